Background: an optimization exercise with open tools, aiming at small area, a short achievable clock period and few clock cycles. Do not read the settings as production practice. Function was checked by simulation only, so behaviour that the tests miss may differ from the original. Runs are listed by start time; runs that overlapped did not see each other's results, and the first one shown may already differ from the original design. The series may have gaps, and a smaller design here may also do less where the tests do not look. Power figures rest on the tool's default switching activity, not on a simulated workload.

## design.v

```verilog
module rsc_viterbi_decoder #(
  parameter int K    = 120,
  parameter int PM_W = 9
) (
  input  logic clock,
  input  logic aclr,
  input  logic start,
  input  logic in_valid,
  input  logic x_in,
  input  logic z_in,
  output logic busy,
  output logic out_valid,
  output logic c_out,
  output logic out_last
);
  localparam int NSYM = K + 3;
  localparam int CW   = $clog2(NSYM + 1);
  localparam int PL   = K - 3;    
  localparam int MW   = 4;        
  logic          busy_r, acc_r, em_r;
  logic [CW-1:0] cnt;
  logic          v1, f0, f1, f2, fsh, fa, fb, fl;
  logic          x1, z1;
  logic          phi;
  assign busy = busy_r;
  logic [MW-1:0] pm     [8];
  logic [MW-1:0] pm_nxt [8];
  logic [7:0]    d;
  logic [PL-1:0] st [8];
  logic [7:0]    s0, s1;
  logic          sh;
  logic [3:0]    ta;
  logic [1:0]    tb2;
  logic [2:0]    cur, wfin, hist;
  function automatic logic [1:0] bm0(logic [2:0] n, logic x, logic z);
    logic u, ze;
    u  = n[2] ^ n[0];
    ze = u ^ n[0] ^ n[1];
    bm0 = {1'b0, x ^ u} + {1'b0, z ^ ze};
  endfunction
  always_comb begin
    for (int k = 0; k < 4; k++) begin
      logic signed [MW-1:0] dl;
      logic lt_m2, lt_0, lt_p2;
      dl    = pm[2*k+1] - pm[2*k];
      lt_m2 = dl < -2;
      lt_0  = dl < 0;
      lt_p2 = dl < 2;
      for (int h = 0; h < 2; h++) begin
        logic [2:0] n;
        logic [1:0] b0, b1;
        logic dd;
        n  = 3'(k + 4*h);
        b0 = bm0(n, x1, z1);
        b1 = 2'd2 - b0;
        dd = (b0 == 2'd0) ? lt_m2 : (b0 == 2'd1) ? lt_0 : lt_p2;
        if (f0 && k == 0) dd = 1'b0;
        if (f1 && n[0] == 1'b0) dd = 1'b0;
        if (f2) dd = 1'b0;
        d[n] = dd;
        pm_nxt[n] = dd ? pm[2*k+1] + MW'(b1) : pm[2*k] + MW'(b0);
      end
    end
  end
  logic       p2, p1, p0;
  logic [2:0] w;
  logic       bit0, wnext;
  logic [1:0] i1;
  always_comb begin
    p2   = d[0];
    p1   = p2 ? tb2[1] : tb2[0];
    i1   = {p2, p1};
    p0   = ta[i1];
    w    = {p2, p1, p0};
    bit0 = st[w][PL-1] ^ phi;
    if (cnt < CW'(PL - 1))      wnext = st[cur][PL-2] ^ phi;
    else if (cnt == CW'(PL - 1)) wnext = wfin[0];
    else if (cnt == CW'(PL))     wnext = wfin[1];
    else                         wnext = wfin[2];
  end
  logic acc_now, shift_next, em_next;
  logic [2:0] cur_next;
  always_comb begin
    acc_now    = acc_r & in_valid;
    em_next    = (em_r & !(cnt == CW'(K - 1))) | (v1 & fl);
    cur_next   = (v1 & fl) ? w : {1'b0, cur[2:1]};
    shift_next = (v1 & fsh) | em_next;
  end
  always_ff @(posedge clock or posedge aclr) begin
    if (aclr) begin
      busy_r <= 1'b0; acc_r <= 1'b0; em_r <= 1'b0; cnt <= '0;
      v1 <= 1'b0; f0 <= 1'b0; f1 <= 1'b0; f2 <= 1'b0; fsh <= 1'b0; fa <= 1'b0; fb <= 1'b0; fl <= 1'b0;
      phi <= 1'b0;
      out_valid <= 1'b0; c_out <= 1'b0; out_last <= 1'b0;
    end else begin
      phi <= ~phi;
      v1  <= acc_now;
      f0  <= acc_now & (cnt == CW'(0));
      f1  <= acc_now & (cnt == CW'(1));
      f2  <= acc_now & (cnt == CW'(2));
      fsh <= acc_now & (cnt >= CW'(3)) & (cnt < CW'(K));
      fa  <= acc_now & (cnt == CW'(K));
      fb  <= acc_now & (cnt == CW'(K + 1));
      fl  <= acc_now & (cnt == CW'(K + 2));
      if (!busy_r) begin
        if (start) begin
          busy_r <= 1'b1;
          acc_r  <= 1'b1;
          cnt    <= '0;
        end
      end else if (acc_r) begin
        if (in_valid) begin
          cnt <= cnt + 1'b1;
          if (cnt == CW'(NSYM - 1)) acc_r <= 1'b0;
        end
      end
      if (v1 & fl) begin
        em_r      <= 1'b1;
        cnt       <= '0;
        out_valid <= 1'b1;
        c_out     <= bit0;
        out_last  <= 1'b0;
      end
      if (em_r) begin
        if (cnt == CW'(K - 1)) begin
          em_r      <= 1'b0;
          busy_r    <= 1'b0;
          out_valid <= 1'b0;
          c_out     <= 1'b0;
          out_last  <= 1'b0;
        end else begin
          cnt      <= cnt + 1'b1;
          c_out    <= wnext ^ hist[1] ^ hist[0];
          out_last <= (cnt == CW'(K - 2));
        end
      end
    end
  end
  always_ff @(posedge clock) begin
    x1 <= x_in;
    z1 <= z_in;
    if (!busy_r) begin
      for (int i = 0; i < 8; i++) pm[i] <= '0;
    end else if (v1) begin
      for (int i = 0; i < 8; i++) pm[i] <= pm_nxt[i];
    end
    if (v1 & fa) ta  <= d[3:0];
    if (v1 & fb) tb2 <= d[1:0];
    if (v1 & fl) begin
      wfin <= w;
      hist <= {bit0, 2'b00};
    end else if (em_r) begin
      hist <= {wnext, hist[2:1]};
    end
    cur <= cur_next;
    for (int n = 0; n < 8; n++) begin
      s1[n] <= shift_next & ((v1 & fsh) ? d[n] : cur_next[0]);
      s0[n] <= shift_next & ((v1 & fsh) ? !d[n] : !cur_next[0]);
    end
    sh <= !shift_next;
    for (int n = 0; n < 8; n++) begin
      st[n][0] <= ~(((s0[n] | s1[n]) & (s1[n] ^ phi)) | (sh & st[n][0]));
      for (int j = 1; j < PL; j++)
        st[n][j] <= ~((s0[n] & st[2*(n%4)][j-1]) | (s1[n] & st[2*(n%4)+1][j-1]) | (sh & st[n][j]));
    end
  end
endmodule
```

## run.sh

```bash
#!/bin/bash
# synth_recipe.tcl (not shown) runs the flow's synth.tcl, then flattens the netlist and writes it again
# the make line also repeats each setting of config.mk as NAME=value (left out here)
make -C /OpenROAD-flow-scripts/flow DESIGN_CONFIG=/design/flow/config.mk WORK_HOME=/design/flow/orfs CLKGATE_MAP_FILE= SYNTH_SCRIPT=/design/flow/synth_recipe.tcl finish
```

## config.mk

```make
export PLATFORM = sky130hd
export DESIGN_NAME = rsc_viterbi_decoder
export DESIGN_NICKNAME = rsc_viterbi_decoder
export VERILOG_FILES = /design/flow/design.v
export SDC_FILE = /design/flow/constraint.sdc
export NUM_CORES = 4
export LEC_CHECK = 0
export CAP_MARGIN = 20
export CORE_MARGIN = 2
export CORE_UTILIZATION = 40
export SLEW_MARGIN = 20
```

## constraint.sdc

```tcl
create_clock -name core_clock -period 7.5 [get_ports {clock}]
set_input_delay 1.5000 -clock core_clock [delete_from_list [all_inputs] [get_ports {clock}]]
set_output_delay 1.5000 -clock core_clock [all_outputs]
set_load 0.01 [all_outputs]
```

==> impl_metrics.ini, run 1 <==
[outcome]
status = timing/DRC/antenna clean

[setup_path]
startpoint_type = flip-flop
r2r-end = pm[5][2]$_SDFFE_PN0P_
ff2ff_path_depth = 9
rrSetupSlack_ns = 4.81
crit_type = reg2out
crit_fanout = 44
critPathLaunch = busy_r$_DFF_PP0_
r2r_start = x1$_DFF_P_
worstPathArrival_ns = 2.00
end_kind = output pin
cp.required_ns = 6.00
cp-endpoint = busy

[synth]
synth_top_area_share_pct = 56.2
synthesis.area_mm2 = 0.0353
synth_nets = 2898
synth.distinct_cells = 80
ys.flop_type = dfxtp_1
yosysMostFrequentCell = dfxtp_1
async_reset_ff_share_pct = 2.15
syn_inst = 2828
synth.avg_cell_area_um2 = 12.5
yosys_warnings = 4
synthTopCellsByCount = 992 x dfxtp_1, 928 x a222oi_1, 312 x clkbuf_1
ys_seq_area_share_pct = 58.6
synth_area_leader_cell = dfxtp_1
yosys-top-cells-area = dfxtp_1 56%, a222oi_1 26%, clkbuf_1 3.3%
synth-edff-count = 10
synth-seq-cells = 1024

[timing]
worstMarginPinSlew_ns = 1.15
tns_ns = 0
final_max_slew_viol_count = 0
maxSlewHeadroom_pct = 23.1
fin_skew_ns = 0.0288
rsz0062_at_grt = false
fmax_mhz = 286
fin_crit_ns = 3.50
post-route-period-util_pct = 46.6
setup-violations-final = 0
hold_viol = 0

[power]
p_leak_nw = 15.4
p_per_area_mw_per_mm2 = 567
ir_drop_v = 0.000294

[route]
wl_per_cell_um = 25.6
vias_per_cell = 7.24
drt_iter0_drc = 7600
route.detailed.drc = 0
first_pass_iters = 12
drtAntennaViolNets = 0
wirelength_um = 99000
vias = 28000

[place]
io_buffers = 9
dp_hpwl_um = 50800
gp_congestion = 0.854
dp.cells = 3675

[worst_hold_path]
hp-class = reg2reg

[cts]
cts_buffer_depth = 3
htree_num_levels = 3
cts_made_buffers = 103
clk_latency_ns = 0.67
cts_hold_buf = 0
post_cts_resized = 0
clock-root-buffer = clkbuf_16
cts_setup_buffers = 0
cts_tree = built
cts.clk_slew.worst_paths_ns = 0.06
cts.sinks = 1024

[grt]
antenna_found_initial = 0
grtUsageTotal_pct = 20.9
grt_pass1_wl_um = 156000
grt_pass1_vias = 27500
overflow = 0
grt_max_degree = 298

[floorplan]
fp.dieW_um = 301
pin_count = 10
coreArea_mm2 = 0.0872
dieArea_mm2 = 0.0907
die_h_um = 301
num_rows = 108
start_util_pct = 40.5

[cells_and_area]
synthToLayoutAreaGrowth_pct = 11.8
final_nets = 2697
diodes = 0
drive_gt1_share_pct = 8.59
final_cells = 3866
nFillCells = 7752

[run]
cap_viol_max_count = 0
==> registers in the layout, indices dropped and copies added, names as in the netlist, 2 cells and up <==
name,flops
cur,3
s1,8
hist,3
pm,32
wfin,3
cnt,7
st,936
ta,4
tb2,2
s0,8
==> worst min-delay path by stage <==
| stage | from | endpoint | slack, ns | cells past startpoint |
|---|---|---|---|---|
| floorplan | st[2][116]$_DFF_P_ | st[2][116]$_DFF_P_ | 0.42 | 1 |
| global placement | st[4][116]$_DFF_P_ | st[4][116]$_DFF_P_ | 0.44 | 1 |
| detailed placement | st[6][116]$_DFF_P_ | st[6][116]$_DFF_P_ | 0.43 | 1 |
| CTS | st[6][116]$_DFF_P_ | st[6][116]$_DFF_P_ | 0.45 | 1 |
| global route | st[1][116]$_DFF_P_ | st[1][116]$_DFF_P_ | 0.48 | 1 |
| finish | st[2][116]$_DFF_P_ | st[2][116]$_DFF_P_ | 0.45 | 1 |
==> power by group <==
| part | internal, mW | switching, mW |
|---|---|---|
| registers | 8.47 | 3.03 |
| clock network | 3.20 | 2.15 |
| logic | 2.87 | 2.65 |
==> worst max-delay path, stage by stage, from the launching register on <==
cell	delay [ns]
dfrtp_1	0.32
buf_4	0.39
clkdlybuf4s50_1	0.62
==> layer usage <==
metal  global-route usage, %  wire [um]  vias to the layer above
met4                    6.83       1750                        0
li1                        -          -                    12100
met3                    3.10       9480                      158
met2                    33.0      46000                     1615
met1                    29.3      41800                    14100
met5                       0          0                        -
==> cells in the final DEF, fill, tap and decap left out, drive strengths merged, types with 18 or more instances in the layout <==
cell type and instances:
inv 39, o21ai 37, a222oi 928, xor2 23, dfrtp 22, nand3 20
a21oi 24, clkbuf 152, buf 24, dfxtp 992, xnor2 22, nand2 40
ha 44, clkinv 18, nor2 46, fa 20
==> logic make-up after synthesis <==
| family | synth area share, % |
|---|---|
| buffers and inverters | 4.03 |
| adders and majority gates | 2.69 |
| xor gates and xnor gates | 1.22 |
| muxes | 0.648 |
| DFF | 58.6 |
| AOI/OAI and AO/OA | 29.7 |
| and+or+nand+nor | 3.09 |
==> stage by stage <==
stage / power [mW] / utilization, % / cell area [um^2] / hold slack (ns) / setup WS [ns]
after floorplan: 14.8 / - / 35300 / 0.416 / 5.08
after global placement: 16.6 / 41.1 / 35800 / 0.437 / 4.49
after detailed placement: 16.9 / 41.1 / 35800 / 0.434 / 4.47
after CTS: 22.3 / 45.2 / 39400 / 0.449 / 3.97
after global routing: 23.6 / 45.3 / 39500 / 0.477 / 3.90
final: 22.4 / 45.3 / 39500 / 0.448 / 4.00
==> layout make-up <==
| class | instances | area (um^2) | share of cell area, % |
|---|---|---|---|
| Tap cell | 1155 | 1450 | 3.66 |
| Clock inverter | 37 | 539 | 1.37 |
| Clock buffer | 152 | 3050 | 7.71 |
| Timing Repair Buffer | 33 | 352 | 0.891 |
| Inverter | 36 | 135 | 0.342 |
| Sequential cell | 1024 | 20800 | 52.6 |
| Multi-Input combinational cell | 1429 | 13200 | 33.4 |
Testbench counts, summed over its fixed seeds: cycles 47,040.
==> run 2: changes to the inputs <==
==> design.v (replaced) <==
module rsc_viterbi_decoder #(
  parameter int K    = 120,
  parameter int PM_W = 9
) (
  input  logic clock,
  input  logic aclr,
  input  logic start,
  input  logic in_valid,
  input  logic x_in,
  input  logic z_in,
  output logic busy,
  output logic out_valid,
  output logic c_out,
  output logic out_last
);
  localparam int NSYM = K + 3;
  localparam int CW   = $clog2(NSYM + 1);
  localparam int PL   = K - 3;    
  localparam int MW   = 4;        
  logic          busy_r, acc_r, em_r;   
  logic [CW-1:0] cnt;
  logic          phi;
  logic          take, f0, f1, f2, fsh, fa, fb, fl, em_last;
  logic [MW-1:0] pm     [8];
  logic [MW-1:0] pm_nxt [8];
  logic [7:0]    d;
  logic [PL-1:0] st [8];
  logic [7:0]    s0, s1;
  logic          sh;
  logic [3:0]    ta;
  logic [1:0]    tb2;
  logic [2:0]    cur, wfin, hist;
  always_comb begin
    take    = acc_r & in_valid;
    f0      = (cnt == CW'(0));
    f1      = (cnt == CW'(1));
    f2      = (cnt == CW'(2));
    fsh     = (cnt >= CW'(3)) & (cnt < CW'(K));
    fa      = (cnt == CW'(K));
    fb      = (cnt == CW'(K + 1));
    fl      = (cnt == CW'(K + 2));
    em_last = (cnt == CW'(K - 1));
  end
  always_comb begin
    for (int k = 0; k < 4; k++) begin
      logic [MW-1:0] a, b;
      logic [2:0] dh, ai, bi;
      logic lm, l0, le0, lo, cz, co, ct, dk, dk4, ck, ck4;
      a   = pm[2*k];
      b   = pm[2*k+1];
      dh  = b[3:1] - a[3:1];
      lm  = (dh == 3'b110);
      l0  = dh[2];
      le0 = dh[2] | (dh == 3'b000);
      ai  = a[3:1] + 3'd1;
      bi  = b[3:1] + 3'd1;
      lo  = a[0];
      co  = x_in ^ z_in ^ k[0] ^ k[1];
      ct  = (x_in ^ k[0]) & (z_in ^ k[1]);
      cz  = !co & !ct;
      dk  = cz ? lm : co ? l0 : le0;
      dk4 = cz ? le0 : co ? l0 : lm;
      if (f0 && k == 0) begin dk = 1'b0; dk4 = 1'b0; end
      if (f1 && k[0] == 1'b0) begin dk = 1'b0; dk4 = 1'b0; end
      if (f2) begin dk = 1'b0; dk4 = 1'b0; end
      ck  = dk  ? (cz | (co & lo)) : (ct | (co & lo));
      ck4 = dk4 ? (ct | (co & lo)) : (cz | (co & lo));
      d[k]   = dk;
      d[k+4] = dk4;
      pm_nxt[k]   = {dk  ? (ck  ? bi : b[3:1]) : (ck  ? ai : a[3:1]), lo ^ co};
      pm_nxt[k+4] = {dk4 ? (ck4 ? bi : b[3:1]) : (ck4 ? ai : a[3:1]), lo ^ co};
    end
  end
  logic       p1a, p1b, p0a, p0b, bita, bitb, p0, bit0, wnext;
  logic [2:0] wa, wb, w;
  always_comb begin
    p1a  = tb2[0];
    p1b  = tb2[1];
    p0a  = ta[{1'b0, p1a}];
    p0b  = ta[{1'b1, p1b}];
    wa   = {1'b0, p1a, p0a};
    wb   = {1'b1, p1b, p0b};
    bita = st[wa][PL-1];
    bitb = st[wb][PL-1];
    w    = d[0] ? wb : wa;
    p0   = d[0] ? p0b : p0a;
    bit0 = (d[0] ? bitb : bita) ^ phi;
    if (cnt < CW'(PL - 1))       wnext = st[cur][PL-2] ^ phi;
    else if (cnt == CW'(PL - 1)) wnext = wfin[0];
    else if (cnt == CW'(PL))     wnext = wfin[1];
    else                         wnext = wfin[2];
  end
  logic fin, shift_next, em_next, em_go;
  logic [2:0] cur_next;
  always_comb begin
    fin        = take & fl;
    em_go      = em_r & !em_last;
    em_next    = em_go | fin;
    cur_next   = fin ? w : {1'b0, cur[2:1]};
    shift_next = (take & fsh) | em_next;
  end
  always_ff @(posedge clock or posedge aclr) begin
    if (aclr) begin
      busy_r <= 1'b0; busy <= 1'b0; acc_r <= 1'b0; em_r <= 1'b0; cnt <= '0;
      phi <= 1'b0;
      out_valid <= 1'b0; c_out <= 1'b0; out_last <= 1'b0;
    end else begin
      phi <= ~phi;
      if (!busy_r) begin
        if (start) begin
          busy_r <= 1'b1;
          busy   <= 1'b1;
          acc_r  <= 1'b1;
          cnt    <= '0;
        end
      end else if (take) begin
        cnt <= cnt + 1'b1;
        if (fl) acc_r <= 1'b0;
      end
      if (fin) begin
        em_r <= 1'b1;
        cnt  <= '0;
      end
      if (em_r) begin
        if (em_last) begin
          em_r   <= 1'b0;
          busy_r <= 1'b0;
          busy   <= 1'b0;
        end else begin
          cnt <= cnt + 1'b1;
        end
      end
      out_valid <= em_next;
      c_out     <= fin ? bit0 : em_go & (wnext ^ hist[1] ^ hist[0]);
      out_last  <= em_r & (cnt == CW'(K - 2));
    end
  end
  always_ff @(posedge clock) begin
    if (!busy_r) begin
      for (int i = 0; i < 8; i++) pm[i] <= '0;
    end else if (take) begin
      for (int i = 0; i < 8; i++) pm[i] <= pm_nxt[i];
    end
    if (take & fa) ta  <= d[3:0];
    if (take & fb) tb2 <= d[1:0];
    if (fin) begin
      wfin <= w;
      hist <= {bit0, 2'b00};
    end else if (em_r) begin
      hist <= {wnext, hist[2:1]};
    end
    cur <= cur_next;
    for (int n = 0; n < 8; n++) begin
      s1[n] <= shift_next & ((take & fsh) ? d[n]  : cur_next[0]);
      s0[n] <= shift_next & ((take & fsh) ? !d[n] : !cur_next[0]);
    end
    sh <= !shift_next;
    for (int n = 0; n < 8; n++) begin
      st[n][0] <= ~(((s0[n] | s1[n]) & (s1[n] ^ phi)) | (sh & st[n][0]));
      for (int j = 1; j < PL; j++)
        st[n][j] <= ~((s0[n] & st[2*(n%4)][j-1]) | (s1[n] & st[2*(n%4)+1][j-1]) | (sh & st[n][j]));
    end
  end
endmodule
--- a/config.mk
+++ b/config.mk
@@ -7,5 +7,9 @@
 export LEC_CHECK = 0
+export ABC_CLOCK_PERIOD_IN_PS = 2500
 export CAP_MARGIN = 20
 export CORE_MARGIN = 2
-export CORE_UTILIZATION = 40
+export CORE_UTILIZATION = 60
+export CTS_CLUSTER_DIAMETER = 80
+export CTS_CLUSTER_SIZE = 25
+export SETUP_SLACK_MARGIN = 5
 export SLEW_MARGIN = 20
==> impl_metrics.ini, run 2 <==
[cells_and_area]
layout_common_cells = 965 x dfxtp_1, 928 x a222oi_1, 49 x clkbuf_16
drive_gt1_share_pct = 9.89
multi_input_area_mm2 = 0.0126
nFillCells = 4276
largest_reg_flops = 936
synthToLayoutAreaGrowth_pct = 6.96
final_common_cell = dfxtp_1
final_nets = 2524
regMostFlops = st
seq_area_mm2 = 0.0204
final_cells = 3254
reg_top3 = st (936), pm (26)
diodes = 0

[synth]
synth_top_area_share_pct = 58.2
synth-edff-count = 10
synth.distinct_cells = 61
ys.flop_type = dfxtp_1
yosys_warnings = 4
ys_seq_area_share_pct = 60.2
async_reset_ff_share_pct = 1.49
synth.avg_cell_area_um2 = 12.6
synthesis.area_mm2 = 0.0338
yosysMostFrequentCell = dfxtp_1
synth-seq-cells = 1009
synth_nets = 2729
syn_inst = 2693
yosys-top-cells-area = dfxtp_1 58%, a222oi_1 27%, clkbuf_1 3.4%
synthTopCellsByCount = 984 x dfxtp_1, 928 x a222oi_1, 306 x clkbuf_1
synth_area_leader_cell = dfxtp_1

[grt]
antenna_found_initial = 0
grt_max_degree = 293
grtUsageTotal_pct = 30.7
overflow = 0
grt_pass1_vias = 25800
grt_pass1_wl_um = 148000

[power]
p_sw_mw = 7.55
p_per_area_mw_per_mm2 = 562
p_leak_nw = 13.5
switching_share_pct = 37.1
clockPowerShare_pct = 14.2
seq_power_share_pct = 56.9
p_int_mw = 12.8
ir_drop_v = 0.000365
comb_power_share_pct = 28.9

[timing]
fin_skew_ns = 0.0254
setup-violations-final = 0
final_max_slew_viol_count = 0
tns_ns = 0
maxSlewHeadroom_pct = 20.9
setup_ws_ns = 4.73
fin_crit_ns = 2.77
hold_viol = 0
rsz0062_at_grt = true
post-route-period-util_pct = 36.9
worstMarginPinSlew_ns = 1.19
fmax_mhz = 361

[setup_path]
cp_slowest_cell = o31a_1
crit_type = in2reg
cp_cell_sequence = buf_12 -> clkinvlp_4 -> ha_4 -> buf_6 -> buf_6 -> nor2b_4 -> nor2_2 -> o31a_1 -> buf_4 -> a211oi_2 -> a211oi_2
cp.required_ns = 7.99
crit_fanout = 5
slowest_delay_ns = 0.37
worstPathArrival_ns = 3.26
end_kind = flip-flop
startpoint_type = primary input

[place]
dp.cells = 3147
place_worst_setup_slack_ns = 3.18
dp_hpwl_um = 48900
gp_congestion = 0.860
io_buffers = 9

[floorplan]
start_util_pct = 60.4
die_h_um = 242
dieArea_mm2 = 0.0583
pin_count = 10
num_rows = 87
fp.dieW_um = 242
coreArea_mm2 = 0.0561

[route]
first_pass_iters = 17
drt_iter0_drc = 6732
drtAntennaViolNets = 0
vias_per_cell = 8.17
vias = 26600
wirelength_um = 94700
route.detailed.drc = 0
wl_per_cell_um = 29.1

[cts]
cts_buffer_depth = 3
clk_latency_ns = 0.63
htree_num_levels = 2
cts_made_buffers = 47
cts_tree = built
clock-root-buffer = clkbuf_16
cts.sinks = 1009
cts.clk_slew.worst_paths_ns = 0.10

[worst_hold_path]
hp-class = reg2reg

[run]
cap_viol_max_count = 0

[outcome]
status = timing/DRC/antenna clean
-- run 2: cell types whose count changed after synthesis, moves of 8 or more --
cell      previous run  this run
a21o_1              14         2
a21oi_1             23        33
a311oi_1             8         0
a31oi_1             15         7
dfxtp_1            992       984
fa_1                20         8
ha_1                44        22
inv_1               33        24
o211ai_1             3        11
o21ai_0             34        24
o221ai_1             9         0
-- run 2: logic make-up (layout without fill, tap and decap cells) --
group / Yosys count / after routing / share of synthesized area (%)
fa+ha+maj: 30 / 30 / 1.29
flops: 1009 / 1009 / 60.2
mux: 28 / 28 / 0.924
buf+inv: 363 / 167 / 4.10
simple gates: 176 / 177 / 2.63
xor+xnor: 42 / 42 / 1.17
compound gates: 1045 / 1045 / 29.7
-- run 2: worst paths after layout --
kind	from	to	slack, ns	depth (start not counted)
setup / recovery	x_in	pm[5][1]$_SDFFE_PN0P_	4.73	11
hold / removal	st[5][116]$_DFF_P_	st[5][116]$_DFF_P_	0.45	1
setup reg to reg	pm[1][1]$_SDFFE_PN0P_	hist[2]$_DFFE_PP_	4.87	10
hold reg to reg	st[5][116]$_DFF_P_	st[5][116]$_DFF_P_	0.45	1
max in group asynchronous	aclr	out_valid$_DFF_PP0_	5.85	2
min in group asynchronous	aclr	busy$_DFF_PP0_	1.24	2
-- run 2: power by group through the flow --
| stage | logic, mW | clock network [mW] | registers [mW] |
|---|---|---|---|
| global placement | 4.92 | 0 | 11.5 |
| finish | 5.88 | 2.89 | 11.6 |
| global route | 6.42 | 3.13 | 11.9 |
| detailed placement | 5.15 | 0 | 11.6 |
| floorplan | 4.70 | 0 | 9.98 |
| CTS | 5.55 | 2.94 | 11.5 |
-- run 2: layer usage --
metal	global-route usage, %	vias to the layer above	part of all wire [%]
met2	52.1	1417	49
met3	3.07	137	8.6
met5	0	-	0
met1	41.5	13500	40
met4	9.81	0	2.0
li1	-	11500	-
-- run 2: repair_timing --
action                     CTS  global route
gates resized for setup    106            41
hold buffers                 0             0
setup buffers               34            11
gates cloned                 1             0
pin swaps                   36            35
hold endpoints to repair     0             0
setup endpoints to repair  185           132
-- run 2: metrics by stage --
step | instance area [um^2] | power, mW | util [%] | hold slack, ns
floorplan | 34000 | 14.7 | - | 0.412
global placement | 34000 | 16.4 | 60.7 | 0.426
detailed placement | 34000 | 16.7 | 60.7 | 0.436
CTS | 35900 | 20.0 | 64.1 | 0.450
global route | 36200 | 21.4 | 64.6 | 0.469
finish | 36200 | 20.4 | 64.6 | 0.449
-- run 2: cell type report --
cell class | count | share of cell area [%]
flip-flops and latches | 1009 | 56.5
multi-input cells | 1322 | 34.7
well taps | 756 | 2.61
inverters | 27 | 0.363
clock inverters | 4 | 0.218
clock buffers | 55 | 3.45
repair buffers | 81 | 2.17
-- run 2: worst max-delay path: cells and delay by family --
family / cells / cell delay [ns]
simple gates: 2 / 0.22
buf+inv: 5 / 0.56
compound gates: 3 / 0.64
fa+ha+maj: 1 / 0.33
Testbench counts for the RTL of run 2, summed over its fixed seeds: cycles 46,848.
==> run 3: changes to the inputs <==
--- a/config.mk
+++ b/config.mk
@@ -11,4 +11,4 @@
 export CORE_UTILIZATION = 60
-export CTS_CLUSTER_DIAMETER = 80
-export CTS_CLUSTER_SIZE = 25
+export CTS_CLUSTER_DIAMETER = 100
+export CTS_CLUSTER_SIZE = 30
 export SETUP_SLACK_MARGIN = 5
==> impl_metrics.ini, run 3 <==
[place]
io_buffers = 9
dp.cells = 3147
gp_congestion = 0.860
dp_hpwl_um = 48900
place_worst_setup_slack_ns = 3.18

[cts]
cts_buffer_depth = 3
cts.clk_slew.worst_paths_ns = 0.11
cts_tree = built
clock-root-buffer = clkbuf_16
clk_latency_ns = 0.61
htree_num_levels = 2
cts.sinks = 1009
cts_made_buffers = 40

[setup_path]
cp.required_ns = 7.96
startpoint_type = primary input
slowest_delay_ns = 0.31
end_kind = flip-flop
cp_slowest_cell = mux2_4
crit_type = in2reg
crit_fanout = 7
cp_cell_sequence = buf_12 -> clkinvlp_4 -> ha_4 -> buf_4 -> buf_6 -> buf_6 -> nor2b_4 -> nor2_4 -> mux2_4 -> o211ai_1 -> a21oi_1
worst_path_most_repeated_cell = buf_6
worstPathArrival_ns = 3.22

[power]
p_per_area_mw_per_mm2 = 558
power_mw = 20.1
ir_drop_v = 0.000494
p_leak_nw = 13.3

[synth]
synthTopCellsByCount = 984 x dfxtp_1, 928 x a222oi_1, 306 x clkbuf_1
synth-seq-cells = 1009
synth_top_area_share_pct = 58.2
synth.distinct_cells = 61
synthesis.area_mm2 = 0.0338
syn_inst = 2693
yosys_warnings = 4
yosysMostFrequentCell = dfxtp_1
synth_nets = 2729
ys.flop_type = dfxtp_1
ys_seq_area_share_pct = 60.2
synth_area_leader_cell = dfxtp_1
yosys-top-cells-area = dfxtp_1 58%, a222oi_1 27%, clkbuf_1 3.4%
async_reset_ff_share_pct = 1.49
synth.avg_cell_area_um2 = 12.6
synth-edff-count = 10

[timing]
maxSlewHeadroom_pct = 18.8
worstMarginPinSlew_ns = 1.22
hold_viol = 0
setup_ws_ns = 4.74
tns_ns = 0
post-route-period-util_pct = 36.8
fin_skew_ns = 0.0178
fin_crit_ns = 2.76
final_max_slew_viol_count = 0
setup-violations-final = 0
rsz0062_at_grt = true
fmax_mhz = 362

[route]
drt_iter0_drc = 6986
wirelength_um = 94700
vias_per_cell = 8.17
vias = 26500
first_pass_iters = 15
route.detailed.drc = 0
wl_per_cell_um = 29.2
drtAntennaViolNets = 0

[floorplan]
dieArea_mm2 = 0.0583
start_util_pct = 60.4
die_h_um = 242
coreArea_mm2 = 0.0561
pin_count = 10
num_rows = 87
fp.dieW_um = 242

[cells_and_area]
regMostFlops = st
diodes = 0
largest_reg_flops = 936
reg_top3 = st (936), pm (26)
synthToLayoutAreaGrowth_pct = 6.37
final_nets = 2518
final_common_cell = dfxtp_1
final_cells = 3244
layout_common_cells = 965 x dfxtp_1, 928 x a222oi_1, 49 x buf_4
nFillCells = 4264
drive_gt1_share_pct = 9.93
final_core_util_pct = 64.2

[grt]
overflow = 0
antenna_found_initial = 0
grt_max_degree = 293
grt_pass1_vias = 25700
grtUsageTotal_pct = 30.7
grt_pass1_wl_um = 147000

[worst_hold_path]
hp-class = reg2reg

[run]
cap_viol_max_count = 0

[outcome]
status = timing/DRC/antenna clean
-- run 3: cell counts after synthesis --
No cell type changed its count.
-- run 3: per-layer routing --
layer	global-route usage [%]	up-vias	routed length, um
li1	-	11500	-
met1	41.5	13500	37900
met2	51.9	1351	46700
met3	2.92	125	8100
met4	10.3	0	1930
met5	0	-	0
-- run 3: per-stage QoR --
stage / hold WS [ns] / instance area (um^2)
after floorplan: 0.412 / 34000
after global placement: 0.426 / 34000
after detailed placement: 0.436 / 34000
after CTS: 0.452 / 35600
after global routing: 0.471 / 36000
final: 0.454 / 36000
-- run 3: logic make-up after synthesis --
group                    count (synthesis)  share of synthesized area (%)
AO/OA/AOI/OAI                         1045                           29.7
flip-flops                            1009                           60.2
adder cells (fa/ha/maj)                 30                           1.29
AND/OR/NAND/NOR                        176                           2.63
XOR/XNOR                                42                           1.17
multiplexers                            28                          0.924
buffers and inverters                  363                           4.10
-- run 3: cell type report --
class / instances / area (um^2) / area share [%]
Tap cell: 756 / 946 / 2.63
Sequential cell: 1009 / 20400 / 56.8
Multi-Input combinational cell: 1322 / 12600 / 35.0
Clock buffer: 45 / 1040 / 2.89
Inverter: 27 / 126 / 0.351
Clock inverter: 3 / 45.0 / 0.125
Timing Repair Buffer: 82 / 790 / 2.19
-- run 3: final timing paths --
| check | startpoint | end | slack, ns | cells after the start |
|---|---|---|---|---|
| max | z_in | pm[5][2]$_SDFFE_PN0P_ | 4.74 | 11 |
| min | st[4][116]$_DFF_P_ | st[4][116]$_DFF_P_ | 0.45 | 1 |
| max reg2reg | pm[1][1]$_SDFFE_PN0P_ | hist[2]$_DFFE_PP_ | 4.88 | 10 |
| min reg2reg | st[4][116]$_DFF_P_ | st[4][116]$_DFF_P_ | 0.45 | 1 |
| max in group asynchronous | aclr | out_valid$_DFF_PP0_ | 5.83 | 2 |
| min in group asynchronous | aclr | c_out$_DFF_PP0_ | 1.26 | 2 |
-- run 3: critical path: cells and delay by family --
family	cells	cell delay, ns
buffers and inverters	5	0.54
adders and majority gates	1	0.28
and+or+nand+nor	2	0.33
muxes	1	0.31
AOI/OAI and AO/OA	2	0.27
-- run 3: what timing repair did --
action	4_1_cts	5_1_grt
setup buffers	31	15
resized for setup	101	60
setup endpoints to repair	185	114
cloned	1	0
hold buffers	0	0
pin swaps	39	41
-- run 3: report_power, final --
| part | switching, mW | leakage, nW | internal [mW] |
|---|---|---|---|
| clock | 1.60 | 0.532 | 1.01 |
| sequential | 3.22 | 8.58 | 8.36 |
| combinational | 2.68 | 4.23 | 3.23 |
==> run 4: changes to the inputs <==
--- a/design.v
+++ b/design.v
@@ -22,3 +22,5 @@
   logic          phi;
-  logic          take, f0, f1, f2, fsh, fa, fb, fl, em_last;
+  logic          take, em_last;
+  logic          v1, f0, f1, f2, fsh, fa, fb, fl;    
+  logic          x1, z1;
   logic [MW-1:0] pm     [8];
@@ -34,9 +36,2 @@
     take    = acc_r & in_valid;
-    f0      = (cnt == CW'(0));
-    f1      = (cnt == CW'(1));
-    f2      = (cnt == CW'(2));
-    fsh     = (cnt >= CW'(3)) & (cnt < CW'(K));
-    fa      = (cnt == CW'(K));
-    fb      = (cnt == CW'(K + 1));
-    fl      = (cnt == CW'(K + 2));
     em_last = (cnt == CW'(K - 1));
@@ -57,4 +52,4 @@
       lo  = a[0];
-      co  = x_in ^ z_in ^ k[0] ^ k[1];
-      ct  = (x_in ^ k[0]) & (z_in ^ k[1]);
+      co  = x1 ^ z1 ^ k[0] ^ k[1];
+      ct  = (x1 ^ k[0]) & (z1 ^ k[1]);
       cz  = !co & !ct;
@@ -95,3 +90,3 @@
   always_comb begin
-    fin        = take & fl;
+    fin        = v1 & fl;
     em_go      = em_r & !em_last;
@@ -99,3 +94,3 @@
     cur_next   = fin ? w : {1'b0, cur[2:1]};
-    shift_next = (take & fsh) | em_next;
+    shift_next = (v1 & fsh) | em_next;
   end
@@ -104,2 +99,3 @@
       busy_r <= 1'b0; busy <= 1'b0; acc_r <= 1'b0; em_r <= 1'b0; cnt <= '0;
+      v1 <= 1'b0; f0 <= 1'b0; f1 <= 1'b0; f2 <= 1'b0; fsh <= 1'b0; fa <= 1'b0; fb <= 1'b0; fl <= 1'b0;
       phi <= 1'b0;
@@ -108,2 +104,10 @@
       phi <= ~phi;
+      v1  <= take;
+      f0  <= take & (cnt == CW'(0));
+      f1  <= take & (cnt == CW'(1));
+      f2  <= take & (cnt == CW'(2));
+      fsh <= take & (cnt >= CW'(3)) & (cnt < CW'(K));
+      fa  <= take & (cnt == CW'(K));
+      fb  <= take & (cnt == CW'(K + 1));
+      fl  <= take & (cnt == CW'(K + 2));
       if (!busy_r) begin
@@ -117,3 +121,3 @@
         cnt <= cnt + 1'b1;
-        if (fl) acc_r <= 1'b0;
+        if (cnt == CW'(NSYM - 1)) acc_r <= 1'b0;
       end
@@ -138,9 +142,11 @@
   always_ff @(posedge clock) begin
+    x1 <= x_in;
+    z1 <= z_in;
     if (!busy_r) begin
       for (int i = 0; i < 8; i++) pm[i] <= '0;
-    end else if (take) begin
+    end else if (v1) begin
       for (int i = 0; i < 8; i++) pm[i] <= pm_nxt[i];
     end
-    if (take & fa) ta  <= d[3:0];
-    if (take & fb) tb2 <= d[1:0];
+    if (v1 & fa) ta  <= d[3:0];
+    if (v1 & fb) tb2 <= d[1:0];
     if (fin) begin
@@ -153,4 +159,4 @@
     for (int n = 0; n < 8; n++) begin
-      s1[n] <= shift_next & ((take & fsh) ? d[n]  : cur_next[0]);
-      s0[n] <= shift_next & ((take & fsh) ? !d[n] : !cur_next[0]);
+      s1[n] <= shift_next & ((v1 & fsh) ? d[n]  : cur_next[0]);
+      s0[n] <= shift_next & ((v1 & fsh) ? !d[n] : !cur_next[0]);
     end
==> impl_metrics.ini, run 4 <==
[timing]
final_max_slew_viol_count = 0
rsz0062_at_grt = true
setup-violations-final = 0
fmax_mhz = 376
post-route-period-util_pct = 35.5
hold_viol = 0
tns_ns = 0
worstMarginPinSlew_ns = 1.17
hold_slack_ns = 0.446
fin_skew_ns = 0.0453
maxSlewHeadroom_pct = 22.0
fin_crit_ns = 2.66

[synth]
synth-seq-cells = 1019
synth.distinct_cells = 58
ys.flop_type = dfxtp_1
synth_area_leader_cell = dfxtp_1
syn_inst = 2688
yosysMostFrequentCell = dfxtp_1
synthesis.area_mm2 = 0.0341
synth.avg_cell_area_um2 = 12.7
synth_top_area_share_pct = 57.9
synthTopCellsByCount = 986 x dfxtp_1, 928 x a222oi_1, 308 x clkbuf_1
synth-edff-count = 10
synth_nets = 2723
ys_seq_area_share_pct = 60.4
yosys-top-cells-area = dfxtp_1 58%, a222oi_1 27%, clkbuf_1 3.4%
async_reset_ff_share_pct = 2.26
yosys_warnings = 4

[setup_path]
crit_fanout = 1
cp.depth = 1
end_kind = output pin
startpoint_type = flip-flop
cp_slowest_cell = dfrtp_1
rrSetupSlack_ns = 5.04
critical-path-top-delay-family = flip-flops
crit_type = reg2out
r2r_start = pm[1][1]$_SDFFE_PN0P_
r2r-end = hist[2]$_DFFE_PP_
cp.required_ns = 6.00
cp_cell_sequence = buf_6
cp_num_buf_inv = 1
ff2ff_path_depth = 11
worstPathArrival_ns = 1.16
slowest_delay_ns = 0.42

[route]
route.detailed.drc = 0
vias_per_cell = 8.16
wirelength_um = 92100
drt_iter0_drc = 7345
wl_per_cell_um = 28.8
drtAntennaViolNets = 0
first_pass_iters = 17
vias = 26100

[grt]
busiest_layer = met2
met2_usage_pct = 47.4
grtUsageTotal_pct = 29.6
met1_usage_pct = 42.7
grt_pass1_wl_um = 143000
grt_pass1_vias = 24900
overflow = 0
grt_max_degree = 287
met3_usage_pct = 3.32
antenna_found_initial = 0

[cells_and_area]
nFillCells = 4390
final_cells = 3201
regMostFlops = st
largest_reg_flops = 936
layout_common_cells = 963 x dfxtp_1, 928 x a222oi_1, 49 x nand2_1
diodes = 0
final_common_cell = dfxtp_1
seq_area_mm2 = 0.0207
multi_input_area_mm2 = 0.0123
drive_gt1_share_pct = 6.50
reg_top3 = st (936), pm (26)
final_nets = 2474
synthToLayoutAreaGrowth_pct = 4.26

[floorplan]
start_util_pct = 60.6
die_h_um = 242
pin_count = 10
fp.dieW_um = 242
coreArea_mm2 = 0.0563
dieArea_mm2 = 0.0588
num_rows = 87

[place]
dp.cells = 3139
dp_hpwl_um = 46900
io_buffers = 9
gp_congestion = 0.774

[worst_hold_path]
hold_depth = 1
hp-class = reg2reg
min_from = st[2][116]$_DFF_P_
hold_end = st[2][116]$_DFF_P_

[run]
cap_viol_max_count = 0

[cts]
clk_latency_ns = 0.63
htree_num_levels = 2
clock-root-buffer = clkbuf_16
cts_tree = built
cts_hold_buf = 0
cts_buffer_depth = 3
cts.clk_slew.worst_paths_ns = 0.11
cts_made_buffers = 40
cts.sinks = 1019

[power]
p_per_area_mw_per_mm2 = 562
ir_drop_v = 0.000365
p_leak_nw = 13.6

[outcome]
status = timing/DRC/antenna clean
[run 4: layout make-up]
class	instances	share of cell area, %
sequential	1019	58.2
multi-input combinational	1306	34.5
clock buffer	45	2.99
tap	756	2.66
timing repair buffer	45	1.25
inverter	27	0.296
clock inverter	3	0.148
[run 4: worst max-delay path by stage]
stage / end / slack [ns] / from
after global placement: cnt[6]$_DFF_PP0_ / 4.40 / in_valid
after global routing: c_out / 4.81 / c_out$_DFF_PP0_
after floorplan: s0[0]$_DFF_P_ / 5.05 / pm[1][1]$_SDFFE_PN0P_
after CTS: c_out / 4.81 / c_out$_DFF_PP0_
final: c_out / 4.84 / c_out$_DFF_PP0_
after detailed placement: cnt[3]$_DFF_PP0_ / 4.36 / in_valid
[run 4: timing repair]
action,in CTS,in global routing
setup endpoints to repair,303,147
gates cloned,0,1
endpoints found under the hold margin,0,0
pin swaps,7,8
gates resized for setup,38,25
setup buffers,8,4
[run 4: routing by layer]
| metal | wire, um | up-vias |
|---|---|---|
| li1 | - | 11400 |
| met1 | 38500 | 13200 |
| met2 | 43500 | 1436 |
| met3 | 8590 | 97 |
| met4 | 1470 | 0 |
| met5 | 0 | - |
[run 4: through the flow]
stage	instance area (um^2)	util [%]	power (mW)	setup WS [ns]
after floorplan	34100	-	14.8	5.05
after global placement	34100	60.7	16.6	4.40
after detailed placement	34100	60.7	16.9	4.36
after CTS	35400	62.9	19.7	4.81
after global routing	35600	63.2	21.1	4.81
final	35600	63.2	20.0	4.84
[run 4: kinds of logic (layout without fill, tap and decap cells)]
group	after synthesis	after routing	share of synthesized area, %
AO/OA/AOI/OAI	1037	1037	29.5
XOR/XNOR	38	38	1.10
adder cells (fa/ha/maj)	29	29	1.24
buffers and inverters	363	120	4.02
flip-flops	1019	1019	60.4
multiplexers	41	41	1.31
AND/OR/NAND/NOR	161	161	2.44
[run 4: report_power, final]
part / switching, mW / internal [mW]
logic: 2.59 / 3.05
clock network: 1.63 / 1.04
registers: 3.22 / 8.45
total: 7.44 / 12.5
Testbench counts for the RTL of run 4, summed over its fixed seeds: cycles 47,040.
==> run 5: changes to the inputs <==
--- a/config.mk
+++ b/config.mk
@@ -10,3 +10,3 @@
 export CORE_MARGIN = 2
-export CORE_UTILIZATION = 60
+export CORE_UTILIZATION = 72
 export CTS_CLUSTER_DIAMETER = 100
==> impl_metrics.ini, run 5 <==
[synth]
async_reset_ff_share_pct = 2.26
ys.flop_type = dfxtp_1
yosysMostFrequentCell = dfxtp_1
synthTopCellsByCount = 986 x dfxtp_1, 928 x a222oi_1, 308 x clkbuf_1
syn_inst = 2688
synth_top_area_share_pct = 57.9
synth-edff-count = 10
yosys_warnings = 4
synthesis.area_mm2 = 0.0341
synth-seq-cells = 1019
synth.distinct_cells = 58
synth.avg_cell_area_um2 = 12.7
yosys-top-cells-area = dfxtp_1 58%, a222oi_1 27%, clkbuf_1 3.4%
synth_nets = 2723
ys_seq_area_share_pct = 60.4
synth_area_leader_cell = dfxtp_1

[cts]
htree_num_levels = 2
clk_latency_ns = 0.60
clock-root-buffer = clkbuf_16
cts.clk_slew.worst_paths_ns = 0.11
cts_buffer_depth = 3
cts_tree = built
cts_made_buffers = 40
cts.sinks = 1019

[setup_path]
cp_cell_sequence = buf_2
critPathLaunch = busy$_DFF_PP0_
crit_type = reg2out
cp_slowest_cell = dfrtp_1
critical-path-top-delay-family = flip-flops
r2r_start = pm[1][1]$_SDFFE_PN0P_
cp.required_ns = 6.00
worstPathArrival_ns = 1.15
cp_num_buf_inv = 1
startpoint_type = flip-flop
end_kind = output pin
crit_fanout = 2
slowest_delay_ns = 0.40

[timing]
setup-violations-final = 0
hold_viol = 0
fmax_mhz = 378
rsz0062_at_grt = true
fin_crit_ns = 2.65
fin_skew_ns = 0.0375
worstMarginPinSlew_ns = 1.23
final_max_slew_viol_count = 0
maxSlewHeadroom_pct = 17.9
post-route-period-util_pct = 35.3
tns_ns = 0

[place]
dp_hpwl_um = 45900
gp_congestion = 0.823
io_buffers = 9

[route]
wl_per_cell_um = 28.7
drt_iter0_drc = 8045
vias_per_cell = 8.65
wirelength_um = 87500
first_pass_iters = 19
vias = 26400
drtAntennaViolNets = 0
route.detailed.drc = 0

[power]
seq_power_share_pct = 58.1
p_int_mw = 12.5
comb_power_share_pct = 28.7
ir_drop_v = 0.000374
p_leak_nw = 13.6
power_mw = 19.9
switching_share_pct = 37.0
clockPowerShare_pct = 13.2
p_per_area_mw_per_mm2 = 563
p_sw_mw = 7.37

[worst_hold_path]
hp-class = reg2reg
min_from = st[3][116]$_DFF_P_

[grt]
grt_pass1_vias = 25200
antenna_found_initial = 0
grt_pass1_wl_um = 138000
grtUsageTotal_pct = 33.7
overflow = 0
grt_max_degree = 283

[cells_and_area]
nFillCells = 3043
diodes = 0
synthToLayoutAreaGrowth_pct = 3.73
drive_gt1_share_pct = 6.38
seq_area_mm2 = 0.0207
multi_input_area_mm2 = 0.0123
reg_top3 = st (936), pm (26)
regMostFlops = st
largest_reg_flops = 936
layout_common_cells = 963 x dfxtp_1, 928 x a222oi_1, 50 x nand2_1
final_nets = 2473
final_common_cell = dfxtp_1

[floorplan]
die_h_um = 222
fp.dieW_um = 222
start_util_pct = 73.1
num_rows = 79
pin_count = 10
coreArea_mm2 = 0.0467
dieArea_mm2 = 0.0491

[outcome]
status = timing/DRC/antenna clean

[run]
cap_viol_max_count = 0
run 5: cell counts after synthesis:
No cell type changed its count.
run 5: final cells by class:
| cell class | count | area share [%] |
|---|---|---|
| flip-flops and latches | 1019 | 58.5 |
| multi-input cells | 1306 | 34.7 |
| clock buffers | 47 | 3.05 |
| well taps | 607 | 2.15 |
| repair buffers | 44 | 1.20 |
| inverters | 27 | 0.290 |
| clock inverters | 2 | 0.131 |
run 5: worst register-to-register path, stage by stage (launching register included):
cell	delay [ns]
dfxtp_4	0.37
inv_2	0.04
ha_4	0.14
inv_2	0.04
fa_2	0.48
nor3b_4	0.23
o21bai_4	0.10
a21oi_4	0.20
buf_6	0.14
mux2i_4	0.24
xnor2_2	0.14
o22ai_1	0.10
run 5: per-stage QoR:
step	utilization [%]	instances	setup WS [ns]	instance area (um^2)	hold WS, ns
6_report	75.8	3052	4.85	35400	0.453
5_1_grt	75.8	3052	4.82	35400	0.480
4_1_cts	75.4	3046	4.83	35200	0.454
3_5_place_dp	72.8	2990	4.34	33900	0.436
3_3_place_gp	72.8	2990	4.43	33900	0.435
2_1_floorplan	-	2688	5.05	34100	0.412
run 5: power by group through the flow:
| stage | logic, mW | registers [mW] | clock network [mW] |
|---|---|---|---|
| after global placement | 5.06 | 11.4 | 0 |
| final | 5.71 | 11.6 | 2.62 |
| after detailed placement | 5.34 | 11.5 | 0 |
| after CTS | 5.49 | 11.4 | 2.66 |
| after floorplan | 4.77 | 10.1 | 0 |
| after global routing | 6.20 | 11.9 | 2.83 |
run 5: timing repair:
| item | 4_1_cts | 5_1_grt |
|---|---|---|
| setup buffers | 7 | 5 |
| pin swaps | 5 | 9 |
| hold buffers | 0 | 0 |
| resized for setup | 41 | 23 |
| setup endpoints to repair | 125 | 326 |
run 5: path summary, 6_finish.rpt:
check,end,slack [ns],cells past startpoint
worst max-delay path,busy,4.85,1
worst min-delay path,st[3][116]$_DFF_P_,0.45,1
worst max register to register,hist[2]$_DFFE_PP_,5.02,11
worst min register to register,st[3][116]$_DFF_P_,0.45,1
max in group asynchronous,f2$_DFF_PP0_,5.61,2
min in group asynchronous,cnt[0]$_DFF_PP0_,1.37,2
run 5: metal layers:
metal | track usage [%] | routed length [um] | vias to the layer above
li1 | - | - | 11400
met1 | 47.9 | 35400 | 13300
met2 | 55.2 | 41800 | 1666
met3 | 3.51 | 8810 | 123
met4 | 9.74 | 1510 | 0
met5 | 0 | 0 | -
run 5: kinds of logic (layout without fill, tap and decap cells):
| group | Yosys count | after routing | share of synthesized area (%) |
|---|---|---|---|
| multiplexers | 41 | 41 | 1.31 |
| AND/OR/NAND/NOR | 161 | 161 | 2.44 |
| XOR/XNOR | 38 | 38 | 1.10 |
| AO/OA/AOI/OAI | 1037 | 1037 | 29.5 |
| adder cells (fa/ha/maj) | 29 | 29 | 1.24 |
| flip-flops | 1019 | 1019 | 60.4 |
| buffers and inverters | 363 | 120 | 4.02 |
==> run 6: changes to the inputs <==
--- a/design.v
+++ b/design.v
@@ -23,3 +23,3 @@
   logic          take, em_last;
-  logic          v1, f0, f1, f2, fsh, fa, fb, fl;    
+  logic          v1, fsh, fa, fb, fl;    
   logic          x1, z1;
@@ -57,5 +57,2 @@
       dk4 = cz ? le0 : co ? l0 : lm;
-      if (f0 && k == 0) begin dk = 1'b0; dk4 = 1'b0; end
-      if (f1 && k[0] == 1'b0) begin dk = 1'b0; dk4 = 1'b0; end
-      if (f2) begin dk = 1'b0; dk4 = 1'b0; end
       ck  = dk  ? (cz | (co & lo)) : (ct | (co & lo));
@@ -99,3 +96,3 @@
       busy_r <= 1'b0; busy <= 1'b0; acc_r <= 1'b0; em_r <= 1'b0; cnt <= '0;
-      v1 <= 1'b0; f0 <= 1'b0; f1 <= 1'b0; f2 <= 1'b0; fsh <= 1'b0; fa <= 1'b0; fb <= 1'b0; fl <= 1'b0;
+      v1 <= 1'b0; fsh <= 1'b0; fa <= 1'b0; fb <= 1'b0; fl <= 1'b0;
       phi <= 1'b0;
@@ -105,5 +102,2 @@
       v1  <= take;
-      f0  <= take & (cnt == CW'(0));
-      f1  <= take & (cnt == CW'(1));
-      f2  <= take & (cnt == CW'(2));
       fsh <= take & (cnt >= CW'(3)) & (cnt < CW'(K));
@@ -145,3 +139,4 @@
     if (!busy_r) begin
-      for (int i = 0; i < 8; i++) pm[i] <= '0;
+      pm[0] <= '0;
+      for (int i = 1; i < 8; i++) pm[i] <= MW'(4);
     end else if (v1) begin
--- a/config.mk
+++ b/config.mk
@@ -10,3 +10,3 @@
 export CORE_MARGIN = 2
-export CORE_UTILIZATION = 72
+export CORE_UTILIZATION = 60
 export CTS_CLUSTER_DIAMETER = 100
==> impl_metrics.ini, run 6 <==
[route]
wirelength_um = 90000
drtAntennaViolNets = 0
wl_per_cell_um = 28.1
vias = 26000
route.detailed.drc = 0
vias_per_cell = 8.13
first_pass_iters = 15
drt_iter0_drc = 7305

[timing]
hold_slack_ns = 0.445
rsz0062_at_grt = true
worstMarginPinSlew_ns = 1.12
post-route-period-util_pct = 35.0
fin_skew_ns = 0.0324
setup-violations-final = 0
hold_viol = 0
tns_ns = 0
maxSlewHeadroom_pct = 25.2
fmax_mhz = 381
final_max_slew_viol_count = 0
fin_crit_ns = 2.63
setup_ws_ns = 4.87

[setup_path]
cp_cell_sequence = buf_2
worstPathArrival_ns = 1.13
cp_slowest_cell = dfrtp_1
startpoint_type = flip-flop
cp.required_ns = 6.00
rrSetupSlack_ns = 4.91
crit_fanout = 2
ff2ff_path_depth = 10
crit_type = reg2out
cp_num_buf_inv = 1
critical-path-top-delay-family = flip-flops
end_kind = output pin
slowest_delay_ns = 0.39
r2r_start = pm[1][1]$_SDFFE_PN0P_
r2r-end = s1[1]$_DFF_P_

[synth]
synth.avg_cell_area_um2 = 12.7
syn_inst = 2690
ys_seq_area_share_pct = 60.3
synth-seq-cells = 1016
synth.distinct_cells = 66
synth-edff-count = 10
synth_nets = 2724
synth_area_leader_cell = dfxtp_1
synthTopCellsByCount = 986 x dfxtp_1, 928 x a222oi_1, 310 x clkbuf_1
synthesis.area_mm2 = 0.0340
yosys-top-cells-area = dfxtp_1 58%, a222oi_1 27%, clkbuf_1 3.4%
yosys_warnings = 4
async_reset_ff_share_pct = 1.97
ys.flop_type = dfxtp_1
yosysMostFrequentCell = dfxtp_1
synth_top_area_share_pct = 58.0

[cts]
cts_tree = built
clk_latency_ns = 0.63
cts_made_buffers = 40
cts_hold_buf = 0
cts.sinks = 1016
cts_buffer_depth = 3
clock-root-buffer = clkbuf_16
htree_num_levels = 2
cts.clk_slew.worst_paths_ns = 0.12

[cells_and_area]
drive_gt1_share_pct = 6.33
diodes = 0
final_cells = 3204
final_nets = 2475
largest_reg_flops = 936
reg_top3 = st (936), pm (26)
final_cell_area_mm2 = 0.0355
final_common_cell = dfxtp_1
regMostFlops = st
synthToLayoutAreaGrowth_pct = 4.29
layout_common_cells = 964 x dfxtp_1, 928 x a222oi_1, 45 x nand2_1

[grt]
met3_usage_pct = 3.31
grt_pass1_vias = 24800
met2_usage_pct = 47.3
met1_usage_pct = 41.6
grt_pass1_wl_um = 141000
busiest_layer = met2
grt_max_degree = 278
overflow = 0
grtUsageTotal_pct = 29.1
antenna_found_initial = 0

[floorplan]
fp.dieW_um = 242
start_util_pct = 60.5
coreArea_mm2 = 0.0563
num_rows = 87
pin_count = 10
die_h_um = 242
dieArea_mm2 = 0.0587

[run]
cap_viol_max_count = 0

[place]
dp_hpwl_um = 46600
gp_congestion = 0.840
io_buffers = 9
post_dp_cell_area_mm2 = 0.0340
place_worst_setup_slack_ns = 4.39
dp.cells = 3142

[power]
p_per_area_mw_per_mm2 = 539
ir_drop_v = 0.000345
p_leak_nw = 13.7

[worst_hold_path]
hp-class = reg2reg
hold_end = st[6][116]$_DFF_P_
min_from = st[6][116]$_DFF_P_
hold_depth = 1

[outcome]
status = timing/DRC/antenna clean
-- run 6: kinds of logic after synthesis --
family          count (synthesis)  synth area share, %
compound gates               1044                 29.5
xor+xnor                       37                 1.08
fa+ha+maj                      28                 1.18
buf+inv                       366                 4.18
flops                        1016                 60.3
mux                            46                 1.49
simple gates                  153                 2.22
-- run 6: where the power goes --
part	switching, mW	internal [mW]
registers	3.02	8.38
clock network	1.61	1.04
logic	2.22	2.86
-- run 6: through the flow --
step	power [mW]	util, %
after floorplan	14.3	-
final	19.1	63.1
after global placement	15.8	60.5
after detailed placement	16.1	60.5
after global routing	20.2	63.1
after CTS	18.9	62.7
-- run 6: metal layers --
metal  part of all wire, %  wire length [um]
met5                     0                 0
met4                   1.3              1140
met3                   9.2              8270
met2                    48             43100
met1                    42             37500
-- run 6: worst max path at each step --
| stage | from | end | slack (ns) | depth (start not counted) |
|---|---|---|---|---|
| 6_report | busy$_DFF_PP0_ | busy | 4.87 | 1 |
| 5_1_grt | busy$_DFF_PP0_ | busy | 4.82 | 1 |
| 4_1_cts | c_out$_DFF_PP0_ | c_out | 4.84 | 1 |
| 3_5_place_dp | in_valid | cnt[3]$_DFF_PP0_ | 4.39 | 6 |
| 3_3_place_gp | in_valid | cnt[5]$_DFF_PP0_ | 4.51 | 7 |
| 2_1_floorplan | pm[1][1]$_SDFFE_PN0P_ | hist[2]$_DFFE_PP_ | 5.01 | 10 |
-- run 6: worst reg2reg max path: stages, from the launching register on --
cell and delay, ns:
dfxtp_4 0.36, inv_2 0.06, ha_4 0.12, inv_2 0.03, fa_1 0.47, or4b_4 0.52
o21ai_4 0.15, mux2i_4 0.32, mux2i_4 0.12, nand3b_4 0.24, o21ai_1 0.13
-- run 6: repair_timing --
| item | in CTS | in global routing |
|---|---|---|
| setup buffers | 11 | 1 |
| pin swaps | 5 | 8 |
| resized for setup | 47 | 40 |
| setup endpoints to repair | 41 | 42 |
-- run 6: cell type report --
type	count	area [um^2]
Inverter	32	128
Sequential cell	1016	20600
Clock buffer	45	1060
Clock inverter	4	57.6
Fill cell	4387	20800
Multi-Input combinational cell	1308	12300
Timing Repair Buffer	43	405
Tap cell	756	946
Testbench counts for the RTL of run 6, summed over its fixed seeds: cycles 47,040.
==> run 7: changes to the inputs <==
--- a/config.mk
+++ b/config.mk
@@ -10,3 +10,3 @@
 export CORE_MARGIN = 2
-export CORE_UTILIZATION = 60
+export CORE_UTILIZATION = 72
 export CTS_CLUSTER_DIAMETER = 100
==> impl_metrics.ini, run 7 <==
[cells_and_area]
layout_common_cells = 964 x dfxtp_1, 928 x a222oi_1, 45 x nand2_1
reg_top3 = st (936), pm (26)
regMostFlops = st
nFillCells = 3097
synthToLayoutAreaGrowth_pct = 3.44
diodes = 0
seq_area_mm2 = 0.0206
drive_gt1_share_pct = 6.05
final_common_cell = dfxtp_1
largest_reg_flops = 936
final_nets = 2477
multi_input_area_mm2 = 0.0122

[synth]
synth_area_leader_cell = dfxtp_1
yosys.area_share.adder_pct = 1.18
synth-seq-cells = 1016
synth_xor_xnor_area_share_pct = 1.08
synthesis.area_mm2 = 0.0340
ys.flop_type = dfxtp_1
yosys-top-cells-area = dfxtp_1 58%, a222oi_1 27%, clkbuf_1 3.4%
yosys_warnings = 4
synth.avg_cell_area_um2 = 12.7
synth_compound_area_share_pct = 29.5
synth_nets = 2724
yosysMostFrequentCell = dfxtp_1
synthSimpleGateAreaFrac_pct = 2.22
synth_mux_area_share_pct = 1.49
synth_comb_area_leader = compound AO/OA/AOI/OAI gates
async_reset_ff_share_pct = 1.97
ys_seq_area_share_pct = 60.3
synth_top_area_share_pct = 58.0
synth-edff-count = 10
synthTopCellsByCount = 986 x dfxtp_1, 928 x a222oi_1, 310 x clkbuf_1
syn_inst = 2690
synth.distinct_cells = 66

[route]
drtAntennaViolNets = 0
vias_per_cell = 8.67
drt_iter0_drc = 7970
route.detailed.drc = 0
wirelength_um = 88000
first_pass_iters = 19
vias = 26500
wl_per_cell_um = 28.8

[timing]
worstMarginPinSlew_ns = 1.21
fin_skew_ns = 0.0182
setup-violations-final = 0
fin_crit_ns = 2.66
rsz0062_at_grt = true
post-route-period-util_pct = 35.5
fmax_mhz = 375
hold_viol = 0
setup_ws_ns = 4.84
tns_ns = 0
maxSlewHeadroom_pct = 19.2
final_max_slew_viol_count = 0

[power]
comb_power_share_pct = 27.0
p_int_mw = 12.2
p_sw_mw = 6.83
clockPowerShare_pct = 13.2
p_per_area_mw_per_mm2 = 540
seq_power_share_pct = 59.8
switching_share_pct = 35.9
ir_drop_v = 0.000334
p_leak_nw = 13.7

[setup_path]
cp_num_buf_inv = 1
crit_fanout = 1
cp.required_ns = 6.00
cp_cell_sequence = buf_2
critical-path-top-delay-family = flip-flops
r2r_start = pm[1][1]$_SDFFE_PN0P_
crit_type = reg2out
startpoint_type = flip-flop
end_kind = output pin
slowest_delay_ns = 0.42
ff2ff_path_depth = 10
rrSetupSlack_ns = 4.89
r2r-end = s1[2]$_DFF_P_
cp_slowest_cell = dfrtp_1
worstPathArrival_ns = 1.16

[grt]
antenna_found_initial = 0
grtUsageTotal_pct = 33.9
grt_pass1_wl_um = 138000
overflow = 0
grt_max_degree = 290
grt_pass1_vias = 25200

[cts]
cts.clk_slew.worst_paths_ns = 0.11
htree_num_levels = 2
clk_latency_ns = 0.61
cts_tree = built
cts.sinks = 1016
clock-root-buffer = clkbuf_16
cts_buffer_depth = 3
cts_made_buffers = 39

[floorplan]
dieArea_mm2 = 0.0490
die_h_um = 221
fp.dieW_um = 221
num_rows = 79
start_util_pct = 73.0
coreArea_mm2 = 0.0467
pin_count = 10

[place]
dp_hpwl_um = 45400
io_buffers = 9
place_worst_setup_slack_ns = 4.47
gp_congestion = 0.867

[worst_hold_path]
hold_depth = 1
hp-class = reg2reg
min_from = st[2][116]$_DFF_P_
hold_end = st[2][116]$_DFF_P_

[run]
cap_viol_max_count = 0

[outcome]
status = timing/DRC/antenna clean
run 7: cell types whose count changed in the layout (fill, tap and decap cells not counted), sizes merged:
cell / previous run / this run
inv: 32 / 31
buf: 38 / 40
clkinvlp: 0 / 1
clkinv: 4 / 2
run 7: through the flow:
stage / hold slack [ns] / total power, mW / util (%) / cells / cell area, um^2
2_1_floorplan: 0.412 / 14.3 / - / 2690 / 34000
3_3_place_gp: 0.431 / 15.7 / 72.6 / 2993 / 33900
3_5_place_dp: 0.431 / 16.0 / 72.6 / 2993 / 33900
4_1_cts: 0.455 / 18.7 / 75.0 / 3046 / 35000
5_1_grt: 0.489 / 20.0 / 75.5 / 3055 / 35200
6_report: 0.461 / 19.0 / 75.5 / 3055 / 35200
run 7: worst max path at each step:
stage | from | endpoint | slack, ns | depth (start not counted)
2_1_floorplan | pm[1][1]$_SDFFE_PN0P_ | hist[2]$_DFFE_PP_ | 5.01 | 10
3_3_place_gp | in_valid | cnt[5]$_DFF_PP0_ | 4.51 | 7
3_5_place_dp | in_valid | cnt[3]$_DFF_PP0_ | 4.47 | 6
4_1_cts | out_valid$_DFF_PP0_ | out_valid | 4.82 | 1
5_1_grt | pm[1][1]$_SDFFE_PN0P_ | s1[2]$_DFF_P_ | 4.81 | 10
6_report | out_valid$_DFF_PP0_ | out_valid | 4.84 | 1
run 7: repair_timing:
| action | 4_1_cts | 5_1_grt |
|---|---|---|
| resized for setup | 53 | 22 |
| hold buffers | 0 | 0 |
| setup endpoints to repair | 277 | 279 |
| setup buffers | 7 | 6 |
| pin swaps | 5 | 8 |
| cloned | 0 | 1 |
run 7: layer usage:
metal	vias up	wire length (um)	global-route usage, %
met5	-	0	0
met4	0	1540	10.9
met3	119	9090	3.96
met2	1630	42300	55.6
met1	13300	35000	47.3
li1	11400	-	-
run 7: power by group through the flow:
stage	clock network [mW]	registers [mW]	logic, mW
2_1_floorplan	0	10.0	4.24
3_3_place_gp	0	11.1	4.51
3_5_place_dp	0	11.3	4.76
4_1_cts	2.54	11.2	4.94
5_1_grt	2.71	11.6	5.61
6_report	2.51	11.4	5.14
run 7: final cells by class:
type,count,area share (%)
timing repair buffer,46,1.34
tap,607,2.16
clock inverter,2,0.0391
multi-input combinational,1308,34.7
clock buffer,44,2.83
sequential,1016,58.5
inverter,32,0.373
run 7: kinds of logic after synthesis:
logic type | count (synthesis)
and+or+nand+nor | 153
adders and majority gates | 28
xor gates and xnor gates | 37
buffers and inverters | 366
AOI/OAI and AO/OA | 1044
DFF | 1016
muxes | 46
==> run 8: changes to the inputs <==
--- a/design.v
+++ b/design.v
@@ -18,3 +18,3 @@
   localparam int PL   = K - 3;    
-  localparam int MW   = 4;        
+  localparam int MW   = 3;        
   logic          busy_r, acc_r, em_r;   
@@ -26,2 +26,3 @@
   logic [MW-1:0] pm     [8];
+  logic          par;
   logic [MW-1:0] pm_nxt [8];
@@ -40,4 +41,3 @@
     for (int k = 0; k < 4; k++) begin
-      logic [MW-1:0] a, b;
-      logic [2:0] dh, ai, bi;
+      logic [MW-1:0] a, b, ai, bi, dh;
       logic lm, l0, le0, lo, cz, co, ct, dk, dk4, ck, ck4;
@@ -45,3 +45,3 @@
       b   = pm[2*k+1];
-      dh  = b[3:1] - a[3:1];
+      dh  = b - a;
       lm  = (dh == 3'b110);
@@ -49,5 +49,5 @@
       le0 = dh[2] | (dh == 3'b000);
-      ai  = a[3:1] + 3'd1;
-      bi  = b[3:1] + 3'd1;
-      lo  = a[0];
+      ai  = a + 3'd1;
+      bi  = b + 3'd1;
+      lo  = k[0] ^ par;
       co  = x1 ^ z1 ^ k[0] ^ k[1];
@@ -61,4 +61,4 @@
       d[k+4] = dk4;
-      pm_nxt[k]   = {dk  ? (ck  ? bi : b[3:1]) : (ck  ? ai : a[3:1]), lo ^ co};
-      pm_nxt[k+4] = {dk4 ? (ck4 ? bi : b[3:1]) : (ck4 ? ai : a[3:1]), lo ^ co};
+      pm_nxt[k]   = dk  ? (ck  ? bi : b) : (ck  ? ai : a);
+      pm_nxt[k+4] = dk4 ? (ck4 ? bi : b) : (ck4 ? ai : a);
     end
@@ -140,5 +140,7 @@
       pm[0] <= '0;
-      for (int i = 1; i < 8; i++) pm[i] <= MW'(4);
+      for (int i = 1; i < 8; i++) pm[i] <= MW'(2);
+      par <= 1'b0;
     end else if (v1) begin
       for (int i = 0; i < 8; i++) pm[i] <= pm_nxt[i];
+      par <= par ^ x1 ^ z1;
     end
==> impl_metrics.ini, run 8 <==
[setup_path]
r2r_start = pm[1][0]$_SDFFE_PN0P_
worstPathArrival_ns = 3.04
slowest_delay_ns = 0.51
rrSetupSlack_ns = 4.83
crit_fanout = 4
cp_cell_sequence = inv_2 -> ha_4 -> inv_2 -> fa_1 -> or4b_4 -> o21ai_4 -> mux2i_2 -> mux2_4 -> o21bai_1
ff2ff_path_depth = 9
end_kind = flip-flop
worst_path_most_repeated_cell = inv_2
cp-endpoint = hist[2]$_DFFE_PP_
startpoint_type = flip-flop
cp.required_ns = 7.87
crit_type = reg2reg
critPathLaunch = pm[1][0]$_SDFFE_PN0P_
cp_slowest_cell = or4b_4
r2r-end = hist[2]$_DFFE_PP_

[grt]
met3_usage_pct = 3.60
overflow = 0
grtUsageTotal_pct = 33.0
met2_usage_pct = 53.6
grt_pass1_vias = 24700
grt_pass1_wl_um = 136000
busiest_layer = met2
antenna_found_initial = 0
grt_max_degree = 265
met1_usage_pct = 46.9

[floorplan]
fp.dieW_um = 221
num_rows = 79
dieArea_mm2 = 0.0489
die_h_um = 221
coreArea_mm2 = 0.0466
start_util_pct = 72.9
pin_count = 10

[synth]
ys.flop_type = dfxtp_1
synth-edff-count = 10
yosysMostFrequentCell = dfxtp_1
synthTopCellsByCount = 985 x dfxtp_1, 928 x a222oi_1, 306 x clkbuf_1
synth_nets = 2702
synth.avg_cell_area_um2 = 12.7
synth.distinct_cells = 66
ys_seq_area_share_pct = 60.4
yosys_warnings = 4
async_reset_ff_share_pct = 1.97
yosys-top-cells-area = dfxtp_1 58%, a222oi_1 27%, clkbuf_1 3.4%
synthesis.area_mm2 = 0.0339
synth_area_leader_cell = dfxtp_1
synth-seq-cells = 1015
syn_inst = 2668
synth_top_area_share_pct = 58.1

[cells_and_area]
layout_common_cells = 963 x dfxtp_1, 928 x a222oi_1, 44 x nor2_1
final_cell_area_mm2 = 0.0350
diodes = 0
reg_top3 = st (936), pm (24)
final_common_cell = dfxtp_1
synthToLayoutAreaGrowth_pct = 2.95
drive_gt1_share_pct = 5.66
nFillCells = 3174
final_nets = 2449
regMostFlops = st
largest_reg_flops = 936

[place]
dp_hpwl_um = 44000
io_buffers = 9
gp_congestion = 0.801
post_dp_cell_area_mm2 = 0.0338

[outcome]
status = timing/DRC/antenna clean

[cts]
cts_made_buffers = 39
cts.sinks = 1015
cts_tree = built
cts.clk_slew.worst_paths_ns = 0.11
clk_latency_ns = 0.62
cts_buffer_depth = 3
clock-root-buffer = clkbuf_16
htree_num_levels = 2
cts_hold_buf = 0

[route]
first_pass_iters = 17
vias = 26300
drtAntennaViolNets = 0
route.detailed.drc = 0
wirelength_um = 85600
wl_per_cell_um = 28.3
drt_iter0_drc = 7638
vias_per_cell = 8.68

[timing]
setup-violations-final = 0
tns_ns = 0
post-route-period-util_pct = 35.6
fin_crit_ns = 2.67
fin_skew_ns = 0.0267
worstMarginPinSlew_ns = 1.12
maxSlewHeadroom_pct = 25.5
final_max_slew_viol_count = 0
hold_viol = 0
rsz0062_at_grt = true
fmax_mhz = 374

[run]
cap_viol_max_count = 0

[power]
p_per_area_mw_per_mm2 = 518
ir_drop_v = 0.000405
p_leak_nw = 13.4

[worst_hold_path]
hp-class = reg2reg
==> run 8: routing by layer <==
metal  routed length [um]  share of wire (%)  up-vias
li1                     -                  -    11300
met1                34600                 40    13200
met2                41200                 48     1662
met3                 8430                9.8      112
met4                 1360                1.6        0
met5                    0                  0        -
==> run 8: logic make-up (layout without fill, tap and decap cells) <==
kind of cell | count (synthesis) | in the layout | share of synthesized area (%)
buffers and inverters | 364 | 116 | 4.05
AO/OA/AOI/OAI | 1038 | 1038 | 29.6
adder cells (fa/ha/maj) | 28 | 28 | 1.19
flip-flops | 1015 | 1015 | 60.4
XOR/XNOR | 39 | 39 | 1.18
AND/OR/NAND/NOR | 136 | 136 | 1.93
multiplexers | 48 | 48 | 1.60
==> run 8: metrics by stage <==
stage	power, mW	cells	hold slack [ns]	utilization (%)	setup WS, ns
finish	18.1	3027	0.455	75.1	4.83
global route	19.0	3027	0.482	75.1	4.77
CTS	17.9	3022	0.455	74.9	4.79
detailed placement	15.3	2972	0.436	72.6	4.40
global placement	15.0	2972	0.436	72.6	4.41
floorplan	13.8	2668	0.416	-	4.95
==> run 8: repair_timing <==
action,in CTS,in global routing
cloned,0,0
setup buffers,4,5
pin swaps,1,5
endpoints found under the setup margin,22,37
gates resized for setup,20,13
==> run 8: critical path, delay by kind of cell (launching register included) <==
kind	cells	cell delay, ns
multiplexers	2	0.61
adder cells (fa/ha/maj)	2	0.58
AND/OR/NAND/NOR	1	0.51
flip-flops	1	0.36
AO/OA/AOI/OAI	2	0.29
buffers and inverters	2	0.09
==> run 8: final cells by class <==
type                    count  area [um^2]  share of cell area [%]
inverters                  31          120                   0.344
multi-input cells        1289        12100                    34.7
flip-flops and latches   1015        20600                    58.9
repair buffers             39          348                   0.995
clock inverters             2         15.0                  0.0430
well taps                 607          759                    2.17
clock buffers              44          995                    2.85
==> run 8: worst min path at each step <==
stage,startpoint,to,cells past startpoint
final,st[2][116]$_DFF_P_,st[2][116]$_DFF_P_,1
after global routing,st[5][116]$_DFF_P_,st[5][116]$_DFF_P_,1
after CTS,st[2][116]$_DFF_P_,st[2][116]$_DFF_P_,1
after detailed placement,st[2][116]$_DFF_P_,st[2][116]$_DFF_P_,1
after global placement,st[2][116]$_DFF_P_,st[2][116]$_DFF_P_,1
after floorplan,st[2][116]$_DFF_P_,st[2][116]$_DFF_P_,1
==> run 8: power breakdown <==
part | leakage (nW) | switching [mW] | internal (mW) | total, mW
combinational | 4.27 | 1.89 | 2.58 | 4.46
sequential | 8.67 | 2.78 | 8.33 | 11.1
clock | 0.495 | 1.56 | 0.960 | 2.52
Testbench counts for the RTL of run 8, summed over its fixed seeds: cycles 47,040.
==> run 9: changes to the inputs <==
--- a/design.v
+++ b/design.v
@@ -19,3 +19,4 @@
   localparam int MW   = 3;        
-  logic          busy_r, acc_r, em_r;   
+  logic          idle_r, acc_r, em_r;   
+  logic          busy_r, busy_nx;
   logic [CW-1:0] cnt;
@@ -34,4 +35,5 @@
   logic [1:0]    tb2;
-  logic [2:0]    cur, wfin, hist;
+  logic [2:0]    cur, hist;
   always_comb begin
+    busy_r  = !idle_r;
     take    = acc_r & in_valid;
@@ -79,6 +81,4 @@
     bit0 = (d[0] ? bitb : bita) ^ phi;
-    if (cnt < CW'(PL - 1))       wnext = st[cur][PL-2] ^ phi;
-    else if (cnt == CW'(PL - 1)) wnext = wfin[0];
-    else if (cnt == CW'(PL))     wnext = wfin[1];
-    else                         wnext = wfin[2];
+    if (cnt < CW'(PL - 1)) wnext = st[cur][PL-2] ^ phi;
+    else                   wnext = cur[1];
   end
@@ -90,4 +90,5 @@
     em_next    = em_go | fin;
-    cur_next   = fin ? w : {1'b0, cur[2:1]};
+    cur_next   = fin ? w : {cur[0], cur[2:1]};
     shift_next = (v1 & fsh) | em_next;
+    busy_nx    = busy_r ? !(em_r & em_last) : start;
   end
@@ -95,3 +96,3 @@
     if (aclr) begin
-      busy_r <= 1'b0; busy <= 1'b0; acc_r <= 1'b0; em_r <= 1'b0; cnt <= '0;
+      idle_r <= 1'b1; busy <= 1'b0; acc_r <= 1'b0; em_r <= 1'b0; cnt <= '0;
       v1 <= 1'b0; fsh <= 1'b0; fa <= 1'b0; fb <= 1'b0; fl <= 1'b0;
@@ -101,2 +102,4 @@
       phi <= ~phi;
+      busy   <= busy_nx;
+      idle_r <= !busy_nx;
       v1  <= take;
@@ -108,4 +111,2 @@
         if (start) begin
-          busy_r <= 1'b1;
-          busy   <= 1'b1;
           acc_r  <= 1'b1;
@@ -124,4 +125,2 @@
           em_r   <= 1'b0;
-          busy_r <= 1'b0;
-          busy   <= 1'b0;
         end else begin
@@ -148,8 +147,3 @@
     if (v1 & fb) tb2 <= d[1:0];
-    if (fin) begin
-      wfin <= w;
-      hist <= {bit0, 2'b00};
-    end else if (em_r) begin
-      hist <= {wnext, hist[2:1]};
-    end
+    hist <= fin ? {bit0, 2'b00} : {wnext, hist[2:1]};
     cur <= cur_next;
==> impl_metrics.ini, run 9 <==
[outcome]
status = timing/DRC/antenna clean

[synth]
ys_seq_area_share_pct = 60.7
synthesis.area_mm2 = 0.0337
syn_inst = 2652
synth.avg_cell_area_um2 = 12.7
yosys_warnings = 4
synth-edff-count = 6
yosysMostFrequentCell = dfxtp_1
synth_top_area_share_pct = 58.6
synth-seq-cells = 1012
synth_area_leader_cell = dfxtp_1
async_reset_ff_share_pct = 1.98
ys.flop_type = dfxtp_1
synthTopCellsByCount = 986 x dfxtp_1, 928 x a222oi_1, 307 x clkbuf_1
synth_nets = 2685
synth.distinct_cells = 57
yosys-top-cells-area = dfxtp_1 59%, a222oi_1 28%, clkbuf_1 3.4%

[grt]
grt_pass1_vias = 24500
antenna_found_initial = 0
grt_pass1_wl_um = 136000
overflow = 0
grtUsageTotal_pct = 34.3
grt_max_degree = 283

[cells_and_area]
final_core_util_pct = 75.3
reg_top3 = st (936), pm (24)
final_common_cell = dfxtp_1
final_nets = 2443
final_cells = 3021
diodes = 0
layout_common_cells = 963 x dfxtp_1, 928 x a222oi_1, 40 x nand2_1, 40 x clkbuf_16, 33 x buf_4
largest_reg_flops = 936
final_cell_area_mm2 = 0.0349
regMostFlops = st
drive_gt1_share_pct = 6.50
synthToLayoutAreaGrowth_pct = 3.73

[route]
wl_per_cell_um = 28.8
vias = 26200
vias_per_cell = 8.69
route.detailed.drc = 0
drtAntennaViolNets = 0
first_pass_iters = 22
drt_iter0_drc = 8309
wirelength_um = 87000

[floorplan]
num_rows = 79
fp.dieW_um = 220
pin_count = 10
die_h_um = 220
start_util_pct = 72.6
coreArea_mm2 = 0.0464
dieArea_mm2 = 0.0485

[timing]
final_max_slew_viol_count = 0
hold_viol = 0
setup-violations-final = 0
worstMarginPinSlew_ns = 1.20
fmax_mhz = 373
rsz0062_at_grt = true
post-route-period-util_pct = 35.8
tns_ns = 0
fin_crit_ns = 2.68
fin_skew_ns = 0.0251
maxSlewHeadroom_pct = 19.9

[power]
p_per_area_mw_per_mm2 = 519
power_mw = 18.1
p_leak_nw = 13.4
ir_drop_v = 0.000350

[cts]
htree_num_levels = 2
cts.clk_slew.worst_paths_ns = 0.11
clock-root-buffer = clkbuf_16
cts_buffer_depth = 3
cts.sinks = 1012
cts_made_buffers = 39
cts_hold_buf = 0
clk_latency_ns = 0.61
cts_tree = built

[place]
gp_congestion = 0.838
post_dp_cell_area_mm2 = 0.0335
dp.cells = 2954
dp_hpwl_um = 44200
io_buffers = 9

[setup_path]
worstPathArrival_ns = 3.13
worst_path_most_repeated_cell = buf_6
startpoint_type = flip-flop
crit_fanout = 8
slowest_delay_ns = 0.48
cp_num_buf_inv = 5
cp_cell_sequence = inv_2 -> ha_4 -> inv_2 -> fa_1 -> or4b_1 -> o21ai_1 -> buf_6 -> mux2i_4 -> buf_6 -> a221oi_4 -> buf_6 -> a21oi_2
cp.required_ns = 7.95
end_kind = flip-flop
cp_slowest_cell = or4b_1
critical-path-top-delay-family = buffers and inverters
crit_type = reg2reg

[run]
cap_viol_max_count = 0

[worst_hold_path]
hp-class = reg2reg
## run 9: power breakdown
part	leakage, nW	internal [mW]	switching (mW)
logic	4.29	2.65	1.88
clock network	0.494	0.959	1.55
registers	8.64	8.30	2.79
total	13.4	11.9	6.22
## run 9: repair_timing
| item | in CTS | in global routing |
|---|---|---|
| pin swaps | 10 | 12 |
| gates resized for setup | 53 | 24 |
| setup buffers | 15 | 5 |
| gates cloned | 0 | 1 |
| endpoints found under the setup margin | 261 | 206 |
## run 9: worst reg2reg max path, stage by stage (launching register included)
cell and delay, ns:
dfxtp_4 0.36, inv_2 0.06, ha_4 0.12, inv_2 0.03
fa_1 0.46, or4b_1 0.48, o21ai_1 0.13, buf_6 0.15
mux2i_4 0.08, buf_6 0.14, a221oi_4 0.28, buf_6 0.20
a21oi_2 0.05
## run 9: path summary, 6_finish.rpt
kind / startpoint / to / slack [ns] / cells after the start
min reg2reg: st[5][106]$_DFF_P_ / st[2][107]$_DFF_P_ / 0.45 / 1
max: pm[1][0]$_SDFFE_PP0P_ / s1[0]$_DFF_P_ / 4.82 / 12
min: st[5][106]$_DFF_P_ / st[2][107]$_DFF_P_ / 0.45 / 1
max reg2reg: pm[1][0]$_SDFFE_PP0P_ / s1[0]$_DFF_P_ / 4.82 / 12
max in group asynchronous: aclr / v1$_DFF_PP0_ / 5.68 / 2
min in group asynchronous: aclr / cnt[5]$_DFF_PP0_ / 1.32 / 2
## run 9: cells by family (layout without fill, tap and decap cells)
| kind of cell | after synthesis | after routing | synth area share [%] |
|---|---|---|---|
| simple gates | 133 | 133 | 1.94 |
| fa+ha+maj | 27 | 27 | 1.16 |
| flops | 1012 | 1012 | 60.7 |
| compound gates | 1031 | 1031 | 29.7 |
| mux | 36 | 36 | 1.16 |
| xor+xnor | 44 | 44 | 1.21 |
| buf+inv | 369 | 131 | 4.16 |
## run 9: layout make-up
type	instances	area, um^2
well taps	607	759
fillers	3030	11400
flip-flops and latches	1012	20500
repair buffers	53	514
inverters	33	124
clock buffers	43	991
multi-input cells	1271	12000
clock inverters	2	17.5
## run 9: metrics by stage
step,hold slack [ns],setup slack (ns)
floorplan,0.406,5.01
global placement,0.431,4.62
CTS,0.458,4.84
global route,0.474,4.73
finish,0.453,4.82
detailed placement,0.422,4.56
## run 9: routing by layer
layer | up-vias | wire, um | global-route usage [%]
met2 | 1852 | 41300 | 55.2
met3 | 122 | 9940 | 4.85
met1 | 13000 | 34600 | 49.1
met4 | 0 | 1250 | 8.70
met5 | - | 0 | 0
li1 | 11300 | - | -
Testbench counts for the RTL of run 9, summed over its fixed seeds: cycles 47,040.
==> run 10: changes to the inputs <==
--- a/config.mk
+++ b/config.mk
@@ -10,3 +10,3 @@
 export CORE_MARGIN = 2
-export CORE_UTILIZATION = 72
+export CORE_UTILIZATION = 60
 export CTS_CLUSTER_DIAMETER = 100
==> impl_metrics.ini, run 10 <==
[setup_path]
crit_fanout = 8
cp.required_ns = 7.95
rrSetupSlack_ns = 4.83
end_kind = flip-flop
worstPathArrival_ns = 3.12
r2r_start = pm[1][0]$_SDFFE_PP0P_
ff2ff_path_depth = 12
crit_type = reg2reg
r2r-end = s1[6]$_DFF_P_
startpoint_type = flip-flop

[timing]
hold_viol = 0
post-route-period-util_pct = 35.6
rsz0062_at_grt = true
maxSlewHeadroom_pct = 21.0
final_max_slew_viol_count = 0
worstMarginPinSlew_ns = 1.19
fin_skew_ns = 0.0205
fmax_mhz = 375
tns_ns = 0
setup-violations-final = 0
fin_crit_ns = 2.67

[route]
drt_iter0_drc = 6842
vias = 26000
vias_per_cell = 8.21
wirelength_um = 90000
route.detailed.drc = 0
first_pass_iters = 15
drtAntennaViolNets = 0
wl_per_cell_um = 28.4

[floorplan]
dieArea_mm2 = 0.0580
pin_count = 10
num_rows = 86
start_util_pct = 60.9
fp.dieW_um = 241
coreArea_mm2 = 0.0553
die_h_um = 241

[synth]
async_reset_ff_share_pct = 1.98
yosys_warnings = 4
ys.flop_type = dfxtp_1
synthesis.area_mm2 = 0.0337
synthTopCellsByCount = 986 x dfxtp_1, 928 x a222oi_1, 307 x clkbuf_1
synth_top_area_share_pct = 58.6
synth_nets = 2685
yosysMostFrequentCell = dfxtp_1
synth-edff-count = 6
synth.distinct_cells = 57
yosys-top-cells-area = dfxtp_1 59%, a222oi_1 28%, clkbuf_1 3.4%
ys_seq_area_share_pct = 60.7
synth.avg_cell_area_um2 = 12.7
syn_inst = 2652
synth_area_leader_cell = dfxtp_1
synth-seq-cells = 1012

[cells_and_area]
nFillCells = 4270
final_nets = 2449
largest_reg_flops = 936
regMostFlops = st
multi_input_area_mm2 = 0.0120
drive_gt1_share_pct = 6.73
layout_common_cells = 963 x dfxtp_1, 928 x a222oi_1, 41 x clkbuf_16
reg_top3 = st (936), pm (24)
final_common_cell = dfxtp_1
seq_area_mm2 = 0.0205
diodes = 0
final_core_util_pct = 63.7
synthToLayoutAreaGrowth_pct = 4.59

[cts]
cts_tree = built
htree_num_levels = 2
clock-root-buffer = clkbuf_16
cts_made_buffers = 40
clk_latency_ns = 0.61
cts.sinks = 1012
cts.clk_slew.worst_paths_ns = 0.11
cts_buffer_depth = 3

[worst_hold_path]
hp-class = reg2reg
hold_depth = 1
hold_end = st[1][116]$_DFF_P_
min_from = st[1][116]$_DFF_P_

[grt]
antenna_found_initial = 0
grt_pass1_wl_um = 141000
overflow = 0
grt_max_degree = 278
grtUsageTotal_pct = 30.0
grt_pass1_vias = 24800

[place]
dp_hpwl_um = 46300
gp_congestion = 0.837
io_buffers = 9

[power]
p_per_area_mw_per_mm2 = 516
ir_drop_v = 0.000362
p_leak_nw = 13.5

[run]
cap_viol_max_count = 0

[outcome]
status = timing/DRC/antenna clean
run 10: metal layers:
layer	wire length, um	up-vias	track usage [%]
li1	-	11300	-
met1	38200	13200	43.4
met2	42000	1391	47.9
met3	8380	111	3.32
met4	1520	0	8.49
met5	0	-	0
run 10: through the flow:
stage	hold WS, ns	total power, mW	area, um^2	worst slack, ns	std cells
floorplan	0.406	13.5	33700	5.01	2652
global placement	0.430	14.8	33700	4.60	3097
detailed placement	0.424	15.1	33700	4.54	3097
CTS	0.456	18.0	35000	4.82	3159
global route	0.483	19.2	35200	4.73	3169
finish	0.453	18.2	35200	4.83	3169
run 10: critical path: stages, from the launching register on:
cell and delay (ns):
dfxtp_4 0.37, inv_2 0.06, ha_4 0.12, inv_2 0.03, fa_1 0.47, or4b_4 0.53
o21ai_2 0.08, buf_6 0.13, mux2i_4 0.08, buf_6 0.14, a221oi_4 0.27, buf_6 0.19
a21oi_1 0.05
run 10: final cells by class:
cell class	count	share of cell area, %
clock buffers	44	2.95
repair buffers	58	1.60
flip-flops and latches	1012	58.2
inverters	33	0.352
well taps	748	2.66
clock inverters	3	0.117
multi-input cells	1271	34.1
run 10: power by group:
part	internal (mW)	leakage (nW)	switching, mW
Sequential	8.30	8.64	2.79
Combinational	2.64	4.31	1.84
Clock	1.01	0.528	1.59
Total	11.9	13.5	6.22
run 10: timing repair:
action                     4_1_cts  5_1_grt
setup buffers                   15        7
hold buffers                     0        0
gates resized for setup         53       22
pin swaps                       10       12
setup endpoints to repair       94      100
run 10: worst max path at each step:
| stage | start | end | slack, ns | cells past startpoint |
|---|---|---|---|---|
| floorplan | pm[1][0]$_SDFFE_PP0P_ | s0[4]$_DFF_P_ | 5.01 | 10 |
| global placement | pm[1][0]$_SDFFE_PP0P_ | s0[7]$_DFF_P_ | 4.60 | 11 |
| detailed placement | in_valid | acc_r$_DFFE_PP0P_ | 4.54 | 5 |
| CTS | c_out$_DFF_PP0_ | c_out | 4.82 | 1 |
| global route | pm[1][0]$_SDFFE_PP0P_ | s0[4]$_DFF_P_ | 4.73 | 11 |
| finish | pm[1][0]$_SDFFE_PP0P_ | s1[6]$_DFF_P_ | 4.83 | 12 |
run 10: cell families (layout without fill, tap and decap cells):
family | after synthesis | count (layout) | synth area share (%)
AOI/OAI and AO/OA | 1031 | 1031 | 29.7
DFF | 1012 | 1012 | 60.7
buffers and inverters | 369 | 138 | 4.16
and+or+nand+nor | 133 | 133 | 1.94
xor gates and xnor gates | 44 | 44 | 1.21
muxes | 36 | 36 | 1.16
adders and majority gates | 27 | 27 | 1.16
==> run 11: changes to the inputs <==
--- a/design.v
+++ b/design.v
@@ -150,4 +150,4 @@
     for (int n = 0; n < 8; n++) begin
-      s1[n] <= shift_next & ((v1 & fsh) ? d[n]  : cur_next[0]);
-      s0[n] <= shift_next & ((v1 & fsh) ? !d[n] : !cur_next[0]);
+      s1[n] <= shift_next & ((v1 & fsh) ? d[n]  : (n >= 4));
+      s0[n] <= shift_next & ((v1 & fsh) ? !d[n] : (n < 4));
     end
==> impl_metrics.ini, run 11 <==
[synth]
synthesis.area_mm2 = 0.0336
async_reset_ff_share_pct = 1.98
synth.avg_cell_area_um2 = 12.8
synth_nets = 2661
yosys_warnings = 4
yosysMostFrequentCell = dfxtp_1
ys_seq_area_share_pct = 60.8
synth-edff-count = 6
synthTopCellsByCount = 986 x dfxtp_1, 928 x a222oi_1, 296 x clkbuf_1
ys.flop_type = dfxtp_1
synth.distinct_cells = 61
synth_top_area_share_pct = 58.8
yosys-top-cells-area = dfxtp_1 59%, a222oi_1 28%, clkbuf_1 3.3%
synth-seq-cells = 1012
synth_area_leader_cell = dfxtp_1
syn_inst = 2628

[route]
route.met2.wl_um = 42500
topRoutingLayerUsed = met4
route.detailed.drc = 0
drt_iter0_drc = 6677
wirelength_um = 87900
vias_per_cell = 8.14
first_pass_iters = 17
met1_length_um = 37000
dr_wl_met3_um = 7300
vias = 25600
wl_per_cell_um = 28.0
drtAntennaViolNets = 0

[floorplan]
die_h_um = 241
pin_count = 10
coreArea_mm2 = 0.0552
start_util_pct = 60.8
dieArea_mm2 = 0.0578
fp.dieW_um = 241
num_rows = 86

[place]
dp_hpwl_um = 45200
dp.cells = 3079
gp_congestion = 0.835
io_buffers = 9
place_worst_setup_slack_ns = 4.27

[cells_and_area]
final_common_cell = dfxtp_1
drive_gt1_share_pct = 6.14
final_cells = 3141
regMostFlops = st
diodes = 0
synthToLayoutAreaGrowth_pct = 4.10
nFillCells = 4225
layout_common_cells = 962 x dfxtp_1, 928 x a222oi_1, 41 x clkbuf_16
final_nets = 2422
largest_reg_flops = 936
reg_top3 = st (936), pm (24)

[worst_hold_path]
hp-class = reg2reg

[timing]
setup_ws_ns = 4.87
maxSlewHeadroom_pct = 11.5
final_max_slew_viol_count = 0
worstMarginPinSlew_ns = 1.33
fin_skew_ns = 0.0248
hold_slack_ns = 0.453
fin_crit_ns = 2.63
tns_ns = 0
post-route-period-util_pct = 35.1
rsz0062_at_grt = true
hold_viol = 0
fmax_mhz = 380
setup-violations-final = 0

[setup_path]
crit_type = reg2out
slowest_delay_ns = 0.39
cp_num_buf_inv = 1
cp_slowest_cell = dfrtp_1
crit_fanout = 1
end_kind = output pin
startpoint_type = flip-flop
critical-path-top-delay-family = flip-flops
worstPathArrival_ns = 1.13
cp_cell_sequence = buf_2
cp.required_ns = 6.00

[power]
p_leak_nw = 13.2
p_per_area_mw_per_mm2 = 488
ir_drop_v = 0.000237

[cts]
clock-root-buffer = clkbuf_16
clk_latency_ns = 0.61
cts.sinks = 1012
cts_hold_buf = 0
cts_buffer_depth = 3
cts.clk_slew.worst_paths_ns = 0.11
cts_tree = built
cts_made_buffers = 40
htree_num_levels = 2

[grt]
grt_max_degree = 277
grt_pass1_vias = 24400
overflow = 0
grtUsageTotal_pct = 29.3
grt_pass1_wl_um = 138000
antenna_found_initial = 0

[run]
cap_viol_max_count = 0

[outcome]
status = timing/DRC/antenna clean
run 11: cell count changes in the layout (fill, tap and decap cells not counted), moves of 7 or more:
cell | previous run | this run
inv_1 | 30 | 22
nand2_1 | 40 | 25
nand3_1 | 16 | 7
nor2_1 | 31 | 38
nor3_1 | 5 | 15
xor2_1 | 10 | 22
run 11: repair_timing:
action | 4_1_cts | 5_1_grt
pin swaps | 3 | 8
gates resized for setup | 32 | 23
endpoints found under the setup margin | 41 | 117
cloned | 0 | 0
setup buffers | 4 | 12
run 11: final cells by class:
| class | count | area, um^2 | share of cell area (%) |
|---|---|---|---|
| clock buffers | 44 | 1040 | 2.97 |
| clock inverters | 2 | 40.0 | 0.115 |
| inverters | 25 | 93.8 | 0.269 |
| multi-input cells | 1262 | 11900 | 34.1 |
| flip-flops and latches | 1012 | 20500 | 58.7 |
| well taps | 748 | 936 | 2.68 |
| repair buffers | 48 | 399 | 1.14 |
run 11: metal layers:
metal	vias up	GRT usage, %
met3	76	3.19
met2	1255	48.8
met4	0	7.64
met1	13000	41.0
met5	-	0
li1	11200	-
run 11: kinds of logic (layout without fill, tap and decap cells):
family | count (synthesis) | after routing | share of synthesized area (%)
buf+inv | 354 | 119 | 3.96
simple gates | 139 | 139 | 2.09
mux | 36 | 36 | 1.18
fa+ha+maj | 27 | 27 | 1.16
flops | 1012 | 1012 | 60.8
xor+xnor | 45 | 45 | 1.22
compound gates | 1015 | 1015 | 29.5
run 11: path summary, 6_finish.rpt:
path | start | endpoint | slack [ns] | cells after the start
max in group asynchronous | aclr | cnt[3]$_DFF_PP0_ | 5.69 | 2
min in group asynchronous | aclr | phi$_DFF_PP0_ | 1.31 | 2
setup / recovery | out_last$_DFF_PP0_ | out_last | 4.87 | 1
hold / removal | st[2][116]$_DFF_P_ | st[2][116]$_DFF_P_ | 0.45 | 1
hold reg to reg | st[2][116]$_DFF_P_ | st[2][116]$_DFF_P_ | 0.45 | 1
setup reg to reg | pm[3][0]$_SDFFE_PP0P_ | pm[5][0]$_SDFFE_PP0P_ | 5.02 | 11
run 11: metrics by stage:
stage / util (%) / power (mW) / cell area, um^2
3_5_place_dp: 60.9 / 14.1 / 33600
3_3_place_gp: 60.9 / 13.9 / 33600
2_1_floorplan: - / 12.8 / 33600
6_report: 63.3 / 17.0 / 34900
4_1_cts: 63.0 / 16.8 / 34800
5_1_grt: 63.3 / 18.0 / 34900
run 11: where the power goes:
part	internal [mW]	switching, mW	leakage (nW)
logic	2.32	1.46	3.94
registers	8.13	2.53	8.73
clock network	1.01	1.60	0.528
Testbench counts for the RTL of run 11, summed over its fixed seeds: cycles 47,040.
==> run 12: changes to the inputs <==
--- a/config.mk
+++ b/config.mk
@@ -13,3 +13,3 @@
 export CTS_CLUSTER_SIZE = 30
-export SETUP_SLACK_MARGIN = 5
+export SETUP_SLACK_MARGIN = 4.9
 export SLEW_MARGIN = 20
==> impl_metrics.ini, run 12 <==
[outcome]
status = timing/DRC/antenna clean

[synth]
synth.avg_cell_area_um2 = 12.8
synth-seq-cells = 1012
ys.flop_type = dfxtp_1
yosys_warnings = 4
synth_nets = 2661
synth.distinct_cells = 61
synth-edff-count = 6
synth_top_area_share_pct = 58.8
synthTopCellsByCount = 986 x dfxtp_1, 928 x a222oi_1, 296 x clkbuf_1
synth_area_leader_cell = dfxtp_1
yosysMostFrequentCell = dfxtp_1
yosys-top-cells-area = dfxtp_1 59%, a222oi_1 28%, clkbuf_1 3.3%
synthesis.area_mm2 = 0.0336
ys_seq_area_share_pct = 60.8
async_reset_ff_share_pct = 1.98
syn_inst = 2628

[timing]
post-route-period-util_pct = 35.3
rsz0062_at_grt = true
final_max_slew_viol_count = 0
fmax_mhz = 378
fin_crit_ns = 2.64
setup-violations-final = 0
hold_viol = 0
maxSlewHeadroom_pct = 22.8
worstMarginPinSlew_ns = 1.16
fin_skew_ns = 0.0255
tns_ns = 0

[cells_and_area]
regMostFlops = st
final_nets = 2417
final_core_util_pct = 63.2
largest_reg_flops = 936
nFillCells = 4309
reg_top3 = st (936), pm (24)
final_common_cell = dfxtp_1
synthToLayoutAreaGrowth_pct = 3.90
layout_common_cells = 965 x dfxtp_1, 928 x a222oi_1, 41 x clkbuf_16
diodes = 0
final_cells = 3137
drive_gt1_share_pct = 5.65
final_cell_area_mm2 = 0.0349

[cts]
clk_latency_ns = 0.61
cts_tree = built
cts.clk_slew.worst_paths_ns = 0.11
cts.sinks = 1012
cts_buffer_depth = 3
cts_made_buffers = 40
htree_num_levels = 2
cts_hold_buf = 0
clock-root-buffer = clkbuf_16

[setup_path]
end_kind = output pin
cp-endpoint = c_out
cp_num_buf_inv = 1
rrSetupSlack_ns = 4.96
worstPathArrival_ns = 1.14
cp.required_ns = 6.00
critical-path-top-delay-family = flip-flops
crit_type = reg2out
cp_slowest_cell = dfrtp_1
crit_fanout = 1
critPathLaunch = c_out$_DFF_PP0_
cp_cell_sequence = buf_6
cp.depth = 1
startpoint_type = flip-flop
r2r-end = pm[5][1]$_SDFFE_PP1P_
r2r_start = pm[3][0]$_SDFFE_PP0P_
ff2ff_path_depth = 9
slowest_delay_ns = 0.41

[power]
power_mw = 17.0
p_per_area_mw_per_mm2 = 486
ir_drop_v = 0.000344
p_leak_nw = 13.2

[grt]
antenna_found_initial = 0
overflow = 0
grt_pass1_wl_um = 139000
grt_pass1_vias = 24400
grt_max_degree = 280
grtUsageTotal_pct = 29.6

[floorplan]
die_h_um = 241
start_util_pct = 60.8
num_rows = 86
coreArea_mm2 = 0.0552
pin_count = 10
dieArea_mm2 = 0.0578
fp.dieW_um = 241

[place]
post_dp_cell_area_mm2 = 0.0336
dp_hpwl_um = 45700
gp_congestion = 0.806
io_buffers = 9
dp.cells = 3080

[route]
drt_iter0_drc = 6956
first_pass_iters = 17
drtAntennaViolNets = 0
topRoutingLayerUsed = met4
wirelength_um = 88500
vias = 25700
vias_per_cell = 8.18
route.met2.wl_um = 42700
met1_length_um = 37000
route.detailed.drc = 0
wl_per_cell_um = 28.2
dr_wl_met3_um = 7540

[run]
cap_viol_max_count = 0

[worst_hold_path]
hp-class = reg2reg
==> run 12: cells by family (layout without fill, tap and decap cells) <==
kind of cell / after synthesis / in the layout / share of synthesized area [%]
and+or+nand+nor: 139 / 139 / 2.09
AOI/OAI and AO/OA: 1015 / 1015 / 29.5
buffers and inverters: 354 / 115 / 3.96
adders and majority gates: 27 / 27 / 1.16
xor gates and xnor gates: 45 / 45 / 1.22
DFF: 1012 / 1012 / 60.8
muxes: 36 / 36 / 1.18
==> run 12: what timing repair did <==
action / CTS / global route
gates resized for setup: 25 / 13
setup buffers: 4 / 6
endpoints found under the setup margin: 87 / 46
pin swaps: 1 / 1
==> run 12: area by class of cell <==
type                            instances  area (um^2)  area share (%)
Sequential cell                      1012        20500            58.8
Clock inverter                          2         46.3           0.133
Multi-Input combinational cell       1262        11900            34.1
Clock buffer                           45         1040            2.99
Inverter                               25         97.6           0.280
Timing Repair Buffer                   43          377            1.08
Tap cell                              748          936            2.68
==> run 12: worst min path at each step <==
stage,slack [ns],start,depth (start not counted),endpoint
2_1_floorplan,0.41,hist[2]$_DFF_P_,1,hist[1]$_SDFF_PP0_
3_3_place_gp,0.43,hist[2]$_DFF_P_,1,hist[1]$_SDFF_PP0_
3_5_place_dp,0.43,hist[2]$_DFF_P_,1,hist[1]$_SDFF_PP0_
4_1_cts,0.45,hist[2]$_DFF_P_,1,hist[1]$_SDFF_PP0_
5_1_grt,0.46,hist[2]$_DFF_P_,1,hist[1]$_SDFF_PP0_
6_report,0.45,hist[2]$_DFF_P_,1,hist[1]$_SDFF_PP0_
==> run 12: per-layer routing <==
layer | vias up | track usage [%]
li1 | 11200 | -
met1 | 13100 | 40.9
met2 | 1285 | 49.8
met3 | 100 | 3.18
met4 | 0 | 7.36
met5 | - | 0
==> run 12: power by group <==
group / switching, mW / internal (mW) / total, mW
sequential: 2.58 / 8.13 / 10.7
combinational: 1.38 / 2.26 / 3.64
clock: 1.60 / 1.01 / 2.61
==> run 12: through the flow <==
step,hold WS [ns],worst slack (ns)
after global placement,0.428,4.32
after CTS,0.452,4.82
after global routing,0.465,4.78
final,0.447,4.86
after detailed placement,0.427,4.31
after floorplan,0.406,4.94

-- re-timing with driven ports --
Ports are ideal in the flow. The routed layouts listed here were re-timed in OpenROAD.
Step 1 (the two cells are an assumption about what drives the block):
set clk [get_ports {clock}]
set_driving_cell -lib_cell sky130_fd_sc_hd__clkbuf_16 $clk
set_driving_cell -lib_cell sky130_fd_sc_hd__buf_2 [delete_from_list [all_inputs] $clk]
Step 2, shift: input delay + t, output delay - t, t = (earliest + latest rising clock arrival at the registers) / 2. This alone moves slack from input paths to output paths.
Three values: ideal ports, drivers, drivers and shift; two values: the first two.
run	t (ns)	slack for setup (ns)	clock arrival spread, ns	worst data-port slew with drivers (ns)
run 1	0.724	4.003 / 3.935 / 4.430	0.033 / 0.032	0.03
run 2	0.678	4.730 / 4.731 / 4.053	0.026 / 0.027	0.06
run 3	0.667	4.741 / 4.746 / 4.079	0.022 / 0.023	0.06
run 4	0.674	4.837 / 4.773 / 4.501	0.047 / 0.047	0.03
run 5	0.648	4.853 / 4.791 / 4.571	0.046 / 0.046	0.03
run 6	0.672	4.874 / 4.809 / 4.486	0.040 / 0.041	0.03
run 7	0.665	4.835 / 4.770 / 4.509	0.021 / 0.021	0.03
run 8	0.667	4.828 / 4.803 / 4.491	0.028 / 0.027	0.03
run 9	0.657	4.816 / 4.812 / 4.549	0.028 / 0.028	0.03
run 10	0.665	4.832 / 4.789 / 4.509	0.023 / 0.024	0.03
run 11	0.658	4.871 / 4.809 / 4.447	0.029 / 0.028	0.03
run 12	0.664	4.856 / 4.791 / 4.383	0.031 / 0.032	0.04
After both steps setup and hold are still met in every run listed. The setup slack of run 2, which loses most, moves by +0.001 ns with the drivers and by -0.677 ns with both steps.
